What follows belongs to an exercise in optimizing a design on an open flow for small area and a short achievable clock period; a production flow would make more cautious choices.
Function was checked by simulation only, so behaviour that the tests miss may differ from the original.
Order is by start time. A run may have started before the one above it ended, and the first run may already hold edits.
Not every run is shown, and edits may drop behaviour that the tests do not exercise.
Power and IR drop assume default switching activity.

==> design/flow/design.v <==
package soc_pkg;
	localparam int ADDR_W = 32;
	localparam int DATA_W = 32;
	localparam int STRB_W = 4;
	localparam int MEM_WORDS = 256;
	localparam int MEM_IDX_W = 8;
	localparam logic [ADDR_W-1:0] MEM_BASE       = 32'h0000_0000;
	localparam logic [ADDR_W-1:0] MEM_LAST       = 32'h0000_03FF;
	localparam logic [ADDR_W-1:0] GPIO_ADDR      = 32'h0000_1000;
	localparam logic [ADDR_W-1:0] UART_DATA_ADDR = 32'h0000_2000;
	localparam logic [ADDR_W-1:0] UART_STAT_ADDR = 32'h0000_2004;
	localparam int CLKS_PER_BIT = 16;
	localparam int SW_W  = 4;
	localparam int LED_W = 8;
	typedef struct packed {
		logic              write;
		logic [ADDR_W-1:0] addr;
		logic [DATA_W-1:0] wdata;
		logic [STRB_W-1:0] strb;
	} bus_req_t;
	typedef struct packed {
		logic [DATA_W-1:0] rdata;
		logic              err;
	} bus_rsp_t;
	typedef enum logic [1:0] {
		REG_MEM,
		REG_GPIO,
		REG_UART,
		REG_NONE
	} region_e;
	typedef enum logic [1:0] {
		ST_IDLE,
		ST_START,
		ST_DATA,
		ST_STOP
	} uart_state_e;
endpackage
`timescale 1ns/10ps
import soc_pkg::*;
module uart_rx (
	input  logic       clk_i,
	input  logic       rst_n_i,
	input  logic       rx_i,
	output logic       byte_stb_o,
	output logic [7:0] byte_o
);
	logic [1:0] sync_q;
	logic rx_s;
	soc_pkg::uart_state_e state_q;
	logic [$clog2(CLKS_PER_BIT+1)-1:0] cnt_q;
	logic [2:0] bit_q;
	logic [7:0] shift_q;
	logic stb_q;
	logic [7:0] byte_q;
	always_ff @(posedge clk_i) begin
		if (!rst_n_i) sync_q <= 2'b11;
		else sync_q <= {sync_q[0], rx_i};
	end
	assign rx_s = sync_q[1];
	always_ff @(posedge clk_i) begin
		if (!rst_n_i) begin
			state_q <= ST_IDLE;
			cnt_q   <= '0;
			bit_q   <= '0;
			stb_q   <= 1'b0;
		end else begin
			stb_q <= 1'b0;
			cnt_q <= cnt_q + 1'b1;
			case (state_q)
				ST_IDLE: begin
					cnt_q <= '0;
					if (!rx_s) state_q <= ST_START;
				end
				ST_START: begin
					if (cnt_q == CLKS_PER_BIT/2 - 1) begin
						cnt_q   <= '0;
						bit_q   <= '0;
						state_q <= rx_s ? ST_IDLE : ST_DATA;
					end
				end
				ST_DATA: begin
					if (cnt_q == CLKS_PER_BIT - 1) begin
						cnt_q   <= '0;
						shift_q <= {rx_s, shift_q[7:1]};
						bit_q   <= bit_q + 1'b1;
						if (bit_q == 3'd7) state_q <= ST_STOP;
					end
				end
				ST_STOP: begin
					if (cnt_q == CLKS_PER_BIT - 1) begin
						stb_q  <= rx_s;
						byte_q <= shift_q;
					end else if (cnt_q == CLKS_PER_BIT) begin
						state_q <= ST_IDLE;
					end
				end
			endcase
		end
	end
	assign byte_stb_o = stb_q;
	assign byte_o     = byte_q;
endmodule
`timescale 1ns/10ps
import soc_pkg::*;
module prog_loader (
	input  logic              clk_i,
	input  logic              rst_n_i,
	input  logic              reprog_i,
	input  logic              byte_stb_i,
	input  logic [7:0]        byte_i,
	output logic              ld_stb_o,
	output soc_pkg::bus_req_t ld_req_o
);
	logic [1:0] cnt_q;
	logic [MEM_IDX_W-1:0] idx_q;
	logic [DATA_W-1:0] word_q;
	logic stb_q;
	soc_pkg::bus_req_t req_q;
	always_ff @(posedge clk_i) begin
		if (!rst_n_i) begin
			cnt_q <= '0;
			idx_q <= '0;
			stb_q <= 1'b0;
		end else begin
			stb_q <= 1'b0;
			if (!reprog_i) begin
				cnt_q <= '0;
				idx_q <= '0;
			end else if (byte_stb_i) begin
				cnt_q <= cnt_q + 1'b1;
				if (cnt_q == 2'd3) begin
					stb_q <= 1'b1;
					idx_q <= idx_q + 1'b1;
				end
			end
		end
	end
	always_ff @(posedge clk_i) begin
		if (reprog_i && byte_stb_i) begin
			word_q[8*cnt_q +: 8] <= byte_i;
			if (cnt_q == 2'd3) begin
				req_q.write <= 1'b1;
				req_q.addr  <= {{(ADDR_W-MEM_IDX_W-2){1'b0}}, idx_q, 2'b00};
				req_q.wdata <= {byte_i, word_q[23:0]};
				req_q.strb  <= '1;
			end
		end
	end
	assign ld_stb_o = stb_q;
	assign ld_req_o = req_q;
endmodule
`timescale 1ns/10ps
import soc_pkg::*;
module bus_fabric (
	input  logic                      clk_i,
	input  logic                      rst_n_i,
	input  logic                      reprog_i,
	input  logic                      host_stb_i,
	input  soc_pkg::bus_req_t         host_req_i,
	input  logic                      ld_stb_i,
	input  soc_pkg::bus_req_t         ld_req_i,
	output logic                      mem_stb_o,
	output soc_pkg::bus_req_t         mem_req_o,
	input  logic [soc_pkg::DATA_W-1:0] mem_rdata_i,
	output logic                      reg_stb_o,
	output soc_pkg::bus_req_t         reg_req_o,
	input  logic [soc_pkg::DATA_W-1:0] reg_rdata_i,
	output logic                      rsp_stb_o,
	output soc_pkg::bus_rsp_t         rsp_o
);
	logic sel_stb;
	soc_pkg::bus_req_t sel_req;
	soc_pkg::region_e region;
	soc_pkg::region_e region_q;
	logic rsp_stb_q;
	assign sel_stb = reprog_i ? ld_stb_i : host_stb_i;
	assign sel_req = reprog_i ? ld_req_i : host_req_i;
	always_comb begin
		if (sel_req.addr >= MEM_BASE && sel_req.addr <= MEM_LAST)
			region = REG_MEM;
		else if (sel_req.addr == GPIO_ADDR)
			region = REG_GPIO;
		else if (sel_req.addr == UART_DATA_ADDR || sel_req.addr == UART_STAT_ADDR)
			region = REG_UART;
		else
			region = REG_NONE;
	end
	assign mem_stb_o = sel_stb && (region == REG_MEM);
	assign reg_stb_o = sel_stb && (region == REG_GPIO || region == REG_UART);
	assign mem_req_o = sel_req;
	assign reg_req_o = sel_req;
	always_ff @(posedge clk_i) begin
		if (!rst_n_i) begin
			rsp_stb_q <= 1'b0;
			region_q  <= REG_NONE;
		end else begin
			rsp_stb_q <= host_stb_i && !reprog_i;
			if (sel_stb) region_q <= region;
		end
	end
	always_comb begin
		rsp_o = '0;
		case (region_q)
			REG_MEM:            rsp_o.rdata = mem_rdata_i;
			REG_GPIO, REG_UART: rsp_o.rdata = reg_rdata_i;
			default:            rsp_o.err   = 1'b1;
		endcase
	end
	assign rsp_stb_o = rsp_stb_q;
endmodule
`timescale 1ns/10ps
import soc_pkg::*;
module word_ram (
	input  logic                       clk_i,
	input  logic                       mem_stb_i,
	input  soc_pkg::bus_req_t          mem_req_i,
	output logic [soc_pkg::DATA_W-1:0] rdata_o
);
	logic [DATA_W-1:0] mem_q [MEM_WORDS];
	logic [MEM_IDX_W-1:0] idx;
	logic [DATA_W-1:0] rdata_q;
	assign idx = mem_req_i.addr[MEM_IDX_W+1:2];
	always_ff @(posedge clk_i) begin
		if (mem_stb_i) begin
			if (mem_req_i.write) begin
				for (int b = 0; b < STRB_W; b++) begin
					if (mem_req_i.strb[b])
						mem_q[idx][8*b +: 8] <= mem_req_i.wdata[8*b +: 8];
				end
			end
			rdata_q <= mem_q[idx];
		end
	end
	assign rdata_o = rdata_q;
endmodule
`timescale 1ns/10ps
import soc_pkg::*;
module periph_regs (
	input  logic                       clk_i,
	input  logic                       rst_n_i,
	input  logic                       reprog_i,
	input  logic                       reg_stb_i,
	input  soc_pkg::bus_req_t          reg_req_i,
	output logic [soc_pkg::DATA_W-1:0] rdata_o,
	input  logic [soc_pkg::SW_W-1:0]   sw_i,
	output logic [soc_pkg::LED_W-1:0]  led_o,
	input  logic                       tx_busy_i,
	output logic                       tx_stb_o,
	output logic [7:0]                 tx_byte_o
);
	logic wr;
	logic busy;
	logic [LED_W-1:0] led_q;
	logic tx_stb_q;
	logic [7:0] tx_byte_q;
	logic [DATA_W-1:0] rdata_q;
	assign wr = reg_stb_i && reg_req_i.write && reg_req_i.strb[0];
	assign busy = tx_busy_i || tx_stb_q;
	always_ff @(posedge clk_i) begin
		if (!rst_n_i) begin
			led_q    <= '0;
			tx_stb_q <= 1'b0;
		end else begin
			tx_stb_q <= wr && reg_req_i.addr == UART_DATA_ADDR && !busy;
			if (reprog_i)
				led_q <= '0;
			else if (wr && reg_req_i.addr == GPIO_ADDR)
				led_q <= reg_req_i.wdata[LED_W-1:0];
		end
	end
	always_ff @(posedge clk_i) begin
		if (wr && reg_req_i.addr == UART_DATA_ADDR && !busy)
			tx_byte_q <= reg_req_i.wdata[7:0];
	end
	always_ff @(posedge clk_i) begin
		if (reg_stb_i) begin
			case (reg_req_i.addr)
				GPIO_ADDR:      rdata_q <= {{(DATA_W-SW_W){1'b0}}, sw_i};
				UART_STAT_ADDR: rdata_q <= {{(DATA_W-1){1'b0}}, busy};
				default:        rdata_q <= '0;
			endcase
		end
	end
	assign rdata_o   = rdata_q;
	assign led_o     = led_q;
	assign tx_stb_o  = tx_stb_q;
	assign tx_byte_o = tx_byte_q;
endmodule
`timescale 1ns/10ps
import soc_pkg::*;
module uart_tx (
	input  logic       clk_i,
	input  logic       rst_n_i,
	input  logic       tx_stb_i,
	input  logic [7:0] tx_byte_i,
	output logic       busy_o,
	output logic       tx_o
);
	soc_pkg::uart_state_e state_q;
	logic [$clog2(CLKS_PER_BIT)-1:0] cnt_q;
	logic [2:0] bit_q;
	logic [7:0] shift_q;
	logic tx_q;
	logic bit_done;
	assign bit_done = (cnt_q == CLKS_PER_BIT - 1);
	always_ff @(posedge clk_i) begin
		if (!rst_n_i) begin
			state_q <= ST_IDLE;
			cnt_q   <= '0;
			bit_q   <= '0;
			tx_q    <= 1'b1;
		end else begin
			cnt_q <= bit_done ? '0 : cnt_q + 1'b1;
			case (state_q)
				ST_IDLE: begin
					cnt_q <= '0;
					if (tx_stb_i) begin
						state_q <= ST_START;
						shift_q <= tx_byte_i;
						tx_q    <= 1'b0;
					end
				end
				ST_START: begin
					if (bit_done) begin
						state_q <= ST_DATA;
						bit_q   <= '0;
						tx_q    <= shift_q[0];
						shift_q <= {1'b0, shift_q[7:1]};
					end
				end
				ST_DATA: begin
					if (bit_done) begin
						bit_q   <= bit_q + 1'b1;
						tx_q    <= shift_q[0];
						shift_q <= {1'b0, shift_q[7:1]};
						if (bit_q == 3'd7) begin
							state_q <= ST_STOP;
							tx_q    <= 1'b1;
						end
					end
				end
				ST_STOP: begin
					if (bit_done) state_q <= ST_IDLE;
				end
			endcase
		end
	end
	assign busy_o = (state_q != ST_IDLE);
	assign tx_o   = tx_q;
endmodule
`timescale 1ns/10ps
import soc_pkg::*;
module soc_top (
	input  logic                      clk_i,
	input  logic                      rst_n_i,
	input  logic                      req_stb_i,
	input  logic                      req_write_i,
	input  logic [31:0]               req_addr_i,
	input  logic [31:0]               req_wdata_i,
	input  logic [3:0]                req_strb_i,
	output logic                      rsp_stb_o,
	output logic [31:0]               rsp_rdata_o,
	output logic                      rsp_err_o,
	input  logic                      reprog_i,
	input  logic [3:0]                sw_i,
	output logic [7:0]                led_o,
	input  logic                      uart_rx_i,
	output logic                      uart_tx_o
);
	logic rx_stb;
	logic [7:0] rx_byte;
	logic ld_stb;
	soc_pkg::bus_req_t ld_req;
	logic mem_stb;
	soc_pkg::bus_req_t mem_req;
	logic [DATA_W-1:0] mem_rdata;
	logic reg_stb;
	soc_pkg::bus_req_t reg_req;
	logic [DATA_W-1:0] reg_rdata;
	logic tx_stb;
	logic [7:0] tx_byte;
	logic tx_busy;
	soc_pkg::bus_req_t req_i;
	soc_pkg::bus_rsp_t rsp_o;
	assign req_i.write = req_write_i;
	assign req_i.addr  = req_addr_i;
	assign req_i.wdata = req_wdata_i;
	assign req_i.strb  = req_strb_i;
	assign rsp_rdata_o = rsp_o.rdata;
	assign rsp_err_o   = rsp_o.err;
	uart_rx uart_rx_i0 (
		.clk_i(clk_i), .rst_n_i(rst_n_i), .rx_i(uart_rx_i),
		.byte_stb_o(rx_stb), .byte_o(rx_byte)
	);
	prog_loader prog_loader_i (
		.clk_i(clk_i), .rst_n_i(rst_n_i), .reprog_i(reprog_i),
		.byte_stb_i(rx_stb), .byte_i(rx_byte),
		.ld_stb_o(ld_stb), .ld_req_o(ld_req)
	);
	bus_fabric bus_fabric_i (
		.clk_i(clk_i), .rst_n_i(rst_n_i), .reprog_i(reprog_i),
		.host_stb_i(req_stb_i), .host_req_i(req_i),
		.ld_stb_i(ld_stb), .ld_req_i(ld_req),
		.mem_stb_o(mem_stb), .mem_req_o(mem_req), .mem_rdata_i(mem_rdata),
		.reg_stb_o(reg_stb), .reg_req_o(reg_req), .reg_rdata_i(reg_rdata),
		.rsp_stb_o(rsp_stb_o), .rsp_o(rsp_o)
	);
	word_ram word_ram_i (
		.clk_i(clk_i), .mem_stb_i(mem_stb), .mem_req_i(mem_req), .rdata_o(mem_rdata)
	);
	periph_regs periph_regs_i (
		.clk_i(clk_i), .rst_n_i(rst_n_i), .reprog_i(reprog_i),
		.reg_stb_i(reg_stb), .reg_req_i(reg_req), .rdata_o(reg_rdata),
		.sw_i(sw_i), .led_o(led_o),
		.tx_busy_i(tx_busy), .tx_stb_o(tx_stb), .tx_byte_o(tx_byte)
	);
	uart_tx uart_tx_i0 (
		.clk_i(clk_i), .rst_n_i(rst_n_i), .tx_stb_i(tx_stb), .tx_byte_i(tx_byte),
		.busy_o(tx_busy), .tx_o(uart_tx_o)
	);
endmodule
==> design/flow/run.sh <==
#!/bin/bash
# synth_recipe.tcl (not shown) runs the flow's synth.tcl, then flattens the netlist and writes it again
# the make line also repeats each setting of config.mk as NAME=value (left out here)
make -C /OpenROAD-flow-scripts/flow DESIGN_CONFIG=/design/flow/config.mk WORK_HOME=/design/flow/orfs CLKGATE_MAP_FILE= SYNTH_SCRIPT=/design/flow/synth_recipe.tcl finish
==> design/flow/config.mk <==
export PLATFORM = sky130hd
export DESIGN_NAME = soc_top
export DESIGN_NICKNAME = soc_top
export VERILOG_FILES = /design/flow/design.v
export SDC_FILE = /design/flow/constraint.sdc
export NUM_CORES = 4
export LEC_CHECK = 0
export CAP_MARGIN = 20
export CORE_MARGIN = 2
export CORE_UTILIZATION = 36
export PLACE_DENSITY = 0.5
export SLEW_MARGIN = 20
export SYNTH_MEMORY_MAX_BITS = 16384
==> design/flow/constraint.sdc <==
create_clock -name core_clock -period 8.0 [get_ports {clk_i}]
set_input_delay 1.6000 -clock core_clock [delete_from_list [all_inputs] [get_ports {clk_i}]]
set_output_delay 1.6000 -clock core_clock [all_outputs]
set_load 0.01 [all_outputs]
==> impl_metrics.json, run 1 <==
{
  "synth_compound_area_frac": 0.03924,
  "rsz_0062_raised_after_global_routing": "false",
  "max_freq_ghz": 0.1594,
  "synthArstFlopShare": 0,
  "synth_comb_area_leader": "multiplexers",
  "firstDrtPassIters": 7,
  "start_util": 0.3612,
  "clock_tree_from_tritoncts": "built",
  "share_of_cells_above_drive_strength_1": 0.2088,
  "place_hpwl_um": 781000,
  "worst_ir_drop_vdd_uv": 213.9,
  "power.static_leakage_nw": 120.0,
  "worstHoldPathType": "register to register",
  "number_of_violations_reported_at_the_end_of_detailed_routing_iteration_0": 25916,
  "tightestPinTransition_ps": 1267,
  "synth_fa_ha_area_frac": 0.001009,
  "status": "finished clean",
  "pin_count_of_the_biggest_net_entering_global_routing": 153,
  "clock_network_latency_to_the_later_pin_of_the_worst_skew_pair_ps": 1230,
  "setup_viol": 0,
  "timing.critical_path.from_type": "input port",
  "cp_data_arrival_time_ps": 7180,
  "synth_xor_area_frac": 0.0002988,
  "critPathKind": "input port to register",
  "synth_seq_cells": 8370,
  "design.portCount": 121,
  "globalRouteTotalUtil": 0.2483,
  "grt_pass1_wl_um": 1538000,
  "mappedNetlistArea_mm2": 0.3225,
  "worstHoldPathCells": 1,
  "synth_seq_area_share": 0.7780,
  "clk_root_buffer_cell": "clkbuf_16",
  "placed_instance_area_mm2": 0.3477,
  "yosysWarningCount": 6,
  "relSlewSlack": 0.1551,
  "cts_buffers": 840,
  "worst_hold_endpoint": "uart_rx_i0.sync_q[1]",
  "design.die.area_mm2": 0.9033,
  "wirelength_um": 1157000,
  "hold_path_start": "uart_rx_i0.sync_q[0]",
  "count_of_flip_flops_with_a_built_in_enable_after_synthesis": 8324,
  "final_max_slew_viol_count": 0,
  "setup_tns_ps": 0,
  "setup.reg_to_reg.worst_slack_ps": 2340,
  "finalNetCount": 18159,
  "floorplan.die.height_um": 950.4,
  "ctsHoldBuffers": 0,
  "synth.avg_cell_area_um2": 19.35,
  "place.port_buffers": 120,
  "rows": 347,
  "timing.final.crit_share": 0.7842,
  "hold_viol_final": 0,
  "stdcell_area_mm2": 0.3745,
  "fin_hold_ws_ps": 408.4,
  "post_layout_min_period_ps": 6273,
  "syn2layout_area_growth_pct": 16.14,
  "fin_worst_skew_ps": 60.56,
  "rd_place_congestion": 0.8895,
  "number_of_gates_resized_after_cts": 0,
  "postCtsSetupRepairBufs": 0,
  "detail_route.drc_violations": 0,
  "syn_nets": 16770,
  "global_route_congestion_overflow_total": 0,
  "grt_pass1_vias": 170079,
  "detailedPlace.worstSlack_ps": 591.7,
  "capture_instance_of_the_worst_register_to_register_path": "word_ram_i.rdata_q[26]",
  "setup_ws_ps": 1727,
  "power_density_mw_per_mm2": 244.3,
  "r2r_cells": 9,
  "synthSimpleGateAreaFrac": 0.02985,
  "htree_levels": 6,
  "synth.distinct_cells": 64,
  "timing.max_cap.violations": 0,
  "wl_per_cell_um": 37.66,
  "placeableCoreArea_mm2": 0.8926,
  "via_per_inst": 5.781,
  "antenna_found_initial": 144,
  "design_power_total_w": 0.09148,
  "reg2reg_from": "prog_loader_i.req_q[38]",
  "timing.critical_path.to_type": "register",
  "fill_cells": 78843,
  "post_synth_mux_area_share": 0.1357,
  "cts.clk_slew.worst_paths_ps": 60,
  "antenna_left": 0,
  "cp.required_ps": 8900,
  "floorplan.die.width_um": 950.4,
  "clk_path_buf_depth": 4,
  "crit_fanout": 47,
  "syn_inst": 16666,
  "via_count": 177665,
  "ys_dominant_reg_cell": "edfxtp_1",
  "clkSinkCount": 8370
}
per-stage QoR:
stage,utilization,cells
after detailed placement,0.3895,29077
after global placement,0.3890,29057
after global routing,0.4193,30643
after floorplan,-,16666
after CTS,0.4191,30605
final,0.4195,30731
how the worst max path moves through the flow:
stage | start | endpoint | slack, ps | depth (start not counted)
2_1_floorplan | reprog_i | word_ram_i.rdata_q[0] | 2720 | 9
3_3_place_gp | req_addr_i[2] | word_ram_i.rdata_q[5] | 20 | 10
3_5_place_dp | req_addr_i[2] | word_ram_i.rdata_q[6] | 590 | 13
4_1_cts | req_addr_i[2] | word_ram_i.rdata_q[6] | 1920 | 13
5_1_grt | req_addr_i[2] | word_ram_i.rdata_q[26] | 1820 | 10
6_report | req_addr_i[2] | word_ram_i.rdata_q[26] | 1730 | 10
Yosys cell counts (53+ instances only):
cell type  number  area [µm²]
clkbuf_1      372        1396
a22oi_1       398        2988
o21ai_0        71       355.3
mux4_2       1121       25250
a41oi_1        53       464.2
buf_2         401        2007
nor4_1        207        1295
nand4_1        65       406.6
mux2i_1      1800       18020
a21oi_1       320        1602
nand2_1       784        2943
o41ai_1        82       718.2
buf_4          82       615.6
o22ai_1       959        6000
buf_1          99       371.6
edfxtp_1     8324      250000
nor2_1       1122        4212
per-layer routing:
layer  vias to the layer above  global-route usage  share of wire
met1                     95879              0.3479           0.41
met5                         -                   0        0.00027
met2                      9207              0.3824           0.45
li1                      70953                   -              -
met3                      1578             0.05233          0.092
met4                        48             0.09451          0.043
layout make-up:
type                            count  area (µm²)  share of cell area
Timing Repair Buffer             1550       13820             0.03690
Tap cell                        11866       14850             0.03965
Antenna cell                      124       310.3           0.0008286
Multi-Input combinational cell   7250       68060              0.1818
Inverter                           43       161.4           0.0004310
Clock buffer                     1058       22100             0.05902
Sequential cell                  8370      250900              0.6699
Clock inverter                    470        4303             0.01149
report_power, final:
group          internal (W)  leakage (nW)  switching, W
clock                0.0214          12.8        0.0172
combinational       0.00139          32.0       0.00318
sequential           0.0482          75.2     0.0000202
critical path, cell delays in order:
cell and delay [ps]:
clkdlybuf4s50_1 610, mux2_8 800, buf_12 350, buf_4 450, mux2i_1 350, o22ai_1 120
o41ai_1 920, nand4_1 870, a21oi_1 470, nand4_1 140
cells by family (layout without fill, tap and decap cells):
| logic type | count (synthesis) | in the layout |
|---|---|---|
| DFF | 8370 | 8370 |
| other | 0 | 124 |
| and+or+nand+nor | 2305 | 2305 |
| AOI/OAI and AO/OA | 1943 | 1943 |
| adders and majority gates | 26 | 26 |
| buffers and inverters | 1046 | 3121 |
| xor gates and xnor gates | 11 | 11 |
| muxes | 2965 | 2965 |
cell usage in the layout, fill, tap and decap left out, types with 50 or more instances in the layout:
cell             instances
edfxtp_1              8324
mux4_2                1121
mux2i_1               1797
o22ai_1                957
clkinv_2               130
nand2_1                763
a21oi_1                307
clkbuf_1               203
clkbuf_16              850
a41oi_1                 50
diode_2                124
nor4_1                 171
nor2_1                1041
o21ai_0                 58
clkdlybuf4s50_1        119
bufinv_16               59
clkinv_1               214
nand4_1                 65
buf_4                 1275
nor2_2                  56
buf_12                 143
a22oi_1                396
o41ai_1                 69
sequential cells by signal, summed over array words and instances (netlist names), 2 cells and up, named ones only:
signal	count
bus_fabric_i.region_q	2
periph_regs_i.led_q	8
periph_regs_i.rdata_q	4
periph_regs_i.tx_byte_q	8
prog_loader_i.cnt_q	2
prog_loader_i.idx_q	8
prog_loader_i.req_q	40
prog_loader_i.word_q	24
uart_rx_i0.bit_q	3
uart_rx_i0.byte_q	8
uart_rx_i0.cnt_q	5
uart_rx_i0.shift_q	8
uart_rx_i0.sync_q	2
uart_tx_i0.bit_q	3
uart_tx_i0.cnt_q	4
uart_tx_i0.shift_q	8
uart_tx_i0.state_q	2
word_ram_i.mem_q	8192
word_ram_i.rdata_q	32
==> run 2, diff against run 1 <==
--- a/design/flow/design.v
+++ b/design/flow/design.v
@@ -152,86 +152,113 @@
 `timescale 1ns/10ps
 import soc_pkg::*;
 module bus_fabric (
-	input  logic                      clk_i,
-	input  logic                      rst_n_i,
-	input  logic                      reprog_i,
-	input  logic                      host_stb_i,
-	input  soc_pkg::bus_req_t         host_req_i,
-	input  logic                      ld_stb_i,
-	input  soc_pkg::bus_req_t         ld_req_i,
-	output logic                      mem_stb_o,
-	output soc_pkg::bus_req_t         mem_req_o,
-	input  logic [soc_pkg::DATA_W-1:0] mem_rdata_i,
-	output logic                      reg_stb_o,
-	output soc_pkg::bus_req_t         reg_req_o,
-	input  logic [soc_pkg::DATA_W-1:0] reg_rdata_i,
-	output logic                      rsp_stb_o,
-	output soc_pkg::bus_rsp_t         rsp_o
+	input  logic                       clk_i,
+	input  logic                       rst_n_i,
+	input  logic                       reprog_i,
+	input  logic                       host_stb_i,
+	input  soc_pkg::bus_req_t          host_req_i,
+	input  logic                       ld_stb_i,
+	input  soc_pkg::bus_req_t          ld_req_i,
+	output logic [15:0]                mem_whi_n_o,
+	output logic [15:0][STRB_W-1:0]    mem_wlo_n_o,
+	output logic [DATA_W-1:0]          mem_wdata_o,
+	output logic [MEM_IDX_W-1:0]       mem_ridx_o,
+	input  logic [DATA_W-1:0]          mem_rdata_i,
+	output logic                       gpio_wr_o,
+	output logic                       udata_wr_o,
+	input  logic [SW_W-1:0]            sw_i,
+	input  logic                       busy_i,
+	output logic                       rsp_stb_o,
+	output soc_pkg::bus_rsp_t          rsp_o
 );
-	logic sel_stb;
-	soc_pkg::bus_req_t sel_req;
-	soc_pkg::region_e region;
-	soc_pkg::region_e region_q;
-	logic rsp_stb_q;
-	assign sel_stb = reprog_i ? ld_stb_i : host_stb_i;
-	assign sel_req = reprog_i ? ld_req_i : host_req_i;
+	logic is_mem, is_gpio, is_udata, is_ustat;
+	logic host_ok, reg_wr;
+	logic rsp_stb_q, rsp_err_q;
+	logic [DATA_W-1:0] rsp_rdata_q, rdata_d, mem_word;
+	logic wr_d, wr_q, hit;
+	logic [MEM_IDX_W-1:0] widx_d, widx_q;
+	logic [STRB_W-1:0] wstrb_d, wstrb_q;
+	logic [15:0] whi_d, whi_n_q;
+	logic [15:0][STRB_W-1:0] wlo_d, wlo_n_q;
+	logic [DATA_W-1:0] wdata_q;
+	assign is_mem   = (host_req_i.addr[ADDR_W-1:10] == '0);
+	assign is_gpio  = (host_req_i.addr == GPIO_ADDR);
+	assign is_udata = (host_req_i.addr == UART_DATA_ADDR);
+	assign is_ustat = (host_req_i.addr == UART_STAT_ADDR);
+	assign host_ok = host_stb_i && !reprog_i;
+	assign reg_wr  = host_ok && host_req_i.write && host_req_i.strb[0];
+	assign gpio_wr_o  = reg_wr && is_gpio;
+	assign udata_wr_o = reg_wr && is_udata;
+	assign wr_d    = reprog_i ? ld_stb_i : (host_stb_i && host_req_i.write && is_mem);
+	assign widx_d  = reprog_i ? ld_req_i.addr[MEM_IDX_W+1:2] : host_req_i.addr[MEM_IDX_W+1:2];
+	assign wstrb_d = reprog_i ? '1 : host_req_i.strb;
 	always_comb begin
-		if (sel_req.addr >= MEM_BASE && sel_req.addr <= MEM_LAST)
-			region = REG_MEM;
-		else if (sel_req.addr == GPIO_ADDR)
-			region = REG_GPIO;
-		else if (sel_req.addr == UART_DATA_ADDR || sel_req.addr == UART_STAT_ADDR)
-			region = REG_UART;
-		else
-			region = REG_NONE;
+		for (int i = 0; i < 16; i++) begin
+			whi_d[i] = wr_d && (widx_d[7:4] == i[3:0]);
+			for (int b = 0; b < STRB_W; b++)
+				wlo_d[i][b] = (widx_d[3:0] == i[3:0]) && wstrb_d[b];
+		end
 	end
-	assign mem_stb_o = sel_stb && (region == REG_MEM);
-	assign reg_stb_o = sel_stb && (region == REG_GPIO || region == REG_UART);
-	assign mem_req_o = sel_req;
-	assign reg_req_o = sel_req;
 	always_ff @(posedge clk_i) begin
-		if (!rst_n_i) begin
-			rsp_stb_q <= 1'b0;
-			region_q  <= REG_NONE;
-		end else begin
-			rsp_stb_q <= host_stb_i && !reprog_i;
-			if (sel_stb) region_q <= region;
-		end
+		wr_q    <= wr_d;
+		widx_q  <= widx_d;
+		wstrb_q <= wstrb_d;
+		wdata_q <= reprog_i ? ld_req_i.wdata : host_req_i.wdata;
+		whi_n_q <= ~whi_d;
+		wlo_n_q <= ~wlo_d;
+	end
+	assign mem_whi_n_o = whi_n_q;
+	assign mem_wlo_n_o = wlo_n_q;
+	assign mem_wdata_o = wdata_q;
+	assign mem_ridx_o  = host_req_i.addr[MEM_IDX_W+1:2];
+	assign hit = wr_q && (widx_q == host_req_i.addr[MEM_IDX_W+1:2]);
+	always_comb begin
+		for (int b = 0; b < STRB_W; b++)
+			mem_word[8*b +: 8] = (hit && wstrb_q[b]) ? wdata_q[8*b +: 8] : mem_rdata_i[8*b +: 8];
 	end
 	always_comb begin
-		rsp_o = '0;
-		case (region_q)
-			REG_MEM:            rsp_o.rdata = mem_rdata_i;
-			REG_GPIO, REG_UART: rsp_o.rdata = reg_rdata_i;
-			default:            rsp_o.err   = 1'b1;
-		endcase
+		rdata_d = '0;
+		if (is_mem)
+			rdata_d = mem_word;
+		else if (is_gpio)
+			rdata_d[SW_W-1:0] = sw_i;
+		else if (is_ustat)
+			rdata_d[0] = busy_i;
+	end
+	always_ff @(posedge clk_i) begin
+		if (!rst_n_i) rsp_stb_q <= 1'b0;
+		else rsp_stb_q <= host_ok;
 	end
-	assign rsp_stb_o = rsp_stb_q;
+	always_ff @(posedge clk_i) begin
+		rsp_rdata_q <= rdata_d;
+		rsp_err_q   <= !(is_mem || is_gpio || is_udata || is_ustat);
+	end
+	assign rsp_stb_o   = rsp_stb_q;
+	assign rsp_o.rdata = rsp_rdata_q;
+	assign rsp_o.err   = rsp_err_q;
 endmodule
 `timescale 1ns/10ps
 import soc_pkg::*;
 module word_ram (
 	input  logic                       clk_i,
-	input  logic                       mem_stb_i,
-	input  soc_pkg::bus_req_t          mem_req_i,
-	output logic [soc_pkg::DATA_W-1:0] rdata_o
+	input  logic [15:0]                whi_n_i,
+	input  logic [15:0][STRB_W-1:0]    wlo_n_i,
+	input  logic [DATA_W-1:0]          wdata_i,
+	input  logic [MEM_IDX_W-1:0]       ridx_i,
+	output logic [DATA_W-1:0]          rdata_o
 );
-	logic [DATA_W-1:0] mem_q [MEM_WORDS];
-	logic [MEM_IDX_W-1:0] idx;
-	logic [DATA_W-1:0] rdata_q;
-	assign idx = mem_req_i.addr[MEM_IDX_W+1:2];
-	always_ff @(posedge clk_i) begin
-		if (mem_stb_i) begin
-			if (mem_req_i.write) begin
-				for (int b = 0; b < STRB_W; b++) begin
-					if (mem_req_i.strb[b])
-						mem_q[idx][8*b +: 8] <= mem_req_i.wdata[8*b +: 8];
-				end
+	logic [MEM_WORDS-1:0][DATA_W-1:0] mem_q;
+	for (genvar w = 0; w < MEM_WORDS; w++) begin : g_word
+		logic [DATA_W-1:0] q;
+		for (genvar b = 0; b < STRB_W; b++) begin : g_byte
+			always_ff @(posedge clk_i) begin
+				if (!(whi_n_i[w/16] || wlo_n_i[w%16][b]))
+					q[8*b +: 8] <= wdata_i[8*b +: 8];
 			end
-			rdata_q <= mem_q[idx];
 		end
+		assign mem_q[w] = q;
 	end
-	assign rdata_o = rdata_q;
+	assign rdata_o = mem_q[ridx_i];
 endmodule
 `timescale 1ns/10ps
 import soc_pkg::*;
@@ -239,49 +266,39 @@
 	input  logic                       clk_i,
 	input  logic                       rst_n_i,
 	input  logic                       reprog_i,
-	input  logic                       reg_stb_i,
-	input  soc_pkg::bus_req_t          reg_req_i,
-	output logic [soc_pkg::DATA_W-1:0] rdata_o,
-	input  logic [soc_pkg::SW_W-1:0]   sw_i,
+	input  logic                       gpio_wr_i,
+	input  logic                       udata_wr_i,
+	input  logic [7:0]                 wdata_i,
 	output logic [soc_pkg::LED_W-1:0]  led_o,
 	input  logic                       tx_busy_i,
+	output logic                       busy_o,
 	output logic                       tx_stb_o,
 	output logic [7:0]                 tx_byte_o
 );
-	logic wr;
 	logic busy;
+	logic tx_go;
 	logic [LED_W-1:0] led_q;
 	logic tx_stb_q;
 	logic [7:0] tx_byte_q;
-	logic [DATA_W-1:0] rdata_q;
-	assign wr = reg_stb_i && reg_req_i.write && reg_req_i.strb[0];
-	assign busy = tx_busy_i || tx_stb_q;
+	assign busy  = tx_busy_i || tx_stb_q;
+	assign tx_go = udata_wr_i && !busy;
 	always_ff @(posedge clk_i) begin
 		if (!rst_n_i) begin
 			led_q    <= '0;
 			tx_stb_q <= 1'b0;
 		end else begin
-			tx_stb_q <= wr && reg_req_i.addr == UART_DATA_ADDR && !busy;
+			tx_stb_q <= tx_go;
 			if (reprog_i)
 				led_q <= '0;
-			else if (wr && reg_req_i.addr == GPIO_ADDR)
-				led_q <= reg_req_i.wdata[LED_W-1:0];
+			else if (gpio_wr_i)
+				led_q <= wdata_i[LED_W-1:0];
 		end
 	end
 	always_ff @(posedge clk_i) begin
-		if (wr && reg_req_i.addr == UART_DATA_ADDR && !busy)
-			tx_byte_q <= reg_req_i.wdata[7:0];
-	end
-	always_ff @(posedge clk_i) begin
-		if (reg_stb_i) begin
-			case (reg_req_i.addr)
-				GPIO_ADDR:      rdata_q <= {{(DATA_W-SW_W){1'b0}}, sw_i};
-				UART_STAT_ADDR: rdata_q <= {{(DATA_W-1){1'b0}}, busy};
-				default:        rdata_q <= '0;
-			endcase
-		end
+		if (tx_go)
+			tx_byte_q <= wdata_i;
 	end
-	assign rdata_o   = rdata_q;
+	assign busy_o    = busy;
 	assign led_o     = led_q;
 	assign tx_stb_o  = tx_stb_q;
 	assign tx_byte_o = tx_byte_q;
@@ -371,12 +388,12 @@
 	logic [7:0] rx_byte;
 	logic ld_stb;
 	soc_pkg::bus_req_t ld_req;
-	logic mem_stb;
-	soc_pkg::bus_req_t mem_req;
-	logic [DATA_W-1:0] mem_rdata;
-	logic reg_stb;
-	soc_pkg::bus_req_t reg_req;
-	logic [DATA_W-1:0] reg_rdata;
+	logic [15:0] mem_whi_n;
+	logic [15:0][STRB_W-1:0] mem_wlo_n;
+	logic [MEM_IDX_W-1:0] mem_ridx;
+	logic [DATA_W-1:0] mem_wdata, mem_rdata;
+	logic gpio_wr, udata_wr;
+	logic busy;
 	logic tx_stb;
 	logic [7:0] tx_byte;
 	logic tx_busy;
@@ -401,18 +418,20 @@
 		.clk_i(clk_i), .rst_n_i(rst_n_i), .reprog_i(reprog_i),
 		.host_stb_i(req_stb_i), .host_req_i(req_i),
 		.ld_stb_i(ld_stb), .ld_req_i(ld_req),
-		.mem_stb_o(mem_stb), .mem_req_o(mem_req), .mem_rdata_i(mem_rdata),
-		.reg_stb_o(reg_stb), .reg_req_o(reg_req), .reg_rdata_i(reg_rdata),
+		.mem_whi_n_o(mem_whi_n), .mem_wlo_n_o(mem_wlo_n),
+		.mem_wdata_o(mem_wdata), .mem_ridx_o(mem_ridx), .mem_rdata_i(mem_rdata),
+		.gpio_wr_o(gpio_wr), .udata_wr_o(udata_wr), .sw_i(sw_i), .busy_i(busy),
 		.rsp_stb_o(rsp_stb_o), .rsp_o(rsp_o)
 	);
 	word_ram word_ram_i (
-		.clk_i(clk_i), .mem_stb_i(mem_stb), .mem_req_i(mem_req), .rdata_o(mem_rdata)
+		.clk_i(clk_i), .whi_n_i(mem_whi_n), .wlo_n_i(mem_wlo_n),
+		.wdata_i(mem_wdata), .ridx_i(mem_ridx), .rdata_o(mem_rdata)
 	);
 	periph_regs periph_regs_i (
 		.clk_i(clk_i), .rst_n_i(rst_n_i), .reprog_i(reprog_i),
-		.reg_stb_i(reg_stb), .reg_req_i(reg_req), .rdata_o(reg_rdata),
-		.sw_i(sw_i), .led_o(led_o),
-		.tx_busy_i(tx_busy), .tx_stb_o(tx_stb), .tx_byte_o(tx_byte)
+		.gpio_wr_i(gpio_wr), .udata_wr_i(udata_wr), .wdata_i(req_wdata_i[7:0]),
+		.led_o(led_o), .tx_busy_i(tx_busy), .busy_o(busy),
+		.tx_stb_o(tx_stb), .tx_byte_o(tx_byte)
 	);
 	uart_tx uart_tx_i0 (
 		.clk_i(clk_i), .rst_n_i(rst_n_i), .tx_stb_i(tx_stb), .tx_byte_i(tx_byte),
==> design/flow/flow/run.sh (new file) <==
#!/bin/bash
# Standard ORFS layout, with two changes:
# - the setup-slack margin is applied only from clock tree synthesis on, where
#   the clock is propagated; before CTS the clock is ideal and the margin would
#   make repair_timing chase paths that the clock latency fixes;
# - flow/fastroute.tcl replaces the platform's global routing layer setup.
set -uo pipefail
FR=FASTROUTE_TCL=$PWD/flow/fastroute.tcl
bash standard.sh $FR synth floorplan place > flow_synth_place.log 2>&1 || { tail -50 flow_synth_place.log; exit 1; }
bash standard.sh $FR SETUP_SLACK_MARGIN=5.0 finish > flow_cts_route_finish.log 2>&1 || { tail -50 flow_cts_route_finish.log; exit 1; }
==> design/flow/flow/fastroute.tcl (new file) <==
# sky130hd's global routing setup, with less of met1 and met2 given to the
# global router so that the detailed router keeps room on them for pin access.
set_global_routing_layer_adjustment met1 0.45
set_global_routing_layer_adjustment met2 0.35
set_global_routing_layer_adjustment met3-met5 0.2
set_routing_layers -clock met3-met5
set_routing_layers -signal met1-met5
==> design/flow/standard.sh (new file) <==
#!/bin/bash
# synth_recipe.tcl (not shown) runs the flow's synth.tcl, then flattens the netlist and writes it again
# the make line also repeats each setting of config.mk as NAME=value (left out here)
make -C /OpenROAD-flow-scripts/flow DESIGN_CONFIG=/design/flow/config.mk WORK_HOME=/design/flow/orfs CLKGATE_MAP_FILE= SYNTH_SCRIPT=/design/flow/synth_recipe.tcl "${@:-finish}"
--- a/design/flow/config.mk
+++ b/design/flow/config.mk
@@ -7,7 +7,9 @@
 export LEC_CHECK = 0
 export CAP_MARGIN = 20
 export CORE_MARGIN = 2
-export CORE_UTILIZATION = 36
-export PLACE_DENSITY = 0.5
+export CORE_UTILIZATION = 62
+export CTS_CLUSTER_DIAMETER = 100
+export CTS_CLUSTER_SIZE = 30
+export PLACE_DENSITY = 0.72
 export SLEW_MARGIN = 20
 export SYNTH_MEMORY_MAX_BITS = 16384
removed: design/flow/run.sh
==> impl_metrics.json, run 2 <==
{
  "multi_input_logic_area_mm2": 0.07166,
  "power_density_mw_per_mm2": 209.9,
  "cp_data_arrival_time_ps": 4490,
  "count_leader_synth": "edfxtp_1",
  "worst-path-buf-inv": 4,
  "rsz_0062_raised_after_global_routing": "true",
  "synth.distinct_cells": 72,
  "worst_path_max_delay_cell": "mux4_2",
  "fill_cells": 31283,
  "yosys.area.top_type": "edfxtp_1",
  "via_count": 162116,
  "globalRouteTotalUtil": 0.4138,
  "fin_hold_ws_ps": 431.4,
  "clk_root_buffer_cell": "clkbuf_16",
  "floorplan.die.height_um": 730.2,
  "crit_fanout": 17,
  "start_util": 0.6226,
  "yosysWarningCount": 6,
  "grt_pass1_vias": 164864,
  "clkSinkCount": 8490,
  "path_delay_family": "multiplexers",
  "post_layout_min_period_ps": 3562,
  "ctsHoldBuffers": 0,
  "rd_place_congestion": 0.9295,
  "reg_top3": "word_ram_i.g_word.q x8192, bus_fabric_i.wlo_n_q x64, prog_loader_i.req_q x40",
  "cp.required_ps": 8930,
  "via_per_inst": 7.177,
  "rows": 266,
  "setup_tns_ps": 0,
  "syn_nets": 15120,
  "cts_buffers": 323,
  "tightestPinTransition_ps": 1605,
  "failed_layout_checks": "max-slew violations",
  "fin_cells": 22587,
  "clock_tree_from_tritoncts": "built",
  "count_of_flip_flops_with_a_built_in_enable_after_synthesis": 8288,
  "register_area_mm2": 0.2533,
  "wirelength_um": 945300,
  "wl_per_cell_um": 41.85,
  "timing.critical_path.from_type": "input port",
  "timing.critical_path.to_type": "register",
  "timing.max_cap.violations": 0,
  "setup_viol": 0,
  "synth.avg_cell_area_um2": 21.77,
  "status": "failed layout checks",
  "clock_network_latency_to_the_later_pin_of_the_worst_skew_pair_ps": 1080,
  "detail_route.drc_violations": 0,
  "pin_count_of_the_biggest_net_entering_global_routing": 218,
  "final_max_slew_viol_count": 53,
  "critPathKind": "input port to register",
  "layout.core_utilization": 0.6807,
  "antenna_left": 0,
  "worstHoldPathType": "register to register",
  "synth_seq_cells": 8490,
  "power.static_leakage_nw": 109.2,
  "design.die.area_mm2": 0.5332,
  "max_freq_ghz": 0.2807,
  "slowest_delay_ps": 600,
  "floorplan.die.width_um": 730.2,
  "finalNetCount": 15426,
  "grt_pass1_wl_um": 1280000,
  "synth.top_cells.by_count": "edfxtp_1, mux4_2, nor2_1",
  "synthArstFlopShare": 0,
  "place_hpwl_um": 526500,
  "place.port_buffers": 120,
  "mappedNetlistArea_mm2": 0.3270,
  "layout.cells.most_common_list": "edfxtp_1, mux4_2, nor2_1, mux2i_1, buf_4",
  "clk_path_buf_depth": 4,
  "htree_levels": 5,
  "placeableCoreArea_mm2": 0.5252,
  "cts.clk_slew.worst_paths_ps": 110,
  "post-place-cells": 21468,
  "top_register_by_number_of_flip_flops": "word_ram_i.g_word.q",
  "firstDrtPassIters": 6,
  "share_of_cells_above_drive_strength_1": 0.2612,
  "syn_inst": 15019,
  "number_of_violations_reported_at_the_end_of_detailed_routing_iteration_0": 18094,
  "crit_chain": "buf_16 -> buf_16 -> clkbuf_16 -> buf_16 -> mux4_2 -> mux4_2 -> mux4_2 -> a21oi_2 -> a21oi_1",
  "global_route_congestion_overflow_total": 0,
  "syn2layout_area_growth_pct": 9.323,
  "worst_ir_drop_vdd_uv": 186.5,
  "antenna_found_initial": 96,
  "largest_register_ff_count": 8192,
  "timing.final.crit_share": 0.4453,
  "synth_seq_area_share": 0.7735,
  "synth_top_cell_area_share": 0.7611,
  "synth.area.top_cells": "edfxtp_1, mux4_2, mux2i_1",
  "design.portCount": 121,
  "hold_viol_final": 0,
  "relSlewSlack": -0.06989,
  "ys_dominant_reg_cell": "edfxtp_1",
  "fin_worst_skew_ps": 75.83,
  "mostFrequentLayoutCell": "edfxtp_1"
}
-- run 2: changes by cell type after synthesis, sizes merged, moves of 182 or more --
cell,previous run,this run
mux2i,1801,523
nor4,207,25
nand2,784,417
a22oi,398,80
mux4,1121,2191
o22ai,959,92
-- run 2: final timing paths --
path | slack, ps | startpoint | endpoint | cells past startpoint
worst min-delay path | 430 | uart_rx_i0.shift_q[0] | uart_rx_i0.byte_q[0] | 0
worst min register to register | 430 | uart_rx_i0.shift_q[0] | uart_rx_i0.byte_q[0] | 0
worst max register to register | 5170 | word_ram_i.g_word[255].q[14] | bus_fabric_i.rsp_rdata_q[14] | 8
worst max-delay path | 4440 | req_addr_i[2] | bus_fabric_i.rsp_rdata_q[26] | 9
-- run 2: timing repair --
action / 4_1_cts / 5_1_grt
cloned: 91 / 56
setup buffers: 129 / 214
endpoints found under the hold margin: 0 / 0
endpoints found under the setup margin: 174 / 156
resized for setup: 906 / 395
pin swaps: 44 / 105
-- run 2: through the flow --
stage / setup slack, ps / power, W / area [µm²]
global route: 4432 / 0.07655 / 357300
finish: 4438 / 0.07504 / 357500
CTS: 4500 / 0.07456 / 351900
global placement: 1464 / 0.05412 / 335700
floorplan: 3746 / 0.05253 / 327000
detailed placement: 1698 / 0.05423 / 335700
-- run 2: layout make-up --
cell class | count | share of cell area
diodes | 116 | 0.0008120
clock buffers | 486 | 0.02498
clock inverters | 17 | 0.0007945
inverters | 52 | 0.0007105
multi-input cells | 5496 | 0.2004
flip-flops and latches | 8490 | 0.7085
well taps | 6968 | 0.02439
repair buffers | 960 | 0.03932
repair inverters | 2 | 0.00005600
-- run 2: cells by family after synthesis --
kind of cell,Yosys count,share of synthesized area
adders and majority gates,23,0.0008801
buffers and inverters,1034,0.01604
DFF,8490,0.7735
muxes,2771,0.1689
and+or+nand+nor,1836,0.02287
xor gates and xnor gates,18,0.0004821
AOI/OAI and AO/OA,847,0.01739
-- run 2: routing by layer --
layer	routed length (µm)	up-vias	share of wire	track usage
li1	-	62777	-	-
met1	293900	84506	0.31	0.5680
met2	413100	11737	0.44	0.5890
met3	156900	2998	0.17	0.2215
met4	80490	98	0.085	0.2899
met5	827	-	0.00087	0.003954
-- run 2: where the power goes --
part | internal [W] | switching, W
combinational | 0.00201 | 0.00331
clock | 0.00794 | 0.0129
sequential | 0.0487 | 0.000193
==> run 3, diff against run 2 <==
--- a/design/flow/design.v
+++ b/design/flow/design.v
@@ -159,6 +159,8 @@
 	input  soc_pkg::bus_req_t          host_req_i,
 	input  logic                       ld_stb_i,
 	input  soc_pkg::bus_req_t          ld_req_i,
+	output logic [15:0]                mem_whi_o,
+	output logic [15:0][STRB_W-1:0]    mem_wlo_o,
 	output logic [15:0]                mem_whi_n_o,
 	output logic [15:0][STRB_W-1:0]    mem_wlo_n_o,
 	output logic [DATA_W-1:0]          mem_wdata_o,
@@ -178,8 +180,8 @@
 	logic wr_d, wr_q, hit;
 	logic [MEM_IDX_W-1:0] widx_d, widx_q;
 	logic [STRB_W-1:0] wstrb_d, wstrb_q;
-	logic [15:0] whi_d, whi_n_q;
-	logic [15:0][STRB_W-1:0] wlo_d, wlo_n_q;
+	logic [15:0] whi_d, whi_q, whi_n_q;
+	logic [15:0][STRB_W-1:0] wlo_d, wlo_q, wlo_n_q;
 	logic [DATA_W-1:0] wdata_q;
 	assign is_mem   = (host_req_i.addr[ADDR_W-1:10] == '0);
 	assign is_gpio  = (host_req_i.addr == GPIO_ADDR);
@@ -204,9 +206,13 @@
 		widx_q  <= widx_d;
 		wstrb_q <= wstrb_d;
 		wdata_q <= reprog_i ? ld_req_i.wdata : host_req_i.wdata;
+		whi_q   <= whi_d;
+		wlo_q   <= wlo_d;
 		whi_n_q <= ~whi_d;
 		wlo_n_q <= ~wlo_d;
 	end
+	assign mem_whi_o   = whi_q;
+	assign mem_wlo_o   = wlo_q;
 	assign mem_whi_n_o = whi_n_q;
 	assign mem_wlo_n_o = wlo_n_q;
 	assign mem_wdata_o = wdata_q;
@@ -241,6 +247,8 @@
 import soc_pkg::*;
 module word_ram (
 	input  logic                       clk_i,
+	input  logic [15:0]                whi_i,
+	input  logic [15:0][STRB_W-1:0]    wlo_i,
 	input  logic [15:0]                whi_n_i,
 	input  logic [15:0][STRB_W-1:0]    wlo_n_i,
 	input  logic [DATA_W-1:0]          wdata_i,
@@ -251,10 +259,11 @@
 	for (genvar w = 0; w < MEM_WORDS; w++) begin : g_word
 		logic [DATA_W-1:0] q;
 		for (genvar b = 0; b < STRB_W; b++) begin : g_byte
-			always_ff @(posedge clk_i) begin
-				if (!(whi_n_i[w/16] || wlo_n_i[w%16][b]))
-					q[8*b +: 8] <= wdata_i[8*b +: 8];
-			end
+			logic wr, hold;
+			assign wr   = !(whi_n_i[w/16] || wlo_n_i[w%16][b]);
+			assign hold = !(whi_i[w/16] && wlo_i[w%16][b]);
+			always_ff @(posedge clk_i)
+				q[8*b +: 8] <= (q[8*b +: 8] & {8{hold}}) | (wdata_i[8*b +: 8] & {8{wr}});
 		end
 		assign mem_q[w] = q;
 	end
@@ -388,8 +397,8 @@
 	logic [7:0] rx_byte;
 	logic ld_stb;
 	soc_pkg::bus_req_t ld_req;
-	logic [15:0] mem_whi_n;
-	logic [15:0][STRB_W-1:0] mem_wlo_n;
+	logic [15:0] mem_whi, mem_whi_n;
+	logic [15:0][STRB_W-1:0] mem_wlo, mem_wlo_n;
 	logic [MEM_IDX_W-1:0] mem_ridx;
 	logic [DATA_W-1:0] mem_wdata, mem_rdata;
 	logic gpio_wr, udata_wr;
@@ -418,13 +427,13 @@
 		.clk_i(clk_i), .rst_n_i(rst_n_i), .reprog_i(reprog_i),
 		.host_stb_i(req_stb_i), .host_req_i(req_i),
 		.ld_stb_i(ld_stb), .ld_req_i(ld_req),
-		.mem_whi_n_o(mem_whi_n), .mem_wlo_n_o(mem_wlo_n),
+		.mem_whi_o(mem_whi), .mem_wlo_o(mem_wlo), .mem_whi_n_o(mem_whi_n), .mem_wlo_n_o(mem_wlo_n),
 		.mem_wdata_o(mem_wdata), .mem_ridx_o(mem_ridx), .mem_rdata_i(mem_rdata),
 		.gpio_wr_o(gpio_wr), .udata_wr_o(udata_wr), .sw_i(sw_i), .busy_i(busy),
 		.rsp_stb_o(rsp_stb_o), .rsp_o(rsp_o)
 	);
 	word_ram word_ram_i (
-		.clk_i(clk_i), .whi_n_i(mem_whi_n), .wlo_n_i(mem_wlo_n),
+		.clk_i(clk_i), .whi_i(mem_whi), .wlo_i(mem_wlo), .whi_n_i(mem_whi_n), .wlo_n_i(mem_wlo_n),
 		.wdata_i(mem_wdata), .ridx_i(mem_ridx), .rdata_o(mem_rdata)
 	);
 	periph_regs periph_regs_i (
==> impl_metrics.json, run 3 <==
{
  "relSlewSlack": 0.1267,
  "syn2layout_area_growth_pct": 8.012,
  "grtUsageMet1": 0.6715,
  "via_per_inst": 7.731,
  "clock_network_latency_to_the_later_pin_of_the_worst_skew_pair_ps": 1120,
  "power_density_mw_per_mm2": 193.7,
  "synth.top_cells.by_count": "dfxtp_1, a22o_1, mux4_2",
  "design.die.area_mm2": 0.5363,
  "pin_count_of_the_biggest_net_entering_global_routing": 190,
  "power.static_leakage_nw": 130.6,
  "worst_ir_drop_vdd_uv": 206.9,
  "groute.layer.met3.usage": 0.3763,
  "largest_register_ff_count": 8192,
  "htree_levels": 5,
  "syn_nets": 26093,
  "rd_place_congestion": 0.9825,
  "synth.distinct_cells": 86,
  "timing.max_cap.violations": 0,
  "layout.core_utilization": 0.6721,
  "cp.required_ps": 8940,
  "setup_tns_ps": 0,
  "top_register_by_number_of_flip_flops": "word_ram_i.g_word.q",
  "fin_worst_skew_ps": 49.27,
  "rows": 267,
  "syn_inst": 25992,
  "fin_cells": 32639,
  "mostFrequentLayoutCell": "dfxtp_1",
  "timing.final.crit_share": 0.4761,
  "global_route_congestion_overflow_total": 0,
  "design.portCount": 121,
  "place_hpwl_um": 718900,
  "grt_pass1_vias": 248856,
  "antenna_found_initial": 203,
  "number_of_violations_reported_at_the_end_of_detailed_routing_iteration_0": 22974,
  "synth_top_cell_area_share": 0.5158,
  "post-place-cells": 31376,
  "antenna_left": 2,
  "cts_buffers": 325,
  "ys_dominant_reg_cell": "dfxtp_1",
  "max_freq_ghz": 0.2626,
  "count_leader_synth": "dfxtp_1",
  "fin_hold_ws_ps": 430.5,
  "grt_pass1_wl_um": 1776000,
  "grt_busiest_layer": "met2",
  "mappedNetlistArea_mm2": 0.3289,
  "setup_viol": 0,
  "status": "failed layout checks",
  "synth.avg_cell_area_um2": 12.65,
  "timing.critical_path.from_type": "input port",
  "synth.area.top_cells": "dfxtp_1, a22o_1, mux4_2",
  "via_count": 252329,
  "failed_layout_checks": "antenna violations",
  "timing.critical_path.to_type": "register",
  "placeableCoreArea_mm2": 0.5285,
  "synthArstFlopShare": 0,
  "hold_viol_final": 0,
  "start_util": 0.6223,
  "post_layout_min_period_ps": 3809,
  "cts.clk_slew.worst_paths_ps": 110,
  "synth_seq_area_share": 0.5246,
  "detail_route.drc_violations": 0,
  "floorplan.die.width_um": 732.3,
  "finalNetCount": 25336,
  "rsz_0062_raised_after_global_routing": "true",
  "crit_fanout": 19,
  "tightestPinTransition_ps": 1310,
  "clock_tree_from_tritoncts": "built",
  "share_of_cells_above_drive_strength_1": 0.1613,
  "layout.cells.most_common_list": "dfxtp_1, a22o_1, mux4_2, nand2_1, nor2_1",
  "count_of_flip_flops_with_a_built_in_enable_after_synthesis": 96,
  "synth_seq_cells": 8570,
  "wl_per_cell_um": 38.44,
  "floorplan.die.height_um": 732.3,
  "place.port_buffers": 120,
  "worstHoldPathType": "register to register",
  "critPathKind": "input port to register",
  "grt_util_met2": 0.6747,
  "wirelength_um": 1255000,
  "firstDrtPassIters": 9,
  "globalRouteTotalUtil": 0.5357,
  "yosys.area.top_type": "dfxtp_1",
  "yosysWarningCount": 6,
  "clkSinkCount": 8570,
  "cp_data_arrival_time_ps": 4750,
  "clk_root_buffer_cell": "clkbuf_16",
  "final_max_slew_viol_count": 0,
  "ctsHoldBuffers": 0,
  "clk_path_buf_depth": 4,
  "reg_top3": "word_ram_i.g_word.q x8192, bus_fabric_i.wlo_n_q x64, bus_fabric_i.wlo_q x64"
}
-- run 3: cell count changes after synthesis, sizes merged, moves of 66 or more --
cell    before   now
mux4      2191  1979
dfxtp      202  8474
a22o        19  8212
buf        497   617
nand2      417  1365
a221oi      38   156
edfxtp    8288    96
inv         50   116
clkbuf     485  1575
nor2      1138  1211
mux2i      523   814
-- run 3: path summary, 6_finish.rpt --
path                      startpoint                           end  slack (ps)  depth (start not counted)
max                    req_addr_i[8]  bus_fabric_i.rsp_rdata_q[30]        4190                          8
max reg2reg  bus_fabric_i.wdata_q[2]   word_ram_i.g_word[115].q[2]        5110                          3
min            uart_rx_i0.shift_q[0]          uart_rx_i0.byte_q[0]         430                          0
min reg2reg    uart_rx_i0.shift_q[0]          uart_rx_i0.byte_q[0]         430                          0
-- run 3: timing repair --
action,4_1_cts,5_1_grt
gates cloned,81,44
gates resized for setup,887,392
setup endpoints to repair,273,389
setup buffers,154,242
pin swaps,61,107
-- run 3: area by class of cell --
cell class                 count  area (µm²)
fill                       37887      173300
sequential                  8570      173100
multi-input combinational  15105      148100
timing repair buffer        1109       15040
tap                         6994        8751
clock buffer                 366        8626
antenna                      357       893.4
inverter                     122       528.0
clock inverter                14       178.9
timing repair inverter         2       17.52
-- run 3: cell families after synthesis --
family / count (synthesis) / share of synthesized area
flip-flops: 8570 / 0.5246
AND/OR/NAND/NOR: 2864 / 0.03443
buffers and inverters: 2319 / 0.03404
XOR/XNOR: 20 / 0.0005326
adder cells (fa/ha/maj): 23 / 0.0008750
multiplexers: 2856 / 0.1628
AO/OA/AOI/OAI: 9340 / 0.2427
-- run 3: per-layer routing --
metal,part of all wire,vias up
met5,0.0032,-
met4,0.098,154
met3,0.17,5700
met2,0.39,20001
met1,0.33,124622
li1,-,101852
-- run 3: worst max-delay path: stages --
cell      delay, ps
buf_6           480
and2_2          480
buf_6           510
o221ai_1        420
o211ai_1        780
a32oi_1         120
nand2_1         130
a21oi_1          90
-- run 3: through the flow --
stage                     setup slack (ps)  power, W  instance area (µm²)
after floorplan                       3827   0.04598               328900
after CTS                             4374   0.06805               348900
final                                 4191   0.06882               355200
after detailed placement              1947   0.04746               333300
after global routing                  4299   0.07008               354600
after global placement                1516   0.04743               333200
-- run 3: power breakdown --
part	internal [W]	leakage [nW]	switching, W
logic	0.00141	57.1	0.00313
clock network	0.00781	4.32	0.0135
registers	0.0427	69.2	0.000286
==> run 4, diff against run 3 <==
==> design/flow/design.v: back to that of run 2 <==
==> design/flow/flow/run.sh (replaced) <==
#!/bin/bash
# Standard ORFS layout, with three changes:
# - the setup-slack margin is applied only from clock tree synthesis on, where
#   the clock is propagated; before CTS the clock is ideal and the margin would
#   make repair_timing chase paths that the clock latency fixes;
# - flow/fastroute.tcl replaces the platform's global routing layer setup;
# - flow/fanout.tcl caps net fanout before the placement-stage repair_design.
set -uo pipefail
FR=FASTROUTE_TCL=$PWD/flow/fastroute.tcl
FO=PRE_RESIZE_TCL=$PWD/flow/fanout.tcl
bash standard.sh $FR $FO synth floorplan place > flow_synth_place.log 2>&1 || { tail -50 flow_synth_place.log; exit 1; }
bash standard.sh $FR SETUP_SLACK_MARGIN=5.0 finish > flow_cts_route_finish.log 2>&1 || { tail -50 flow_cts_route_finish.log; exit 1; }
==> design/flow/flow/fanout.tcl (new file) <==
# Before the placement-stage repair_design: cap the fanout of every net, so that
# the RAM's write-data and read-select nets are split into buffered nets of at
# most 32 loads each. Only repair_design reads this; the timing constraints are
# unchanged.
set_max_fanout 32 [current_design]
==> impl_metrics.json, run 4 <==
{
  "status": "finished clean",
  "clkSinkCount": 8490,
  "hold_viol_final": 0,
  "tightestPinTransition_ps": 1307,
  "floorplan.die.height_um": 730.2,
  "place.port_buffers": 120,
  "wl_per_cell_um": 42.41,
  "pin_count_of_the_biggest_net_entering_global_routing": 33,
  "slowest_delay_ps": 540,
  "wirelength_um": 981100,
  "mappedNetlistArea_mm2": 0.3270,
  "cp_data_arrival_time_ps": 4720,
  "timing.final.crit_share": 0.4742,
  "clk_path_buf_depth": 4,
  "yosys.area.top_type": "edfxtp_1",
  "design.portCount": 121,
  "clock_network_latency_to_the_later_pin_of_the_worst_skew_pair_ps": 1070,
  "floorplan.die.width_um": 730.2,
  "cts.clk_slew.worst_paths_ps": 120,
  "max_freq_ghz": 0.2636,
  "layout.cells.most_common_list": "edfxtp_1, mux4_2, nor2_1, buf_4, mux2i_1",
  "mostFrequentLayoutCell": "edfxtp_1",
  "top_register_by_number_of_flip_flops": "word_ram_i.g_word.q",
  "worst_ir_drop_vdd_uv": 210.5,
  "synthArstFlopShare": 0,
  "grt_pass1_wl_um": 1344000,
  "power.static_leakage_nw": 111.9,
  "clk_root_buffer_cell": "clkbuf_16",
  "grt_util_met2": 0.6118,
  "ctsHoldBuffers": 0,
  "fin_worst_skew_ps": 63.44,
  "relSlewSlack": 0.1286,
  "crit_chain": "buf_16 -> buf_16 -> buf_16 -> buf_12 -> buf_16 -> buf_16 -> mux4_2 -> mux4_2 -> a211oi_4 -> nor3_4 -> o21ai_4 -> nand3_1",
  "syn_nets": 15120,
  "crit_fanout": 32,
  "groute.layer.met3.usage": 0.2498,
  "synth_top_cell_area_share": 0.7611,
  "globalRouteTotalUtil": 0.4384,
  "yosysWarningCount": 6,
  "p_comb_frac": 0.078,
  "power_frac_clock": 0.275,
  "htree_levels": 5,
  "layout.core_utilization": 0.6915,
  "global_route_congestion_overflow_total": 0,
  "place_hpwl_um": 613000,
  "fin_hold_ws_ps": 419.8,
  "cp_common_cell": "buf_16",
  "syn2layout_area_growth_pct": 11.06,
  "final_max_slew_viol_count": 0,
  "timing.max_cap.violations": 0,
  "largest_register_ff_count": 8192,
  "syn_inst": 15019,
  "via_per_inst": 7.203,
  "firstDrtPassIters": 8,
  "timing.critical_path.to_type": "register",
  "finalNetCount": 15949,
  "synth.avg_cell_area_um2": 21.77,
  "power.share.switching": 0.2203,
  "post_layout_min_period_ps": 3793,
  "number_of_violations_reported_at_the_end_of_detailed_routing_iteration_0": 18542,
  "power_density_mw_per_mm2": 207.5,
  "grt_busiest_layer": "met2",
  "count_leader_synth": "edfxtp_1",
  "design.die.area_mm2": 0.5332,
  "rd_place_congestion": 0.9295,
  "placeableCoreArea_mm2": 0.5252,
  "via_count": 166626,
  "p_sw_w": 0.01660,
  "synth_seq_cells": 8490,
  "worst-path-buf-inv": 6,
  "rows": 266,
  "share_of_cells_above_drive_strength_1": 0.2907,
  "synth.area.top_cells": "edfxtp_1, mux4_2, mux2i_1",
  "worst_path_max_delay_cell": "mux4_2",
  "detail_route.drc_violations": 0,
  "grt_pass1_vias": 170571,
  "antenna_found_initial": 142,
  "timing.critical_path.from_type": "input port",
  "ys_dominant_reg_cell": "edfxtp_1",
  "clock_tree_from_tritoncts": "built",
  "synth.distinct_cells": 72,
  "rsz_0062_raised_after_global_routing": "true",
  "start_util": 0.6226,
  "count_of_flip_flops_with_a_built_in_enable_after_synthesis": 8288,
  "cts_buffers": 323,
  "reg_top3": "word_ram_i.g_word.q x8192, bus_fabric_i.wlo_n_q x64, prog_loader_i.req_q x40",
  "antenna_left": 0,
  "path_delay_family": "buffers and inverters",
  "critPathKind": "input port to register",
  "stdcell_area_mm2": 0.3632,
  "power_report.internal_total_w": 0.05875,
  "power.share.sequential": 0.647,
  "synth_seq_area_share": 0.7735,
  "placed_instance_area_mm2": 0.3392,
  "cp.required_ps": 8930,
  "synth.top_cells.by_count": "edfxtp_1, mux4_2, nor2_1",
  "worstHoldPathType": "register to register",
  "grtUsageMet1": 0.5794,
  "setup_viol": 0
}
run 4: repair_timing:
action / CTS / global route
pin swaps: 140 / 73
gates cloned: 91 / 8
setup buffers: 308 / 158
setup endpoints to repair: 5324 / 2353
resized for setup: 2245 / 332
run 4: layout make-up:
| cell class | count | area, µm² |
|---|---|---|
| clock inverter | 22 | 279.0 |
| fill | 30805 | 162000 |
| clock buffer | 463 | 8788 |
| timing repair buffer | 1485 | 18930 |
| multi-input combinational | 5496 | 72530 |
| sequential | 8490 | 253300 |
| antenna | 158 | 395.4 |
| inverter | 52 | 227.7 |
| tap | 6968 | 8718 |
run 4: final timing paths:
check,cells after the start,slack [ps],endpoint,startpoint
max reg2reg,7,4790,bus_fabric_i.rsp_rdata_q[24],bus_fabric_i.wdata_q[24]
max,12,4210,bus_fabric_i.rsp_rdata_q[2],req_addr_i[3]
min,1,420,uart_rx_i0.sync_q[1],uart_rx_i0.sync_q[0]
min reg2reg,1,420,uart_rx_i0.sync_q[1],uart_rx_i0.sync_q[0]
run 4: logic make-up after synthesis:
logic type | Yosys count | synth area share
buffers and inverters | 1034 | 0.01604
xor gates and xnor gates | 18 | 0.0004821
muxes | 2771 | 0.1689
AOI/OAI and AO/OA | 847 | 0.01739
and+or+nand+nor | 1836 | 0.02287
DFF | 8490 | 0.7735
adders and majority gates | 23 | 0.0008801
run 4: metal layers:
metal / routed length (µm) / part of all wire
met5: 1892 / 0.0019
met4: 92510 / 0.094
met3: 168700 / 0.17
met2: 420900 / 0.43
met1: 297100 / 0.30
run 4: per-stage QoR:
step | cells | power, W | setup WS, ps | setup TNS [ps]
floorplan | 15019 | 0.05253 | 3746 | 0
CTS | 22807 | 0.07499 | 4201 | 0
detailed placement | 21923 | 0.05458 | -1065 | -10400
global route | 23015 | 0.07677 | 4190 | 0
finish | 23134 | 0.07535 | 4207 | 0
global placement | 21466 | 0.05412 | 1464 | 0
run 4: power by group through the flow:
| stage | sequential (W) | combinational [W] | clock, W |
|---|---|---|---|
| after global routing | 0.0488 | 0.00599 | 0.0220 |
| after floorplan | 0.0502 | 0.00231 | 0 |
| after global placement | 0.0499 | 0.00420 | 0 |
| final | 0.0488 | 0.00587 | 0.0207 |
| after CTS | 0.0488 | 0.00554 | 0.0207 |
| after detailed placement | 0.0498 | 0.00476 | 0 |
==> run 5, diff against run 4 <==
==> design/flow/run.sh (new file) <==
#!/bin/bash
# synth_recipe.tcl (not shown) runs the flow's synth.tcl, then flattens the netlist and writes it again
# the make line also repeats each setting of config.mk as NAME=value (left out here)
make -C /OpenROAD-flow-scripts/flow DESIGN_CONFIG=/design/flow/config.mk WORK_HOME=/design/flow/orfs CLKGATE_MAP_FILE= SYNTH_SCRIPT=/design/flow/synth_recipe.tcl finish
--- a/design/flow/config.mk
+++ b/design/flow/config.mk
@@ -11,5 +11,6 @@
 export CTS_CLUSTER_DIAMETER = 100
 export CTS_CLUSTER_SIZE = 30
 export PLACE_DENSITY = 0.72
+export SETUP_SLACK_MARGIN = 4.75
 export SLEW_MARGIN = 20
 export SYNTH_MEMORY_MAX_BITS = 16384
removed: design/flow/flow/run.sh
removed: design/flow/flow/fanout.tcl
removed: design/flow/flow/fastroute.tcl
removed: design/flow/standard.sh
==> impl_metrics.json, run 5 <==
{
  "status": "finished clean",
  "rd_place_congestion": 0.8793,
  "worst_hold_endpoint": "uart_rx_i0.byte_q[0]",
  "syn_inst": 15019,
  "globalRouteTotalUtil": 0.3488,
  "reg2reg_from": "bus_fabric_i.wdata_q[6]",
  "clk_path_buf_depth": 4,
  "mappedNetlistArea_mm2": 0.3270,
  "worst_path_max_delay_cell": "or2_4",
  "via_count": 166524,
  "cp_common_cell": "buf_16",
  "layout.core_utilization": 0.6771,
  "placed_instance_area_mm2": 0.3360,
  "global_route_congestion_overflow_total": 0,
  "power_density_mw_per_mm2": 211.2,
  "ys_dominant_reg_cell": "edfxtp_1",
  "wirelength_um": 949100,
  "hold_viol_final": 0,
  "count_leader_synth": "edfxtp_1",
  "setup_viol": 0,
  "synth.top_cells.by_count": "edfxtp_1, mux4_2, nor2_1",
  "timing.max_cap.violations": 0,
  "rsz_0062_raised_after_global_routing": "true",
  "cp_data_arrival_time_ps": 4640,
  "design.die.area_mm2": 0.5332,
  "rows": 266,
  "setup.reg_to_reg.worst_slack_ps": 5140,
  "detail_route.drc_violations": 0,
  "worstHoldPathType": "register to register",
  "max_freq_ghz": 0.2736,
  "fill_cells": 31548,
  "number_of_violations_reported_at_the_end_of_detailed_routing_iteration_0": 31650,
  "slowest_delay_ps": 520,
  "yosys.area.top_type": "edfxtp_1",
  "synth.avg_cell_area_um2": 21.77,
  "post_layout_min_period_ps": 3655,
  "via_per_inst": 7.411,
  "worst_ir_drop_vdd_uv": 203.4,
  "path_delay_family": "simple AND/OR/NAND/NOR gates",
  "wl_per_cell_um": 42.24,
  "place_hpwl_um": 524500,
  "antenna_found_initial": 79,
  "grt_pass1_wl_um": 1276000,
  "start_util": 0.6226,
  "clock_network_latency_to_the_later_pin_of_the_worst_skew_pair_ps": 1130,
  "power.static_leakage_nw": 108.4,
  "critPathKind": "input port to register",
  "fin_worst_skew_ps": 77.80,
  "r2r_cells": 2,
  "floorplan.die.width_um": 730.2,
  "reg_top3": "word_ram_i.g_word.q x8192, bus_fabric_i.wlo_n_q x64, prog_loader_i.req_q x40",
  "capture_instance_of_the_worst_register_to_register_path": "word_ram_i.g_word[68].q[6]",
  "multi_input_logic_area_mm2": 0.07111,
  "relSlewSlack": 0.1665,
  "cts_buffers": 323,
  "syn2layout_area_growth_pct": 8.742,
  "syn_nets": 15120,
  "cts.clk_slew.worst_paths_ps": 110,
  "final_max_slew_viol_count": 0,
  "finalNetCount": 15301,
  "synth_seq_cells": 8490,
  "largest_register_ff_count": 8192,
  "pin_count_of_the_biggest_net_entering_global_routing": 206,
  "synth_top_cell_area_share": 0.7611,
  "count_of_flip_flops_with_a_built_in_enable_after_synthesis": 8288,
  "hold_path_start": "uart_rx_i0.shift_q[0]",
  "ctsHoldBuffers": 0,
  "register_area_mm2": 0.2533,
  "clock_tree_from_tritoncts": "built",
  "htree_levels": 5,
  "placeableCoreArea_mm2": 0.5252,
  "floorplan.die.height_um": 730.2,
  "synth.area.top_cells": "edfxtp_1, mux4_2, mux2i_1",
  "design.portCount": 121,
  "clk_root_buffer_cell": "clkbuf_16",
  "setup_tns_ps": 0,
  "yosysWarningCount": 6,
  "cp.required_ps": 8980,
  "timing.critical_path.to_type": "register",
  "crit_chain": "buf_16 -> or2_4 -> buf_16 -> buf_4 -> nor3_1 -> nor4_1 -> nor3_2 -> a31oi_2 -> or3_1 -> a21oi_1",
  "top_register_by_number_of_flip_flops": "word_ram_i.g_word.q",
  "clkSinkCount": 8490,
  "worstHoldPathCells": 0,
  "antenna_left": 0,
  "timing.critical_path.from_type": "input port",
  "place.port_buffers": 120,
  "grt_pass1_vias": 157806,
  "synth_seq_area_share": 0.7735,
  "layout.cells.most_common_list": "edfxtp_1, mux4_2, nor2_1, mux2i_1, nand2_1",
  "tightestPinTransition_ps": 1250,
  "mostFrequentLayoutCell": "edfxtp_1",
  "stdcell_area_mm2": 0.3556,
  "share_of_cells_above_drive_strength_1": 0.2507,
  "worst-path-buf-inv": 3,
  "fin_hold_ws_ps": 431.7,
  "synthArstFlopShare": 0,
  "crit_fanout": 25,
  "synth.distinct_cells": 72,
  "timing.final.crit_share": 0.4569,
  "firstDrtPassIters": 9
}
run 5: what timing repair did:
item | in CTS | in global routing
gates cloned | 106 | 46
endpoints found under the setup margin | 110 | 74
resized for setup | 759 | 282
pin swaps | 28 | 58
setup buffers | 97 | 120
run 5: routing by layer:
metal,part of all wire,vias up,track usage
met5,0.00054,-,0
met4,0.054,46,0.1649
met3,0.15,2083,0.1006
met2,0.46,14224,0.5157
met1,0.34,87621,0.4902
li1,-,62550,-
run 5: area by class of cell:
class	instances	area share
multi-input cells	5499	0.2000
inverters	52	0.0006791
clock buffers	464	0.02506
repair buffers	832	0.03569
well taps	6968	0.02452
flip-flops and latches	8490	0.7122
diodes	143	0.001006
repair inverters	2	0.00004926
clock inverters	21	0.0007776
run 5: worst max-delay path by stage:
| stage | start | end | slack, ps | cells past startpoint |
|---|---|---|---|---|
| 6_report | req_addr_i[5] | bus_fabric_i.rsp_rdata_q[15] | 4350 | 10 |
| 3_5_place_dp | req_addr_i[5] | bus_fabric_i.rsp_rdata_q[13] | 2030 | 10 |
| 5_1_grt | req_addr_i[2] | bus_fabric_i.rsp_rdata_q[25] | 4500 | 11 |
| 3_3_place_gp | req_addr_i[5] | bus_fabric_i.rsp_rdata_q[13] | 2010 | 10 |
| 4_1_cts | req_addr_i[2] | bus_fabric_i.rsp_rdata_q[6] | 4580 | 11 |
| 2_1_floorplan | req_addr_i[2] | bus_fabric_i.rsp_rdata_q[23] | 4100 | 8 |
run 5: worst register-to-register path: stages, from the launching register on:
cell,delay [ps]
dfxtp_4,610
buf_4,720
buf_4,1040
run 5: logic make-up (layout without fill, tap and decap cells):
group	after synthesis	count (layout)	synth area share
DFF	8490	8490	0.7735
other	0	143	0
buffers and inverters	1034	1371	0.01604
adders and majority gates	23	23	0.0008801
muxes	2771	2771	0.1689
and+or+nand+nor	1836	1840	0.02287
xor gates and xnor gates	18	18	0.0004821
AOI/OAI and AO/OA	847	847	0.01739
run 5: power breakdown:
part	total [W]	leakage, nW	switching (W)	internal, W
clock network	0.0209	4.43	0.0130	0.00795
logic	0.00527	27.8	0.00332	0.00195
registers	0.0489	76.1	0.000198	0.0487
total	0.0751	108	0.0165	0.0586
run 5: per-stage QoR:
| step | instances | setup slack [ps] | power (W) |
|---|---|---|---|
| after global placement | 21462 | 2014 | 0.05414 |
| final | 22471 | 4345 | 0.07509 |
| after detailed placement | 21465 | 2034 | 0.05426 |
| after CTS | 22153 | 4578 | 0.07460 |
| after floorplan | 15019 | 4103 | 0.05261 |
| after global routing | 22402 | 4504 | 0.07647 |

-- afterwards: timing with drivers on the ports --
The flow's constraints put no driver on any port. The routed layouts listed below were extracted and timed again, unchanged, in two steps.
Step 1, drivers: a clkbuf_16 drives clk_i and a buf_2 each remaining input, both assumed.
Step 2 moves the port delays by t, midway between the first and last clock arrival at a register: inputs arrive t later, outputs are due t later. That takes back most of the time a late clock gives input paths.
a / b / c = ideal / step 1 / step 2; a / b = the first two.
run | t, ns | setup slack, ns | latest minus earliest clock arrival (ns) | worst slew at a driven data input, ns | cell pins on the clock port's net
run 1 | 1.349 | 1.727 / 1.849 / 0.500 | 0.070 / 0.070 | 0.09 | 1
run 2 | 1.163 | 4.438 / 3.977 / 2.814 | 0.076 / 0.076 | 0.73 | 1
run 3 | 1.213 | 4.191 / 3.745 / 2.532 | 0.066 / 0.066 | 0.75 | 1
run 4 | 1.167 | 4.207 / 4.044 / 2.877 | 0.068 / 0.068 | 0.31 | 1
run 5 | 1.219 | 4.345 / 3.902 / 2.683 | 0.111 / 0.110 | 0.92 | 1
For run 5, which loses most, drivers alone change the setup slack by -0.443 ns; drivers and shift together by -1.662 ns.
